Source: an optimization exercise on an open RTL-to-GDS flow (aim: small area). Production flows keep margins and buffers that such runs may drop. At most, simulation tests tie the RTL to the original design; equivalence was not proved. Order is by start time. A run may have started before the one above it ended, and the first run may already hold edits. Not every run is shown, and edits may drop behaviour that the tests do not exercise. The RTL of run 1 was laid out without a check of its function. Power and IR drop assume default switching activity.

==> flow/design.v <==
module matrix_stream_loader (
  input  logic          clk,
  input  logic          rst,
  input  logic          cfg_valid,
  input  logic [2:0]    rows,
  input  logic [2:0]    cols,
  output logic          cfg_err,
  input  logic          in_valid,
  input  logic [31:0]   in_data,
  output logic          in_ready,
  output logic [1151:0] Aout,
  output logic          start,
  input  logic          done,
  output logic          busy,
  output logic [1:0]    dbg_state
);
  typedef enum logic [1:0] {
    S_IDLE  = 2'd0,
    S_LOAD  = 2'd1,
    S_HOLD  = 2'd2,
    S_DRAIN = 2'd3
  } state_e;
  state_e        state_q, state_d;
  logic [5:0]    idx_q, idx_d;
  logic [5:0]    total_q, total_d;
  logic [1151:0] aout_q, aout_d;
  logic          start_q, start_d;
  logic          cfg_err_q, cfg_err_d;
  logic          dims_ok;
  assign dims_ok = (rows != 3'd0) && (rows != 3'd7) &&
                   (cols != 3'd0) && (cols != 3'd7);
  always_comb begin
    state_d   = state_q;
    idx_d     = idx_q;
    total_d   = total_q;
    aout_d    = aout_q;
    start_d   = start_q;
    cfg_err_d = 1'b0;
    case (state_q)
      S_IDLE: begin
        if (cfg_valid) begin
          if (dims_ok) begin
            total_d = 6'(rows) * 6'(cols);
            aout_d  = '0;
            idx_d   = 6'd0;
            state_d = S_LOAD;
          end else begin
            cfg_err_d = 1'b1;
          end
        end
      end
      S_LOAD: begin
        if (in_valid) begin
          aout_d[{idx_q, 5'd0} +: 32] = in_data;
          idx_d = idx_q + 6'd1;
          if (idx_q == total_q - 6'd1) begin
            start_d = 1'b1;
            state_d = S_HOLD;
          end
        end
      end
      S_HOLD: begin
        if (done) begin
          start_d = 1'b0;
          state_d = S_DRAIN;
        end
      end
      S_DRAIN: begin
        if (!done) state_d = S_IDLE;
      end
      default: state_d = S_IDLE;
    endcase
  end
  always_ff @(posedge clk or posedge rst) begin
    if (rst) begin
      state_q   <= S_IDLE;
      idx_q     <= 6'd0;
      total_q   <= 6'd0;
      aout_q    <= '0;
      start_q   <= 1'b0;
      cfg_err_q <= 1'b0;
    end else begin
      state_q   <= state_d;
      idx_q     <= idx_d;
      total_q   <= total_d;
      aout_q    <= aout_d;
      start_q   <= start_d;
      cfg_err_q <= cfg_err_d;
    end
  end
  assign in_ready  = (state_q == S_LOAD);
  assign busy      = (state_q != S_IDLE);
  assign Aout      = aout_q;
  assign start     = start_q;
  assign cfg_err   = cfg_err_q;
  assign dbg_state = state_q;
endmodule
==> flow/run.sh <==
#!/bin/bash
# synth_recipe.tcl (not shown) runs the flow's synth.tcl, then flattens the netlist and writes it again
# the make line also repeats each setting of config.mk as NAME=value (left out here)
make -C /OpenROAD-flow-scripts/flow DESIGN_CONFIG=/design/flow/config.mk WORK_HOME=/design/flow/orfs CLKGATE_MAP_FILE= SYNTH_SCRIPT=/design/flow/synth_recipe.tcl finish
==> flow/config.mk <==
export PLATFORM = sky130hd
export DESIGN_NAME = matrix_stream_loader
export DESIGN_NICKNAME = matrix_stream_loader
export VERILOG_FILES = /design/flow/design.v
export SDC_FILE = /design/flow/constraint.sdc
export NUM_CORES = 4
export LEC_CHECK = 0
export CAP_MARGIN = 20
export CORE_AREA = 5 5 415 415
export DIE_AREA = 0 0 420 420
export SLEW_MARGIN = 20
==> flow/constraint.sdc <==
create_clock -name core_clock -period 5.0 [get_ports {clk}]
set_input_delay 1.0000 -clock core_clock [delete_from_list [all_inputs] [get_ports {clk}]]
set_output_delay 1.0000 -clock core_clock [all_outputs]
set_load 0.01 [all_outputs]
==> results.py, run 1 <==
metrics = {
    "power": {
        "power.density_nw_per_um2": 459,
        "vdd_drop_max_mv": 0.446,
        "sw_frac_of_total_pct": 40.5,
        "seq_power_share_pct": 34.3,
        "switching_power_mw": 12.3,
        "p_leak_nw": 28.1,
        "power.internal_mw": 18.1,
        "finalPower_mw": 30.4,
        "clock_power_share_pct": 33.5,
        "comb_power_share_pct": 32.2,
    },
    "cts": {
        "cts_resized": 0,
        "holdBufCountCts": 0,
        "htreeDepth": 4,
        "clk_latency_ns": 0.81,
        "clk_path_buf_depth": 3,
        "cts_inserted_buffers": 130,
        "cts.sinks": 1168,
        "cts_setup_buffers": 0,
        "tritoncts": "done",
        "cts.clk_slew.worst_paths_ns": 0.06,
        "clockRootBuffer": "clkbuf_16",
    },
    "grt": {
        "grt_max_degree": 195,
        "grtUsageTotal_pct": 26.8,
        "antenna_found_initial": 28,
        "grt_overflow_total": 0,
        "grt_pass1_vias": 41000,
        "grt_first_pass_wirelength_um": 336000,
    },
    "sta": {
        "finalWorstSetupSlack_ns": 0.876,
        "slew_violations": 0,
        "rsz0062_at_grt": "no",
        "relSlewSlack_pct": 23.0,
        "setup_viol_count_final": 0,
        "fin_crit_sh_pct": 82.5,
        "hold_viol_final": 0,
        "tightest_slew_ns": 1.15,
        "period_needed_ns": 4.12,
        "skew_ns": 0.0403,
        "setup_tns_ns": 0,
        "whs_ns": 0.487,
        "clock.fmax_mhz": 242,
    },
    "critical_path": {
        "cp.required_ns": 4.00,
        "critPathMaxFanout": 194,
        "critPathKind": "flop to output port",
        "cp-start-kind": "flop",
        "r2r_cells": 9,
        "arrival_ns": 3.12,
        "endpoint_kind": "output port",
    },
    "job": {
        "maxCapViolations": 0,
    },
    "logic_synthesis": {
        "async_reset_ff_share_pct": 100,
        "synthMostInstantiatedCell": "dfrtp_1",
        "synth_seq_cells": 1168,
        "synth_top_area_cell": "dfrtp_1",
        "synth_area_um2": 47100,
        "synth-edff-count": 0,
        "yosysSeqAreaShare_pct": 62.1,
        "ys.flop_type": "dfrtp_1",
        "yosysWarnings": 1,
        "synth_area_leaders": "dfrtp_1 (62%), o2bb2ai_1 (7.9%), o21ai_0 (6.4%)",
        "synthDistinctLibCells": 52,
        "synthTopCellsByCount": "dfrtp_1 (1168), o21ai_0 (600), nand2_1 (488)",
        "synth_cells": 4195,
        "syn_area_per_cell_um2": 11.2,
        "post-synth-top-area-fraction_pct": 62.1,
        "syn_nets": 4254,
    },
    "routing": {
        "drt_first_pass_iters": 6,
        "via_per_inst": 5.60,
        "wl_per_cell_um": 32.5,
        "routed_wl_um": 245000,
        "num_vias": 42200,
        "drt_iter0_drc": 4873,
        "drc": 0,
        "postRouteAntennaNets": 0,
    },
    "floorplanning": {
        "dieArea_um2": 176000,
        "row_count": 150,
        "core-area_um2": 167000,
        "fp.dieW_um": 420,
        "io_pins": 1201,
        "die_h_um": 420,
        "start_util_pct": 28.2,
    },
    "placement": {
        "dp_hpwl_um": 168000,
        "gp_congestion": 0.878,
        "io_buffers": 1200,
        "dp_slack_ns": 0.934,
    },
    "final_layout": {
        "layout-drive-gt1-share_pct": 8.14,
        "area_growth_syn_to_layout_pct": 40.5,
        "multiInputGateArea_um2": 16200,
        "ff_latch_area_um2": 29200,
        "nets": 5277,
        "n_fill_cell": 16100,
        "fin_util_pct": 39.6,
    },
    "worst_hold_path": {
        "hp-class": "flop to flop",
        "holdPathStages": 1,
    },
    "run_status": {
        "run_status": "complete, no violations",
    },
}
==> flip-flops by register name (all words and copies together), names as in the netlist <==
name / count
idx_q: 6
cfg_err_q: 1
aout_q: 1152
total_q: 6
state_q: 2
start_q: 1
==> cell families (layout without fill, tap and decap cells) <==
kind of cell | after synthesis | count (layout) | synth area share [%]
buf+inv | 478 | 1601 | 4.08
other cells | 0 | 12 | 0
flops | 1168 | 1168 | 62.1
fa+ha+maj | 16 | 16 | 0.457
xor+xnor | 11 | 11 | 0.205
simple gates | 1047 | 1047 | 11.0
mux | 5 | 5 | 0.114
compound gates | 1470 | 1470 | 22.1
==> path summary, 6_finish.rpt <==
check | start | end | slack (ns)
setup / recovery | state_q[1]$_DFFE_PP0P_ | in_ready | 0.88
hold / removal | aout_q[810]$_DFFE_PP0P_ | aout_q[810]$_DFFE_PP0P_ | 0.49
setup reg to reg | idx_q[0]$_DFFE_PP0P_ | aout_q[222]$_DFFE_PP0P_ | 1.05
hold reg to reg | aout_q[810]$_DFFE_PP0P_ | aout_q[810]$_DFFE_PP0P_ | 0.49
max in group asynchronous | rst | aout_q[241]$_DFFE_PP0P_ | 3.03
min in group asynchronous | rst | aout_q[677]$_DFFE_PP0P_ | 0.70
==> through the flow <==
stage               cell area [um2]  instances
floorplan                     47100       4195
global placement              61700       7290
detailed placement            61700       7290
CTS                           66100       7522
global route                  66100       7524
finish                        66200       7534
==> worst max-delay path, cell delays in order, from the launching register on <==
cell	delay [ns]
dfrtp_1	0.43
inv_1	0.15
ha_4	0.51
buf_12	0.53
clkdlybuf4s50_1	0.67
==> cell type report <==
| cell class | count | area share (%) |
|---|---|---|
| flip-flops and latches | 1168 | 44.2 |
| multi-input cells | 2549 | 24.5 |
| repair buffers | 1350 | 20.2 |
| clock buffers | 190 | 5.76 |
| well taps | 2204 | 4.17 |
| clock inverters | 42 | 0.995 |
| inverters | 19 | 0.117 |
| diodes | 12 | 0.0454 |
==> per-layer routing <==
layer  track usage (%)  vias up  share of wire, %
li1                  -    17500                 -
met1              32.9    21700                38
met2              42.1     2394                46
met3              8.43      566               9.7
met4              14.2       22               6.2
met5                 0        -             0.065
==> cell usage in the layout (no fill, tap or decap), types with 6 or more instances in the layout <==
master	n
a31oi_1	35
xnor2_1	8
o21ai_0	600
and3_1	228
clkbuf_1	28
clkbuf_8	31
clkinv_2	14
nand3_1	156
a221o_1	224
buf_4	123
o2bb2ai_1	423
a22oi_1	96
ha_1	13
diode_2	12
buf_2	17
clkdlybuf4s50_1	1183
dfrtp_1	1168
buf_12	27
nand2_2	6
clkbuf_16	131
bufinv_16	10
nand4_1	23
o21ai_4	6
nand2_1	481
nor2_1	12
inv_1	17
o21ai_1	65
and2_1	75
or3_1	8
nor3_1	9
==> power groups by stage <==
stage                     Combinational (mW)  Sequential, mW  Clock [mW]
after CTS                               9.75            10.4        10.3
final                                   9.78            10.4        10.2
after floorplan                         4.73            10.7           0
after detailed placement                9.73            10.6           0
after global placement                  9.64            10.6           0
after global routing                    10.2            10.5        10.6
==> run 2: changes to the inputs <==
==> flow/design.v (replaced) <==
module matrix_stream_loader (
  input  logic          clk,
  input  logic          rst,
  input  logic          cfg_valid,
  input  logic [2:0]    rows,
  input  logic [2:0]    cols,
  output logic          cfg_err,
  input  logic          in_valid,
  input  logic [31:0]   in_data,
  output logic          in_ready,
  output logic [1151:0] Aout,
  output logic          start,
  input  logic          done,
  output logic          busy,
  output logic [1:0]    dbg_state
);
  localparam logic [1:0] S_IDLE  = 2'd0;
  localparam logic [1:0] S_LOAD  = 2'd1;
  localparam logic [1:0] S_HOLD  = 2'd2;
  localparam logic [1:0] S_DRAIN = 2'd3;
  logic [1:0]    state_q;
  logic          cfg_err_q;
  logic [5:0]    idx_q;     
  logic [5:0]    last_q;    
  logic [1151:0] aout_q;
  logic idle, load, dims_ok, accept, is_last;
  assign idle    = (state_q == S_IDLE);
  assign load    = (state_q == S_LOAD);
  assign dims_ok = (rows != 3'd0) && (rows != 3'd7) &&
                   (cols != 3'd0) && (cols != 3'd7);
  assign accept  = load & in_valid;
  assign is_last = (idx_q == last_q);
  always_ff @(posedge clk or posedge rst) begin
    if (rst) begin
      state_q   <= S_IDLE;
      cfg_err_q <= 1'b0;
    end else begin
      cfg_err_q <= idle & cfg_valid & ~dims_ok;
      case (state_q)
        S_IDLE:  if (cfg_valid && dims_ok) state_q <= S_LOAD;
        S_LOAD:  if (in_valid && is_last)  state_q <= S_HOLD;
        S_HOLD:  if (done)                 state_q <= S_DRAIN;
        default: if (!done)                state_q <= S_IDLE;
      endcase
    end
  end
  always_ff @(posedge clk) begin
    if (idle) begin
      idx_q  <= 6'd0;
      last_q <= 6'(rows) * 6'(cols) - 6'd1;
    end else if (accept) begin
      idx_q  <= idx_q + 6'd1;
    end
  end
  logic        keep;
  logic [35:0] sel;
  assign keep = ~idle;
  always_comb begin
    for (int k = 0; k < 36; k++)
      sel[k] = accept & (idx_q == 6'(k));
  end
  always_ff @(posedge clk) begin
    for (int k = 0; k < 36; k++)
      aout_q[32*k +: 32] <= (aout_q[32*k +: 32] & {32{keep}}) |
                            (in_data & {32{sel[k]}});
  end
  assign Aout      = aout_q;
  assign cfg_err   = cfg_err_q;
  assign dbg_state = state_q;
  assign in_ready  = load;
  assign busy      = ~idle;
  assign start     = (state_q == S_HOLD);
endmodule
==> run 2 against run 1 <==
  * Sequential power down 5%
  * Clock skew grew 0.010 ns
  * Global-route usage shrank 7.8 points
  * Power down 25%
  * Clock power down 9%
  * Register-to-register slack better by 0.96 ns
  * Via count fell by 31%
==> results.py, run 2 <==
metrics = {
    "logic_synthesis": {
        "synthDistinctLibCells": 39,
        "yosysWarnings": 1,
        "ys.flop_type": "dfxtp_1",
        "synth_cells": 2860,
        "synth_area_um2": 36100,
        "synth_seq_cells": 1167,
        "synth-edff-count": 6,
        "synthTopCellsByCount": "dfxtp_1 (1158), a22o_1 (1152), clkbuf_1 (254)",
        "post-synth-top-area-fraction_pct": 64.2,
        "synthMostInstantiatedCell": "dfxtp_1",
        "yosysSeqAreaShare_pct": 64.9,
        "async_reset_ff_share_pct": 0.257,
        "synth_area_leaders": "dfxtp_1 (64%), a22o_1 (28%), clkbuf_1 (2.6%)",
        "syn_nets": 2921,
        "synth_top_area_cell": "dfxtp_1",
        "syn_area_per_cell_um2": 12.6,
    },
    "final_layout": {
        "n_fill_cell": 16700,
        "area_growth_syn_to_layout_pct": 49.5,
        "reg.largest.list": "aout_q: 1152 flops, idx_q: 6 flops, last_q: 6 flops",
        "regMostFlops": "aout_q",
        "mostFrequentLayoutCell": "clkdlybuf4s50_1",
        "layout-drive-gt1-share_pct": 8.57,
        "layout_common_cells": "clkdlybuf4s50_1 (1168), dfxtp_1 (1158), a22o_1 (1152)",
        "nets": 3918,
        "largest_reg_flops": 1152,
        "multiInputGateArea_um2": 11100,
        "ff_latch_area_um2": 23400,
    },
    "critical_path": {
        "critPathMaxFanout": 80,
        "endpoint_kind": "output port",
        "critPathKind": "flop to output port",
        "r2r_setup_slack_ns": 2.01,
        "r2r-start": "state_q[0]$_DFFE_PP0P_",
        "rr_endpoint": "aout_q[279]$_DFF_P_",
        "cp-start-kind": "flop",
        "cp.required_ns": 4.00,
        "r2r_cells": 5,
        "arrival_ns": 3.08,
    },
    "floorplanning": {
        "start_util_pct": 21.6,
        "io_pins": 1201,
        "core-area_um2": 167000,
        "dieArea_um2": 176000,
        "row_count": 150,
        "die_h_um": 420,
        "fp.dieW_um": 420,
    },
    "sta": {
        "skew_ns": 0.0507,
        "clock.fmax_mhz": 245,
        "setup_viol_count_final": 0,
        "setup_tns_ns": 0,
        "rsz0062_at_grt": "no",
        "hold_viol_final": 0,
        "period_needed_ns": 4.08,
        "slew_violations": 0,
        "fin_crit_sh_pct": 81.6,
        "relSlewSlack_pct": 19.1,
        "tightest_slew_ns": 1.21,
    },
    "cts": {
        "clk_path_buf_depth": 3,
        "cts_setup_buffers": 0,
        "clockRootBuffer": "clkbuf_16",
        "cts_inserted_buffers": 120,
        "tritoncts": "done",
        "cts.sinks": 1167,
        "cts.clk_slew.worst_paths_ns": 0.06,
        "htreeDepth": 3,
        "clk_latency_ns": 0.76,
        "cts_resized": 0,
        "holdBufCountCts": 0,
    },
    "power": {
        "power.density_nw_per_um2": 423,
        "clock_power_share_pct": 40.8,
        "sw_frac_of_total_pct": 29.7,
        "power.internal_mw": 16.1,
        "vdd_drop_max_mv": 0.388,
        "p_leak_nw": 20.2,
        "finalPower_mw": 22.8,
        "switching_power_mw": 6.77,
        "comb_power_share_pct": 16.2,
        "seq_power_share_pct": 43.0,
    },
    "run_status": {
        "run_status": "complete, no violations",
    },
    "grt": {
        "grt_pass1_vias": 28200,
        "grt_first_pass_wirelength_um": 236000,
        "grt_overflow_total": 0,
        "grt_max_degree": 208,
        "grtUsageTotal_pct": 18.9,
        "antenna_found_initial": 11,
    },
    "job": {
        "maxCapViolations": 0,
    },
    "routing": {
        "wl_per_cell_um": 28.9,
        "via_per_inst": 4.74,
        "num_vias": 29200,
        "drt_first_pass_iters": 10,
        "routed_wl_um": 178000,
        "drt_iter0_drc": 2885,
        "drc": 0,
        "postRouteAntennaNets": 0,
    },
    "placement": {
        "io_buffers": 1200,
        "dp_hpwl_um": 120000,
        "gp_congestion": 0.806,
    },
    "worst_hold_path": {
        "holdPathStages": 1,
        "min_to": "aout_q[586]$_DFF_P_",
        "hp-start": "aout_q[586]$_DFF_P_",
        "hp-class": "flop to flop",
    },
}
run 2: cell count changes in the layout (fill, tap and decap cells not counted), moves of 224 or more:
cell	before	now
and3_1	228	1
o2bb2ai_1	423	0
dfrtp_1	1168	3
a22o_1	0	1152
nand2_1	481	17
o21ai_0	600	1
a221o_1	224	0
dfxtp_1	0	1158
run 2: worst max-delay path by stage:
stage | from | endpoint | depth (start not counted)
2_1_floorplan | cols[1] | last_q[5]$_DFFE_PP_ | 10
3_3_place_gp | rows[0] | last_q[5]$_DFFE_PP_ | 11
3_5_place_dp | rows[0] | last_q[5]$_DFFE_PP_ | 11
4_1_cts | state_q[0]$_DFFE_PP0P_ | busy | 4
5_1_grt | state_q[0]$_DFFE_PP0P_ | busy | 4
6_report | state_q[0]$_DFFE_PP0P_ | busy | 4
run 2: metal layers:
| metal | up-vias | wire [um] | GRT usage (%) | share of wire, % |
|---|---|---|---|---|
| met5 | - | 0 | 0 | 0 |
| met3 | 340 | 14000 | 4.56 | 7.8 |
| li1 | 12700 | - | - | - |
| met1 | 14700 | 68500 | 22.2 | 38 |
| met4 | 0 | 8380 | 8.54 | 4.7 |
| met2 | 1401 | 87500 | 32.7 | 49 |
run 2: critical path, cell delays in order, from the launching register on:
cell             delay [ns]
dfrtp_1                0.41
inv_1                  0.12
ha_1                   0.70
inv_8                  0.41
clkdlybuf4s50_1        0.62
run 2: logic make-up after synthesis:
| kind of cell | share of synthesized area [%] |
|---|---|
| muxes | 0.0312 |
| DFF | 64.9 |
| adders and majority gates | 0.665 |
| buffers and inverters | 4.63 |
| xor gates and xnor gates | 0.315 |
| and+or+nand+nor | 1.34 |
| AOI/OAI and AO/OA | 28.1 |
run 2: layout make-up:
| cell class | instances | area share [%] |
|---|---|---|
| Sequential cell | 1167 | 43.4 |
| Timing Repair Buffer | 1265 | 23.0 |
| Antenna cell | 3 | 0.0139 |
| Clock inverter | 39 | 0.857 |
| Multi-Input combinational cell | 1284 | 20.6 |
| Inverter | 19 | 0.146 |
| Clock buffer | 181 | 6.80 |
| Tap cell | 2204 | 5.11 |
run 2: stage by stage:
stage | setup slack, ns | area [um2] | utilization [%] | std cells | hold slack, ns
global placement | 1.09 | 49800 | 29.8 | 5937 | 0.464
finish | 0.920 | 54000 | 32.3 | 6162 | 0.482
CTS | 0.825 | 54000 | 32.3 | 6159 | 0.484
detailed placement | 1.23 | 49900 | 29.8 | 5939 | 0.468
floorplan | 2.15 | 36100 | - | 2860 | 0.505
global route | 0.726 | 54000 | 32.3 | 6159 | 0.491
run 2: power by group through the flow:
stage	Clock [mW]	Combinational, mW	Sequential, mW
2_1_floorplan	0	1.96	10.2
3_3_place_gp	0	3.66	10.0
3_5_place_dp	0	3.68	10.0
4_1_cts	9.45	3.69	9.82
5_1_grt	9.82	3.88	9.86
6_report	9.31	3.70	9.83
==> run 3: changes to the inputs <==
==> flow/flow/run.sh (new file) <==
#!/bin/bash
# Standard ORFS layout with two changes that only affect cell area:
#  - port buffers are the smallest buffer (buf_1) instead of the default pick;
#  - clock tree synthesis uses no dummy loads.
set -euo pipefail
export BUFFER_PORTS_ARGS="-buffer_cell sky130_fd_sc_hd__buf_1"
export CTS_ARGS="-sink_clustering_enable -repair_clock_nets -dont_use_dummy_load -buf_list {${CTS_BUF_LIST:-sky130_fd_sc_hd__clkbuf_4 sky130_fd_sc_hd__clkbuf_8}}"
bash standard.sh finish > standard_flow.log 2>&1
==> flow/standard.sh (new file) <==
#!/bin/bash
# synth_recipe.tcl (not shown) runs the flow's synth.tcl, then flattens the netlist and writes it again
# the make line also repeats each setting of config.mk as NAME=value (left out here)
make -C /OpenROAD-flow-scripts/flow DESIGN_CONFIG=/design/flow/config.mk WORK_HOME=/design/flow/orfs CLKGATE_MAP_FILE= SYNTH_SCRIPT=/design/flow/synth_recipe.tcl "${@:-finish}"
--- a/flow/config.mk
+++ b/flow/config.mk
@@ -6,6 +6,7 @@
 export NUM_CORES = 4
 export LEC_CHECK = 0
 export CAP_MARGIN = 20
-export CORE_AREA = 5 5 415 415
-export DIE_AREA = 0 0 420 420
+export CORE_AREA = 5 5 265 265
+export DIE_AREA = 0 0 270 270
+export PLACE_DENSITY = 0.72
 export SLEW_MARGIN = 20
removed: flow/run.sh
==> run 3 against run 2 <==
  * The flow now stops in 3_2_place_iop
  * Synthesized cell count stayed put
  * Synthesized area unchanged
==> results.py, run 3 <==
metrics = {
    "run_status": {
        "stop_error": "[ERROR PPL-0024] Number of IO pins (1201) exceeds maximum number of available positions (974). Increase the die perimeter from 1080.00um to 1633.36um.",
        "run_status": "aborted with a tool error",
        "lastStage": "3_2_place_iop",
    },
    "floorplanning": {
        "row_count": 95,
        "fp.dieW_um": 270,
        "die_h_um": 270,
        "start_util_pct": 53.8,
    },
    "logic_synthesis": {
        "synth_seq_cells": 1167,
        "yosysWarnings": 1,
        "synthMostInstantiatedCell": "dfxtp_1",
        "syn_nets": 2921,
        "yosysSeqAreaShare_pct": 64.9,
        "muxShareOfSynthArea_pct": 0.0312,
        "synth_area_um2": 36100,
        "synth_adder_area_share_pct": 0.665,
        "ys.flop_type": "dfxtp_1",
        "synth-simple-area-share_pct": 1.34,
        "async_reset_ff_share_pct": 0.257,
        "synthXorXnorAreaFrac_pct": 0.315,
        "synth_area_leaders": "dfxtp_1 (64%), a22o_1 (28%), clkbuf_1 (2.6%)",
        "synth-edff-count": 6,
        "synth_cells": 2860,
        "post-synth-top-area-fraction_pct": 64.2,
        "synth_comb_area_leader": "compound AO/OA/AOI/OAI gates",
        "synth-compound-area-share_pct": 28.1,
        "synthTopCellsByCount": "dfxtp_1 (1158), a22o_1 (1152), clkbuf_1 (254)",
        "syn_area_per_cell_um2": 12.6,
        "synthDistinctLibCells": 39,
        "synth_top_area_cell": "dfxtp_1",
    },
}
## run 3: cell families after synthesis
kind of cell,Yosys count
buffers and inverters,409
DFF,1167
and+or+nand+nor,88
muxes,1
adders and majority gates,18
AOI/OAI and AO/OA,1164
xor gates and xnor gates,13
==> run 4: changes to the inputs <==
==> flow/flow/run.sh (replaced) <==
#!/bin/bash
# Standard ORFS layout with these changes that only affect cell area:
#  - port buffers are the smallest buffer (buf_1) instead of the default pick;
#  - clock tree synthesis uses no dummy loads;
#  - pins may sit on adjacent routing tracks, so a smaller die fits them.
set -euo pipefail
export BUFFER_PORTS_ARGS="-buffer_cell sky130_fd_sc_hd__buf_1"
export PLACE_PINS_ARGS="-min_distance 1 -min_distance_in_tracks"
export CTS_ARGS="-sink_clustering_enable -repair_clock_nets -dont_use_dummy_load -buf_list {${CTS_BUF_LIST:-sky130_fd_sc_hd__clkbuf_4 sky130_fd_sc_hd__clkbuf_8}}"
bash standard.sh finish > standard_flow.log 2>&1
==> run 4 against run 3 <==
  * The run now finishes clean
  * Synthesized area unchanged
  * Synthesized cell count unchanged
==> results.py, run 4 <==
metrics = {
    "critical_path": {
        "cp.required_ns": 4.00,
        "endpoint_kind": "output port",
        "r2r_setup_slack_ns": 2.18,
        "cp-start-kind": "flop",
        "rr_endpoint": "aout_q[31]$_DFF_P_",
        "arrival_ns": 2.61,
        "critPathKind": "flop to output port",
        "r2r_cells": 5,
        "r2r-start": "state_q[0]$_DFFE_PP0P_",
        "critPathMaxFanout": 110,
    },
    "final_layout": {
        "area_growth_syn_to_layout_pct": 19.5,
        "ff_latch_area_um2": 23400,
        "layout-drive-gt1-share_pct": 7.45,
        "mostFrequentLayoutCell": "buf_1",
        "multiInputGateArea_um2": 11100,
        "reg.largest.list": "aout_q: 1152 flops, idx_q: 6 flops, last_q: 6 flops",
        "n_fill_cell": 5373,
        "largest_reg_flops": 1152,
        "layout_common_cells": "buf_1 (1168), dfxtp_1 (1158), a22o_1 (1152)",
        "regMostFlops": "aout_q",
        "nets": 3970,
    },
    "routing": {
        "num_vias": 30200,
        "drt_first_pass_iters": 6,
        "drc": 0,
        "drt_iter0_drc": 3324,
        "via_per_inst": 6.32,
        "routed_wl_um": 147000,
        "postRouteAntennaNets": 0,
        "wl_per_cell_um": 30.8,
    },
    "grt": {
        "grt_first_pass_wirelength_um": 206000,
        "antenna_found_initial": 2,
        "grtUsageTotal_pct": 37.8,
        "grt_overflow_total": 0,
        "grt_pass1_vias": 28000,
        "grt_max_degree": 182,
    },
    "floorplanning": {
        "dieArea_um2": 72900,
        "row_count": 95,
        "die_h_um": 270,
        "io_pins": 1201,
        "core-area_um2": 67200,
        "start_util_pct": 53.8,
        "fp.dieW_um": 270,
    },
    "sta": {
        "fin_crit_sh_pct": 72.2,
        "slew_violations": 0,
        "skew_ns": 0.110,
        "finalWorstSetupSlack_ns": 1.39,
        "period_needed_ns": 3.61,
        "clock.fmax_mhz": 277,
        "rsz0062_at_grt": "no",
        "setup_tns_ns": 0,
        "hold_viol_final": 0,
        "relSlewSlack_pct": 21.1,
        "tightest_slew_ns": 1.18,
        "setup_viol_count_final": 0,
    },
    "logic_synthesis": {
        "synthMostInstantiatedCell": "dfxtp_1",
        "synth_top_area_cell": "dfxtp_1",
        "yosysWarnings": 1,
        "synth-edff-count": 6,
        "yosysSeqAreaShare_pct": 64.9,
        "synth_seq_cells": 1167,
        "synth_cells": 2860,
        "ys.flop_type": "dfxtp_1",
        "async_reset_ff_share_pct": 0.257,
        "synth_area_um2": 36100,
        "synthDistinctLibCells": 39,
        "synthTopCellsByCount": "dfxtp_1 (1158), a22o_1 (1152), clkbuf_1 (254)",
        "syn_area_per_cell_um2": 12.6,
        "syn_nets": 2921,
        "post-synth-top-area-fraction_pct": 64.2,
        "synth_area_leaders": "dfxtp_1 (64%), a22o_1 (28%), clkbuf_1 (2.6%)",
    },
    "cts": {
        "holdBufCountCts": 0,
        "clockRootBuffer": "clkbuf_8",
        "cts.sinks": 1167,
        "tritoncts": "done",
        "clk_path_buf_depth": 3,
        "cts_inserted_buffers": 174,
        "htreeDepth": 4,
        "cts_setup_buffers": 0,
        "cts.clk_slew.worst_paths_ns": 0.05,
        "cts_resized": 0,
        "clk_latency_ns": 0.83,
    },
    "power": {
        "p_leak_nw": 16.8,
        "vdd_drop_max_mv": 0.455,
        "power.density_nw_per_um2": 449,
    },
    "placement": {
        "gp_congestion": 0.926,
        "dp_hpwl_um": 93600,
        "dp_slack_ns": 1.81,
        "io_buffers": 1200,
    },
    "worst_hold_path": {
        "hp-class": "input port to asynchronous set/reset pin",
    },
    "job": {
        "maxCapViolations": 0,
    },
    "run_status": {
        "run_status": "complete, no violations",
    },
}
[run 4: how the worst max path moves through the flow]
stage                           startpoint             endpoint  slack [ns]
finish              state_q[0]$_DFFE_PP0P_                 busy        1.39
global route        state_q[0]$_DFFE_PP0P_                 busy        1.24
CTS                 state_q[0]$_DFFE_PP0P_                 busy        1.35
detailed placement                 rows[1]  last_q[5]$_DFFE_PP_        1.81
global placement                   cols[1]  last_q[5]$_DFFE_PP_        1.84
floorplan                          cols[1]  last_q[5]$_DFFE_PP_        2.15
[run 4: worst max-delay path: stages (launching register included)]
cell and delay, ns:
dfrtp_1 0.39, inv_1 0.10, ha_1 0.65, inv_8 0.43, buf_1 0.24
[run 4: per-stage QoR]
stage | hold WS [ns] | cells | power (mW) | util, % | area, um2
after global routing | 0.0496 | 4782 | 20.0 | 64.3 | 43200
final | 0.0915 | 4782 | 19.4 | 64.3 | 43200
after global placement | 0.464 | 4606 | 13.1 | 60.7 | 40800
after CTS | 0.0329 | 4780 | 19.2 | 64.3 | 43200
after floorplan | 0.505 | 2860 | 12.1 | - | 36100
after detailed placement | 0.464 | 4606 | 13.1 | 60.7 | 40800
[run 4: layout make-up]
class                           count  share of cell area [%]
Sequential cell                  1167                    54.3
Multi-Input combinational cell   1284                    25.7
Timing Repair Buffer             1263                    11.7
Clock buffer                      174                    5.55
Tap cell                          873                    2.53
Inverter                           19                   0.183
Antenna cell                        2                  0.0116
[run 4: metal layers]
layer | wire length (um) | part of all wire [%] | vias up | GRT usage, %
met2 | 57800 | 39 | 2283 | 50.3
met4 | 10600 | 7.2 | 2 | 23.4
met1 | 56700 | 38 | 14700 | 47.5
met3 | 22300 | 15 | 464 | 20.5
li1 | - | - | 12700 | -
met5 | 68 | 0.046 | - | 1.51
[run 4: logic make-up after synthesis]
logic type / Yosys count / synth area share, %
AOI/OAI and AO/OA: 1164 / 28.1
and+or+nand+nor: 88 / 1.34
xor gates and xnor gates: 13 / 0.315
DFF: 1167 / 64.9
muxes: 1 / 0.0312
buffers and inverters: 409 / 4.63
adders and majority gates: 18 / 0.665
[run 4: power by group]
part	switching, mW	internal [mW]
Combinational	2.56	0.690
Sequential	0.190	9.65
Clock	3.23	3.06
Total	5.97	13.4
==> run 5: changes to the inputs <==
==> flow/flow/run.sh (replaced) <==
#!/bin/bash
# Standard ORFS layout with these changes, which only affect cell area:
#  - port buffers are the smallest buffer (buf_1) instead of the default pick;
#  - pins may sit on adjacent routing tracks, so a smaller die fits them;
#  - clock tree synthesis uses clkbuf_8 leaf buffers with larger sink
#    clusters and no dummy loads (flip-flop clock slew stays near 105 ps).
set -euo pipefail
export BUFFER_PORTS_ARGS="-buffer_cell sky130_fd_sc_hd__buf_1"
export PLACE_PINS_ARGS="-min_distance 1 -min_distance_in_tracks"
export CTS_ARGS="-sink_clustering_enable -repair_clock_nets -dont_use_dummy_load -buf_list {sky130_fd_sc_hd__clkbuf_8} -sink_clustering_size 17 -sink_clustering_max_diameter 60"
bash standard.sh finish > standard_flow.log 2>&1
==> run 5 against run 4 <==
  * Still clean
  * Critical path depth did not move
  * Count of clock-buffer cells in the layout fell by 94
  * Register-to-register slack barely moved
  * Routed wire length fell by 1.2%
  * Global-route usage fell by 0.63 points
  * Sequential power barely moved
  * Die area did not move
  * Hold slack improved by 0.067 ns
  * Power fell by 11%
  * Core utilization fell by 1.9 points
  * Combinational power barely moved
  * Highest routed layer unchanged
==> results.py, run 5 <==
metrics = {
    "cts": {
        "clockRootBuffer": "clkbuf_8",
        "clk_path_buf_depth": 3,
        "cts.clk_slew.worst_paths_ns": 0.11,
        "cts_resized": 0,
        "holdBufCountCts": 0,
        "clk_latency_ns": 0.70,
        "tritoncts": "done",
        "htreeDepth": 3,
        "cts_inserted_buffers": 80,
        "cts_setup_buffers": 0,
        "cts.sinks": 1167,
    },
    "final_layout": {
        "reg.largest.list": "aout_q: 1152 flops, idx_q: 6 flops, last_q: 6 flops",
        "mostFrequentLayoutCell": "buf_1",
        "n_fill_cell": 5521,
        "largest_reg_flops": 1152,
        "layout_common_cells": "buf_1 (1168), dfxtp_1 (1158), a22o_1 (1152)",
        "multiInputGateArea_um2": 11100,
        "regMostFlops": "aout_q",
        "nets": 3876,
        "area_growth_syn_to_layout_pct": 15.9,
        "layout-drive-gt1-share_pct": 5.17,
        "finalNonFillerCells": 4688,
        "ff_latch_area_um2": 23400,
    },
    "sta": {
        "skew_ns": 0.0731,
        "period_needed_ns": 3.54,
        "finalWorstSetupSlack_ns": 1.46,
        "fin_crit_sh_pct": 70.9,
        "rsz0062_at_grt": "no",
        "hold_viol_final": 0,
        "setup_tns_ns": 0,
        "setup_viol_count_final": 0,
        "clock.fmax_mhz": 282,
        "tightest_slew_ns": 1.19,
        "slew_violations": 0,
        "relSlewSlack_pct": 20.6,
    },
    "worst_hold_path": {
        "hp-class": "input port to asynchronous set/reset pin",
    },
    "placement": {
        "dp_hpwl_um": 93600,
        "dp_slack_ns": 1.81,
        "io_buffers": 1200,
        "gp_congestion": 0.926,
        "place_inst": 4606,
    },
    "floorplanning": {
        "die_h_um": 270,
        "fp.dieW_um": 270,
        "dieArea_um2": 72900,
        "io_pins": 1201,
        "start_util_pct": 53.8,
        "core-area_um2": 67200,
        "row_count": 95,
    },
    "critical_path": {
        "cp.required_ns": 4.00,
        "path_cells": "inv_1 -> ha_1 -> inv_8 -> buf_1",
        "arrival_ns": 2.54,
        "max_stage_delay_ns": 0.63,
        "endpoint_kind": "output port",
        "cp_slowest_cell": "ha_1",
        "cp-start-kind": "flop",
        "critPathKind": "flop to output port",
        "critPathMaxFanout": 110,
        "r2r_cells": 7,
    },
    "logic_synthesis": {
        "async_reset_ff_share_pct": 0.257,
        "syn_nets": 2921,
        "syn_area_per_cell_um2": 12.6,
        "synth_area_leaders": "dfxtp_1 (64%), a22o_1 (28%), clkbuf_1 (2.6%)",
        "synthTopCellsByCount": "dfxtp_1 (1158), a22o_1 (1152), clkbuf_1 (254)",
        "synth_cells": 2860,
        "ys.flop_type": "dfxtp_1",
        "synth_seq_cells": 1167,
        "yosysSeqAreaShare_pct": 64.9,
        "synth-edff-count": 6,
        "synthDistinctLibCells": 39,
        "yosysWarnings": 1,
        "post-synth-top-area-fraction_pct": 64.2,
        "synth_top_area_cell": "dfxtp_1",
        "synthMostInstantiatedCell": "dfxtp_1",
        "synth_area_um2": 36100,
    },
    "grt": {
        "antenna_found_initial": 2,
        "grt_max_degree": 182,
        "met3_usage_pct": 17.7,
        "grt_first_pass_wirelength_um": 203000,
        "grtUsageMet1_pct": 48.0,
        "gr-max-usage-layer": "met2",
        "grt.met2_usage_pct": 49.9,
        "grt_pass1_vias": 27100,
        "grt_overflow_total": 0,
        "grtUsageTotal_pct": 37.2,
    },
    "routing": {
        "via_per_inst": 6.34,
        "drc": 0,
        "drt_iter0_drc": 3714,
        "drt_first_pass_iters": 5,
        "routed_wl_um": 146000,
        "num_vias": 29700,
        "postRouteAntennaNets": 0,
        "wl_per_cell_um": 31.1,
    },
    "power": {
        "vdd_drop_max_mv": 0.432,
        "power.density_nw_per_um2": 414,
        "p_leak_nw": 16.1,
    },
    "run_status": {
        "run_status": "complete, no violations",
    },
    "job": {
        "maxCapViolations": 0,
    },
}
run 5: cell types whose count changed in the layout (fill, tap and decap cells not counted), sizes merged:
cell / before / now
clkbuf: 206 / 112
run 5: final timing paths:
path	start	endpoint	slack (ns)
hold / removal	rst	cfg_err_q$_DFF_PP0_	0.16
min in group core_clock	aout_q[712]$_DFF_P_	aout_q[712]$_DFF_P_	0.49
setup reg to reg	state_q[1]$_DFFE_PP0P_	aout_q[190]$_DFF_P_	2.17
max in group asynchronous	rst	state_q[0]$_DFFE_PP0P_	4.68
setup / recovery	state_q[0]$_DFFE_PP0P_	busy	1.46
hold reg to reg	aout_q[712]$_DFF_P_	aout_q[712]$_DFF_P_	0.49
run 5: final cells by class:
cell class              instances  area share (%)
diodes                          2          0.0119
well taps                     873            2.61
flip-flops and latches       1167            55.9
clock buffers                  80            2.63
multi-input cells            1284            26.5
inverters                      19           0.188
repair buffers               1263            12.1
run 5: metrics by stage:
| step | hold WS, ns | power [mW] | area (um2) | util (%) |
|---|---|---|---|---|
| 3_5_place_dp | 0.464 | 13.1 | 40800 | 60.7 |
| 3_3_place_gp | 0.464 | 13.1 | 40800 | 60.7 |
| 4_1_cts | 0.103 | 17.2 | 41900 | 62.4 |
| 6_report | 0.159 | 17.3 | 41900 | 62.4 |
| 5_1_grt | 0.119 | 17.9 | 41900 | 62.4 |
| 2_1_floorplan | 0.505 | 12.1 | 36100 | - |
run 5: layer usage:
metal / wire length, um / share of wire, % / vias to the layer above
li1: - / - / 12500
met1: 56100 / 39 / 14400
met2: 57000 / 39 / 2276
met3: 21400 / 15 / 472
met4: 11000 / 7.5 / 6
met5: 163 / 0.11 / -
run 5: worst max-delay path, delay by kind of cell (launching register included):
family | cells | cell delay [ns]
buffers and inverters | 3 | 0.75
adder cells (fa/ha/maj) | 1 | 0.63
flip-flops | 1 | 0.41
run 5: cell families (layout without fill, tap and decap cells):
| kind of cell | count (synthesis) | after routing | synth area share [%] |
|---|---|---|---|
| AOI/OAI and AO/OA | 1164 | 1164 | 28.1 |
| xor gates and xnor gates | 13 | 13 | 0.315 |
| adders and majority gates | 18 | 18 | 0.665 |
| buffers and inverters | 409 | 1362 | 4.63 |
| DFF | 1167 | 1167 | 64.9 |
| muxes | 1 | 1 | 0.0312 |
| other | 0 | 2 | 0 |
| and+or+nand+nor | 88 | 88 | 1.34 |
run 5: power breakdown:
part | leakage (nW) | switching (mW) | internal [mW]
clock network | 0.575 | 2.83 | 1.45
registers | 9.42 | 0.189 | 9.63
logic | 6.12 | 2.53 | 0.690
total | 16.1 | 5.55 | 11.8
==> run 6: changes to the inputs <==
--- a/flow/config.mk
+++ b/flow/config.mk
@@ -6,7 +6,7 @@
 export NUM_CORES = 4
 export LEC_CHECK = 0
 export CAP_MARGIN = 20
-export CORE_AREA = 5 5 265 265
-export DIE_AREA = 0 0 270 270
-export PLACE_DENSITY = 0.72
+export CORE_AREA = 5 5 245 245
+export DIE_AREA = 0 0 250 250
+export PLACE_DENSITY = 0.82
 export SLEW_MARGIN = 20
==> run 6 against run 5 <==
  * Still clean on timing, DRC and antenna
  * Hold slack lost 0.0015 ns
  * Fmax shrank 0.24%
  * Sequential share of layout area grew 0.16 points
  * Flip-flop and latch count is the same
  * Count of clock-buffer cells in the layout shrank 1
  * Critical path depth is the same
  * Synthesized cell count is the same
  * Highest routed layer unchanged
==> results.py, run 6 <==
metrics = {
    "grt": {
        "grt_overflow_total": 0,
        "grtUsageTotal_pct": 43.0,
        "grt_max_degree": 214,
        "antenna_found_initial": 2,
        "grt_pass1_vias": 27800,
        "grt_first_pass_wirelength_um": 202000,
    },
    "logic_synthesis": {
        "syn_area_per_cell_um2": 12.6,
        "synth_cells": 2860,
        "synth-edff-count": 6,
        "yosysWarnings": 1,
        "post-synth-top-area-fraction_pct": 64.2,
        "yosysSeqAreaShare_pct": 64.9,
        "syn_nets": 2921,
        "synth_seq_cells": 1167,
        "async_reset_ff_share_pct": 0.257,
        "synthTopCellsByCount": "dfxtp_1 (1158), a22o_1 (1152), clkbuf_1 (254)",
        "synth_area_um2": 36100,
        "synthMostInstantiatedCell": "dfxtp_1",
        "ys.flop_type": "dfxtp_1",
        "synthDistinctLibCells": 39,
        "synth_area_leaders": "dfxtp_1 (64%), a22o_1 (28%), clkbuf_1 (2.6%)",
        "synth_top_area_cell": "dfxtp_1",
    },
    "critical_path": {
        "critical_path_buf_inv_count": 3,
        "critPathLaunch": "state_q[0]$_DFFE_PP0P_",
        "r2r-start": "state_q[1]$_DFFE_PP0P_",
        "critPathKind": "flop to output port",
        "critPathMaxFanout": 109,
        "crit_family": "buffers and inverters",
        "arrival_ns": 2.55,
        "max_stage_delay_ns": 0.67,
        "cp-start-kind": "flop",
        "endpoint_kind": "output port",
        "cp_slowest_cell": "ha_1",
        "path_cells": "inv_1 -> ha_1 -> inv_8 -> buf_1",
        "cp.required_ns": 4.00,
    },
    "floorplanning": {
        "core-area_um2": 57400,
        "io_pins": 1201,
        "dieArea_um2": 62500,
        "fp.dieW_um": 250,
        "start_util_pct": 63.0,
        "die_h_um": 250,
        "row_count": 88,
    },
    "power": {
        "seq_power_share_pct": 56.7,
        "vdd_drop_max_mv": 0.431,
        "power.density_nw_per_um2": 415,
        "sw_frac_of_total_pct": 32.2,
        "power.internal_mw": 11.8,
        "finalPower_mw": 17.3,
        "switching_power_mw": 5.58,
        "p_leak_nw": 16.1,
        "clock_power_share_pct": 24.5,
        "comb_power_share_pct": 18.8,
    },
    "routing": {
        "routed_wl_um": 145000,
        "drt_first_pass_iters": 9,
        "via_per_inst": 6.65,
        "num_vias": 30500,
        "postRouteAntennaNets": 0,
        "wl_per_cell_um": 31.6,
        "drc": 0,
        "drt_iter0_drc": 3729,
    },
    "sta": {
        "relSlewSlack_pct": 21.2,
        "slew_violations": 0,
        "finalWorstSetupSlack_ns": 1.45,
        "rsz0062_at_grt": "no",
        "hold_viol_final": 0,
        "skew_ns": 0.0650,
        "tightest_slew_ns": 1.18,
        "setup_viol_count_final": 0,
        "whs_ns": 0.157,
        "period_needed_ns": 3.55,
        "clock.fmax_mhz": 282,
        "setup_tns_ns": 0,
        "fin_crit_sh_pct": 71.0,
    },
    "final_layout": {
        "largest_reg_flops": 1152,
        "regMostFlops": "aout_q",
        "multiInputGateArea_um2": 11100,
        "nets": 3877,
        "area_growth_syn_to_layout_pct": 15.6,
        "layout_common_cells": "buf_1 (1168), dfxtp_1 (1158), a22o_1 (1152)",
        "n_fill_cell": 4145,
        "finalNonFillerCells": 4581,
        "reg.largest.list": "aout_q: 1152 flops, idx_q: 6 flops, last_q: 6 flops",
        "layout-drive-gt1-share_pct": 5.17,
        "mostFrequentLayoutCell": "buf_1",
        "ff_latch_area_um2": 23400,
    },
    "cts": {
        "cts.clk_slew.worst_paths_ns": 0.10,
        "cts.sinks": 1167,
        "clockRootBuffer": "clkbuf_8",
        "tritoncts": "done",
        "clk_latency_ns": 0.71,
        "htreeDepth": 3,
        "cts_setup_buffers": 0,
        "cts_inserted_buffers": 79,
        "holdBufCountCts": 0,
        "clk_path_buf_depth": 3,
        "cts_resized": 0,
    },
    "placement": {
        "place_inst": 4499,
        "io_buffers": 1200,
        "gp_congestion": 0.956,
        "dp_slack_ns": 1.84,
        "dp_hpwl_um": 92500,
    },
    "run_status": {
        "run_status": "complete, no violations",
    },
    "job": {
        "maxCapViolations": 0,
    },
    "worst_hold_path": {
        "hp-class": "input port to asynchronous set/reset pin",
    },
}
[run 6: layer usage]
layer  global-route usage [%]  vias up  share of wire (%)
met4                     29.2        6                8.0
met3                     21.2      544                 16
met2                     58.0     2633                 40
met1                     53.7    14800                 36
met5                     2.24        -              0.097
li1                         -    12500                  -
[run 6: logic make-up after synthesis]
kind of cell | after synthesis | synth area share (%)
flip-flops | 1167 | 64.9
AO/OA/AOI/OAI | 1164 | 28.1
buffers and inverters | 409 | 4.63
AND/OR/NAND/NOR | 88 | 1.34
adder cells (fa/ha/maj) | 18 | 0.665
XOR/XNOR | 13 | 0.315
multiplexers | 1 | 0.0312
[run 6: worst register-to-register path, cell delays in order (launching register included)]
cell and delay (ns):
dfrtp_1 0.42, inv_1 0.09, ha_1 0.32, nand2_1 0.21, nor4_1 0.41, and2_1 0.89
buf_4 0.33, a22o_1 0.14
[run 6: layout make-up]
type                    count  share of cell area [%]
multi-input cells        1284                    26.6
clock buffers              79                    2.60
well taps                 765                    2.29
inverters                  19                   0.189
flip-flops and latches   1167                    56.1
diodes                      2                  0.0120
repair buffers           1265                    12.2
[run 6: worst paths after layout]
kind | end | slack [ns] | cells after the start
max | busy | 1.45 | 4
max in group asynchronous | cfg_err_q$_DFF_PP0_ | 4.69 | 2
max reg2reg | aout_q[168]$_DFF_P_ | 2.17 | 7
min in group core_clock | aout_q[191]$_DFF_P_ | 0.49 | 1
min reg2reg | aout_q[191]$_DFF_P_ | 0.49 | 1
min | state_q[1]$_DFFE_PP0P_ | 0.16 | 2
[run 6: per-stage QoR]
step | instance area (um2) | utilization [%]
after floorplan | 36100 | -
after detailed placement | 40700 | 70.9
final | 41800 | 72.8
after CTS | 41700 | 72.8
after global routing | 41800 | 72.8
after global placement | 40600 | 70.8
[run 6: power by group through the flow]
stage	sequential [mW]	clock [mW]	combinational, mW
after floorplan	10.2	0	1.96
after global placement	10.0	0	3.05
after detailed placement	10.0	0	3.05
after CTS	9.82	4.20	3.05
after global routing	9.87	4.56	3.37
final	9.84	4.24	3.26
==> run 7: changes to the inputs <==
--- a/flow/design.v
+++ b/flow/design.v
@@ -21,7 +21,7 @@
   logic [1:0]    state_q;
   logic          cfg_err_q;
   logic [5:0]    idx_q;     
-  logic [5:0]    last_q;    
+  logic [5:0]    n_q;       
   logic [1151:0] aout_q;
   logic idle, load, dims_ok, accept, is_last;
   assign idle    = (state_q == S_IDLE);
@@ -29,7 +29,7 @@
   assign dims_ok = (rows != 3'd0) && (rows != 3'd7) &&
                    (cols != 3'd0) && (cols != 3'd7);
   assign accept  = load & in_valid;
-  assign is_last = (idx_q == last_q);
+  assign is_last = (idx_q + 6'd1 == n_q);    
   always_ff @(posedge clk or posedge rst) begin
     if (rst) begin
       state_q   <= S_IDLE;
@@ -47,7 +47,7 @@
   always_ff @(posedge clk) begin
     if (idle) begin
       idx_q  <= 6'd0;
-      last_q <= 6'(rows) * 6'(cols) - 6'd1;
+      n_q <= 6'(rows) * 6'(cols);
     end else if (accept) begin
       idx_q  <= idx_q + 6'd1;
     end
==> flow/flow/run.sh (replaced) <==
#!/bin/bash
# Standard ORFS layout with these changes, which only affect cell area:
#  - port buffers are the smallest buffer (buf_1) instead of the default pick;
#  - pins may sit on adjacent routing tracks, so a smaller die fits them;
#  - after placement, a gate followed by a lone buffer is folded into one
#    stronger gate (flow/post_place.tcl);
#  - clock tree synthesis uses clkbuf_8 leaf buffers with larger sink
#    clusters and no dummy loads (flip-flop clock slew stays near 105 ps).
set -euo pipefail
export BUFFER_PORTS_ARGS="-buffer_cell sky130_fd_sc_hd__buf_1"
export PLACE_PINS_ARGS="-min_distance 1 -min_distance_in_tracks"
export CTS_ARGS="-sink_clustering_enable -repair_clock_nets -dont_use_dummy_load -buf_list {sky130_fd_sc_hd__clkbuf_8} -sink_clustering_size 17 -sink_clustering_max_diameter 60"
bash standard.sh place > standard_place.log 2>&1
P=$FLOW_HOME/platforms/sky130hd
RESULTS=$PWD/orfs/results/sky130hd/matrix_stream_loader/base PLATFORM_DIR=$P \
  PLATFORM_LIB=$P/lib/sky130_fd_sc_hd__tt_025C_1v80.lib \
  openroad -no_init -exit flow/post_place.tcl > post_place.log 2>&1
bash standard.sh finish > standard_finish.log 2>&1
==> flow/flow/collapse.tcl (new file) <==
# Collapse "gate -> buffer" pairs: when a buffer's input net is driven by a
# single logic gate that drives nothing else, remove the buffer and let the
# gate (sized up) drive the loads directly. Also fold a port buffer followed
# by a lone buffer into one port buffer.
proc cell_area {inst} { return [get_property [get_lib_cells */[get_property $inst ref_name]] area] }
proc total_area {} { set a 0; foreach i [get_cells *] { set m [get_property $i ref_name]; if {[string match "*tapvpwr*" $m]} continue; set a [expr $a + [cell_area $i]] }; return $a }
proc upsized {m} {
  # the _4 variant of a logic cell, if it exists and is not dont-use
  if {![regexp {^(sky130_fd_sc_hd__\w+)_(\d+)$} $m -> base d]} { return "" }
  foreach s {4} {
    if {$d >= $s} { return "" }
    set lc [get_lib_cells -quiet */${base}_$s]
    if {[llength $lc]} { return ${base}_$s }
  }
  return ""
}
puts "area before [total_area]"
set block [ord::get_db_block]
set removed 0; set resized 0
set todo {}
foreach inst [$block getInsts] {
  set m [[$inst getMaster] getName]
  if {![regexp {__(buf|clkbuf)_\d+$} $m]} continue
  if {[string match "input*" [$inst getName]] || [string match "output*" [$inst getName]]} continue
  set in [$inst findITerm A]
  set net [$in getNet]
  if {$net == "NULL"} continue
  if {[llength [$net getBTerms]]} continue
  set its [$net getITerms]
  if {[llength $its] > 40} continue
  set outnet [[$inst findITerm X] getNet]
  if {$outnet == "NULL" || [llength [$outnet getBTerms]]} continue
  set drv ""
  foreach it $its { if {[$it isOutputSignal]} { set drv [$it getInst] } }
  if {$drv == ""} continue
  set dm [[$drv getMaster] getName]
  if {[string match "*df*" $dm]} continue
  lappend todo [list $inst $drv $dm [llength $its]]
}
foreach t $todo {
  lassign $t inst drv dm nits
  set dname [$drv getName]
  set bname [$inst getName]
  if {[regexp {__(buf|clkbuf)_\d+$} $dm] && [string match "input*" $dname]} {
    set new sky130_fd_sc_hd__buf_4
  } elseif {$nits <= 6} {
    set new [upsized $dm]
  } else {
    set new ""
  }
  if {$new == ""} { continue }
  puts "collapse $bname into $dname ($dm -> $new)"
  remove_buffers [get_cells $bname]
  replace_cell [get_cells $dname] $new
  incr removed; incr resized
}
puts "collapsed $removed buffers"
puts "area after [total_area]"
==> flow/flow/post_place.tcl (new file) <==
# Runs between ORFS's placement and clock tree synthesis: folds gate->buffer
# pairs into one stronger gate, fixes any slew/cap violation that leaves,
# legalizes, and writes the placement back for the rest of the flow.
set R $::env(RESULTS)
read_liberty $::env(PLATFORM_LIB)
read_db $R/3_place.odb
read_sdc $R/3_place.sdc
source $::env(PLATFORM_DIR)/setRC.tcl
set_dont_use [get_lib_cells {*__probe* *__lpflow*}]
estimate_parasitics -placement
source [file dirname [info script]]/collapse.tcl
repair_design -slew_margin 20 -cap_margin 20
detailed_placement
check_placement
estimate_parasitics -placement
report_check_types -max_slew -max_capacitance -violators
report_worst_slack -max
report_worst_slack -min
puts "area final [total_area]"
write_db $R/3_place.odb
--- a/flow/config.mk
+++ b/flow/config.mk
@@ -6,7 +6,7 @@
 export NUM_CORES = 4
 export LEC_CHECK = 0
 export CAP_MARGIN = 20
-export CORE_AREA = 5 5 245 245
-export DIE_AREA = 0 0 250 250
-export PLACE_DENSITY = 0.82
+export CORE_AREA = 5 5 265 265
+export DIE_AREA = 0 0 270 270
+export PLACE_DENSITY = 0.72
 export SLEW_MARGIN = 20
==> run 7 against run 6 <==
  * Via count shrank 3.7%
  * Register-to-register slack worse by 0.20 ns
  * Sequential power fell by 0.6%
  * Routed wire length down 0.20%
  * Fmax shrank 3.4%
  * Critical endpoint unchanged
==> results.py, run 7 <==
metrics = {
    "cts": {
        "cts_inserted_buffers": 80,
        "cts_setup_buffers": 0,
        "cts.clk_slew.worst_paths_ns": 0.10,
        "clk_path_buf_depth": 3,
        "cts_resized": 0,
        "holdBufCountCts": 0,
        "htreeDepth": 3,
        "cts.sinks": 1167,
        "clk_latency_ns": 0.73,
        "tritoncts": "done",
        "clockRootBuffer": "clkbuf_8",
    },
    "job": {
        "maxCapViolations": 0,
    },
    "logic_synthesis": {
        "synth_cells": 2853,
        "synth_top_area_cell": "dfxtp_1",
        "yosysSeqAreaShare_pct": 65.1,
        "synthTopCellsByCount": "dfxtp_1 (1158), a22o_1 (1152), clkbuf_1 (328)",
        "yosysWarnings": 1,
        "post-synth-top-area-fraction_pct": 64.4,
        "synth-edff-count": 6,
        "synth_seq_cells": 1167,
        "syn_nets": 2910,
        "ys.flop_type": "dfxtp_1",
        "async_reset_ff_share_pct": 0.257,
        "synthDistinctLibCells": 39,
        "syn_area_per_cell_um2": 12.6,
        "synth_area_leaders": "dfxtp_1 (64%), a22o_1 (28%), clkbuf_1 (3.4%)",
        "synth_area_um2": 36000,
        "synthMostInstantiatedCell": "dfxtp_1",
    },
    "worst_hold_path": {
        "hp-class": "input port to asynchronous set/reset pin",
    },
    "critical_path": {
        "r2r_cells": 5,
        "cp_slowest_cell": "ha_1",
        "r2r_setup_slack_ns": 1.97,
        "cp-start-kind": "flop",
        "cp.required_ns": 4.00,
        "critical_path.endpoint": "busy",
        "max_stage_delay_ns": 0.67,
        "endpoint_kind": "output port",
        "crit_family": "buffers and inverters",
        "rr_endpoint": "aout_q[894]$_DFF_P_",
        "r2r-start": "state_q[0]$_DFFE_PP0P_",
        "arrival_ns": 2.68,
        "path_depth": 4,
        "path_cells": "inv_1 -> ha_1 -> inv_8 -> buf_1",
        "critical_path_buf_inv_count": 3,
        "critPathMaxFanout": 119,
        "critPathKind": "flop to output port",
        "critPathLaunch": "state_q[0]$_DFFE_PP0P_",
    },
    "power": {
        "finalPower_mw": 17.2,
        "power.density_nw_per_um2": 414,
        "switching_power_mw": 5.52,
        "vdd_drop_max_mv": 0.357,
        "power.internal_mw": 11.7,
        "clock_power_share_pct": 24.9,
        "seq_power_share_pct": 56.8,
        "comb_power_share_pct": 18.3,
        "sw_frac_of_total_pct": 32.1,
        "p_leak_nw": 15.8,
    },
    "final_layout": {
        "area_growth_syn_to_layout_pct": 15.5,
        "layout_common_cells": "buf_1 (1168), dfxtp_1 (1158), a22o_1 (1152)",
        "ff_latch_area_um2": 23400,
        "regMostFlops": "aout_q",
        "n_fill_cell": 5535,
        "largest_reg_flops": 1152,
        "layout-drive-gt1-share_pct": 4.27,
        "reg.largest.list": "aout_q: 1152 flops, idx_q: 6 flops, n_q: 6 flops",
        "nets": 3807,
        "multiInputGateArea_um2": 11100,
        "mostFrequentLayoutCell": "buf_1",
    },
    "placement": {
        "io_buffers": 1200,
        "gp_congestion": 0.947,
        "dp_hpwl_um": 92500,
    },
    "routing": {
        "routed_wl_um": 145000,
        "drt_first_pass_iters": 6,
        "wl_per_cell_um": 31.3,
        "drc": 0,
        "num_vias": 29300,
        "via_per_inst": 6.34,
        "postRouteAntennaNets": 0,
        "drt_iter0_drc": 3565,
    },
    "sta": {
        "rsz0062_at_grt": "no",
        "setup_tns_ns": 0,
        "setup_viol_count_final": 0,
        "fin_crit_sh_pct": 73.5,
        "hold_viol_final": 0,
        "skew_ns": 0.0837,
        "period_needed_ns": 3.68,
        "relSlewSlack_pct": 20.9,
        "tightest_slew_ns": 1.19,
        "clock.fmax_mhz": 272,
        "slew_violations": 0,
    },
    "grt": {
        "antenna_found_initial": 6,
        "grt_first_pass_wirelength_um": 202000,
        "grt_pass1_vias": 26800,
        "grtUsageTotal_pct": 37.0,
        "grt_max_degree": 250,
        "grt_overflow_total": 0,
    },
    "floorplanning": {
        "start_util_pct": 53.6,
        "fp.dieW_um": 270,
        "row_count": 95,
        "io_pins": 1201,
        "die_h_um": 270,
        "core-area_um2": 67200,
        "dieArea_um2": 72900,
    },
    "run_status": {
        "run_status": "complete, no violations",
    },
}
-- run 7: cell count changes in the layout (fill, tap and decap cells not counted), moves of 4 or more --
cell      delta
o21ai_0      +4
nand2_1      -5
and2_4      +17
ha_1         -4
buf_4       -26
inv_1       -11
nor2_4       +5
clkbuf_2    -30
and2_1      -14
-- run 7: cell type report --
type / instances / share of cell area, %
antenna: 4 / 0.0241
multi-input combinational: 1285 / 26.8
inverter: 8 / 0.0903
timing repair buffer: 1208 / 11.4
clock buffer: 80 / 2.65
sequential: 1167 / 56.4
tap: 873 / 2.63
-- run 7: worst min path at each step --
stage / from / to / slack, ns / depth (start not counted)
global placement: aout_q[1150]$_DFF_P_ / aout_q[1150]$_DFF_P_ / 0.46 / 1
floorplan: idx_q[1]$_SDFFE_PP0P_ / idx_q[1]$_SDFFE_PP0P_ / 0.51 / 2
finish: rst / state_q[0]$_DFFE_PP0P_ / 0.12 / 2
CTS: rst / cfg_err_q$_DFF_PP0_ / 0.07 / 2
global route: rst / cfg_err_q$_DFF_PP0_ / 0.11 / 2
detailed placement: aout_q[136]$_DFF_P_ / aout_q[136]$_DFF_P_ / 0.47 / 1
-- run 7: cells by family after synthesis --
logic type               synth area share [%]
buffers and inverters                    4.31
flip-flops                               65.1
AO/OA/AOI/OAI                            28.4
multiplexers                           0.0695
XOR/XNOR                                0.268
AND/OR/NAND/NOR                          1.30
adder cells (fa/ha/maj)                 0.528
-- run 7: worst register-to-register path: stages (launching register included) --
cell and delay [ns]:
dfrtp_1 0.38, inv_1 0.09, ha_1 0.47, inv_8 0.60
buf_12 0.80, a22o_1 0.61
-- run 7: layer usage --
| metal | part of all wire, % | GRT usage, % | vias to the layer above |
|---|---|---|---|
| li1 | - | - | 12400 |
| met1 | 38 | 46.5 | 14400 |
| met2 | 39 | 49.8 | 2106 |
| met3 | 15 | 18.2 | 467 |
| met4 | 8.1 | 24.5 | 4 |
| met5 | 0.048 | 1.25 | - |
-- run 7: power groups by stage --
stage	Combinational (mW)	Sequential (mW)	Clock (mW)
floorplan	2.00	10.1	0
global placement	3.06	9.98	0
detailed placement	3.03	9.99	0
CTS	3.04	9.77	4.28
global route	3.29	9.81	4.64
finish	3.16	9.78	4.28
-- run 7: through the flow --
| stage | area [um2] | setup slack [ns] | hold slack [ns] | std cells | utilization [%] |
|---|---|---|---|---|---|
| 6_report | 41600 | 1.32 | 0.117 | 4625 | 61.9 |
| 5_1_grt | 41600 | 1.22 | 0.106 | 4623 | 61.9 |
| 4_1_cts | 41500 | 1.29 | 0.0709 | 4621 | 61.9 |
| 3_5_place_dp | 40700 | 2.01 | 0.468 | 4590 | 60.6 |
| 3_3_place_gp | 40700 | 2.05 | 0.463 | 4590 | 60.6 |
| 2_1_floorplan | 36000 | 2.28 | 0.505 | 2853 | - |
==> run 8: changes to the inputs <==
--- a/flow/flow/post_place.tcl
+++ b/flow/flow/post_place.tcl
@@ -9,7 +9,7 @@
 set_dont_use [get_lib_cells {*__probe* *__lpflow*}]
 estimate_parasitics -placement
 source [file dirname [info script]]/collapse.tcl
-repair_design -slew_margin 20 -cap_margin 20
+repair_design -slew_margin 5 -cap_margin 5
 detailed_placement
 check_placement
 estimate_parasitics -placement
--- a/flow/config.mk
+++ b/flow/config.mk
@@ -5,8 +5,8 @@
 export SDC_FILE = /design/flow/constraint.sdc
 export NUM_CORES = 4
 export LEC_CHECK = 0
-export CAP_MARGIN = 20
+export CAP_MARGIN = 5
 export CORE_AREA = 5 5 265 265
 export DIE_AREA = 0 0 270 270
 export PLACE_DENSITY = 0.72
-export SLEW_MARGIN = 20
+export SLEW_MARGIN = 5
==> run 8 against run 7 <==
  * Non-clock buffer count is the same
  * Still clean
  * Clock power is essentially flat
  * Critical path type unchanged
  * Highest routed layer unchanged
  * Sequential share of layout area hardly changed
  * Global-route usage decreased by 0.097 points
  * Core utilization about the same
==> results.py, run 8 <==
metrics = {
    "cts": {
        "htreeDepth": 3,
        "cts_setup_buffers": 0,
        "clockRootBuffer": "clkbuf_8",
        "clk_latency_ns": 0.72,
        "cts.clk_slew.worst_paths_ns": 0.10,
        "tritoncts": "done",
        "cts.sinks": 1167,
        "clk_path_buf_depth": 3,
        "holdBufCountCts": 0,
        "cts_resized": 0,
        "cts_inserted_buffers": 80,
    },
    "final_layout": {
        "regMostFlops": "aout_q",
        "nets": 3807,
        "area_growth_syn_to_layout_pct": 15.5,
        "layout_common_cells": "buf_1 (1168), dfxtp_1 (1158), a22o_1 (1152)",
        "mostFrequentLayoutCell": "buf_1",
        "largest_reg_flops": 1152,
        "multiInputGateArea_um2": 11100,
        "fin_area_um2": 41500,
        "ff_latch_area_um2": 23400,
        "n_fill_cell": 5531,
        "layout-drive-gt1-share_pct": 4.27,
        "reg.largest.list": "aout_q: 1152 flops, idx_q: 6 flops, n_q: 6 flops",
    },
    "logic_synthesis": {
        "yosysSeqAreaShare_pct": 65.1,
        "synth_cells": 2853,
        "synth_area_um2": 36000,
        "synth-edff-count": 6,
        "async_reset_ff_share_pct": 0.257,
        "synth_seq_cells": 1167,
        "synth_top_area_cell": "dfxtp_1",
        "post-synth-top-area-fraction_pct": 64.4,
        "synthTopCellsByCount": "dfxtp_1 (1158), a22o_1 (1152), clkbuf_1 (328)",
        "ys.flop_type": "dfxtp_1",
        "synthDistinctLibCells": 39,
        "yosysWarnings": 1,
        "synthMostInstantiatedCell": "dfxtp_1",
        "syn_area_per_cell_um2": 12.6,
        "syn_nets": 2910,
        "synth_area_leaders": "dfxtp_1 (64%), a22o_1 (28%), clkbuf_1 (3.4%)",
    },
    "critical_path": {
        "cp_slowest_cell": "ha_1",
        "path_depth": 4,
        "path_cells": "inv_1 -> ha_1 -> inv_8 -> buf_1",
        "critical_path.endpoint": "busy",
        "critical_path_buf_inv_count": 3,
        "critPathLaunch": "state_q[0]$_DFFE_PP0P_",
        "critPathKind": "flop to output port",
        "arrival_ns": 2.68,
        "rr_endpoint": "aout_q[849]$_DFF_P_",
        "r2r_setup_slack_ns": 2.00,
        "endpoint_kind": "output port",
        "crit_family": "buffers and inverters",
        "r2r-start": "state_q[0]$_DFFE_PP0P_",
        "max_stage_delay_ns": 0.67,
        "r2r_cells": 5,
        "cp-start-kind": "flop",
        "cp.required_ns": 4.00,
        "critPathMaxFanout": 119,
    },
    "grt": {
        "grt_overflow_total": 0,
        "grt_max_degree": 250,
        "antenna_found_initial": 6,
        "grt_pass1_vias": 26800,
        "grtUsageTotal_pct": 36.9,
        "grt_first_pass_wirelength_um": 202000,
    },
    "placement": {
        "io_buffers": 1200,
        "dp_hpwl_um": 92500,
        "gp_congestion": 0.947,
        "place_area_um2": 40700,
    },
    "sta": {
        "hold_viol_final": 0,
        "tightest_slew_ns": 1.29,
        "fin_crit_sh_pct": 73.6,
        "setup_viol_count_final": 0,
        "rsz0062_at_grt": "no",
        "setup_tns_ns": 0,
        "slew_violations": 0,
        "relSlewSlack_pct": 13.7,
        "skew_ns": 0.0917,
        "period_needed_ns": 3.68,
        "clock.fmax_mhz": 272,
    },
    "floorplanning": {
        "start_util_pct": 53.6,
        "die_h_um": 270,
        "row_count": 95,
        "dieArea_um2": 72900,
        "fp.dieW_um": 270,
        "core-area_um2": 67200,
        "io_pins": 1201,
    },
    "routing": {
        "drc": 0,
        "wl_per_cell_um": 31.3,
        "num_vias": 29500,
        "drt_iter0_drc": 3501,
        "via_per_inst": 6.38,
        "postRouteAntennaNets": 0,
        "drt_first_pass_iters": 6,
        "routed_wl_um": 145000,
    },
    "worst_hold_path": {
        "hp-class": "input port to asynchronous set/reset pin",
    },
    "power": {
        "p_leak_nw": 15.8,
        "power.density_nw_per_um2": 414,
        "vdd_drop_max_mv": 0.350,
        "finalPower_mw": 17.2,
    },
    "run_status": {
        "run_status": "complete, no violations",
    },
    "job": {
        "maxCapViolations": 0,
    },
}
## run 8: cell counts after synthesis
Identical to the previous run, type by type.
## run 8: power by group
group          switching (mW)  internal (mW)
Sequential              0.180           9.60
Combinational            2.51          0.653
Clock                    2.83           1.44
Total                    5.52           11.7
## run 8: area by class of cell
| cell class | count | share of cell area (%) |
|---|---|---|
| flip-flops and latches | 1167 | 56.4 |
| well taps | 873 | 2.63 |
| diodes | 2 | 0.0120 |
| repair buffers | 1208 | 11.4 |
| clock buffers | 80 | 2.65 |
| multi-input cells | 1285 | 26.8 |
| inverters | 8 | 0.0903 |
## run 8: cell families after synthesis
logic type	count (synthesis)	synth area share (%)
XOR/XNOR	11	0.268
AO/OA/AOI/OAI	1169	28.4
flip-flops	1167	65.1
adder cells (fa/ha/maj)	14	0.528
buffers and inverters	401	4.31
multiplexers	2	0.0695
AND/OR/NAND/NOR	89	1.30
## run 8: worst min path at each step
stage                             end  slack [ns]  cells after the start
2_1_floorplan   idx_q[1]$_SDFFE_PP0P_        0.51                      2
3_3_place_gp     aout_q[1150]$_DFF_P_        0.46                      1
3_5_place_dp      aout_q[647]$_DFF_P_        0.47                      1
4_1_cts        state_q[0]$_DFFE_PP0P_        0.07                      2
5_1_grt        state_q[0]$_DFFE_PP0P_        0.10                      2
6_report       state_q[0]$_DFFE_PP0P_        0.12                      2
## run 8: worst register-to-register path, stage by stage, from the launching register on
cell	delay, ns
dfrtp_1	0.38
inv_1	0.09
ha_1	0.47
inv_8	0.60
buf_12	0.84
a22o_1	0.55
## run 8: through the flow
stage               utilization, %  hold WS [ns]  setup WS [ns]  instances
floorplan                        -         0.505           2.28       2853
global placement              60.6         0.463           2.05       4590
detailed placement            60.6         0.468           2.00       4590
CTS                           61.9        0.0740           1.29       4621
global route                  61.9         0.101           1.22       4623
finish                        61.9         0.116           1.32       4623
## run 8: per-layer routing
metal / up-vias / GRT usage, % / share of wire (%)
li1: 12400 / - / -
met1: 14500 / 46.2 / 38
met2: 2126 / 50.4 / 40
met3: 459 / 18.1 / 14
met4: 2 / 23.4 / 7.8
met5: - / 1.12 / 0.0090
==> run 9: changes to the inputs <==
--- a/flow/flow/collapse.tcl
+++ b/flow/flow/collapse.tcl
@@ -35,12 +35,13 @@
   if {$drv == ""} continue
   set dm [[$drv getMaster] getName]
   if {[string match "*df*" $dm]} continue
-  lappend todo [list $inst $drv $dm [llength $its]]
+  # a buffer driven by another (non-port) buffer is left alone
+  if {[regexp {__(buf|clkbuf)_\d+$} $dm] && ![string match "input*" [$drv getName]]} continue
+  lappend todo [list [$inst getName] [$drv getName] $dm [llength $its]]
 }
 foreach t $todo {
-  lassign $t inst drv dm nits
-  set dname [$drv getName]
-  set bname [$inst getName]
+  lassign $t bname dname dm nits
+  if {[$block findInst $bname] == "NULL" || [$block findInst $dname] == "NULL"} continue
   if {[regexp {__(buf|clkbuf)_\d+$} $dm] && [string match "input*" $dname]} {
     set new sky130_fd_sc_hd__buf_4
   } elseif {$nits <= 6} {
--- a/flow/flow/post_place.tcl
+++ b/flow/flow/post_place.tcl
@@ -9,7 +9,7 @@
 set_dont_use [get_lib_cells {*__probe* *__lpflow*}]
 estimate_parasitics -placement
 source [file dirname [info script]]/collapse.tcl
-repair_design -slew_margin 5 -cap_margin 5
+repair_design -slew_margin 20 -cap_margin 20
 detailed_placement
 check_placement
 estimate_parasitics -placement
--- a/flow/config.mk
+++ b/flow/config.mk
@@ -5,8 +5,8 @@
 export SDC_FILE = /design/flow/constraint.sdc
 export NUM_CORES = 4
 export LEC_CHECK = 0
-export CAP_MARGIN = 5
+export CAP_MARGIN = 20
 export CORE_AREA = 5 5 265 265
 export DIE_AREA = 0 0 270 270
-export PLACE_DENSITY = 0.72
-export SLEW_MARGIN = 5
+export PLACE_DENSITY = 0.85
+export SLEW_MARGIN = 20
==> run 9 against run 8 <==
  * Non-clock buffer count increased by 2
  * Cell count about the same
  * Flip-flop and latch count unchanged
  * Clock skew increased by 0.015 ns
  * Die area unchanged
  * Hold slack got worse by 0.011 ns
  * Still clean on timing, DRC and antenna
  * Power decreased by 0.47%
  * Routed wire length decreased by 0.79%
  * Critical path depth unchanged
  * Design area increased by 0.12%
  * Clock power about the same
  * Via count increased by 2.8%
==> results.py, run 9 <==
metrics = {
    "sta": {
        "setup_tns_ns": 0,
        "relSlewSlack_pct": 20.5,
        "setup_viol_count_final": 0,
        "hold_viol_final": 0,
        "rsz0062_at_grt": "no",
        "tightest_slew_ns": 1.19,
        "slew_violations": 0,
        "period_needed_ns": 3.75,
        "clock.fmax_mhz": 267,
        "finalWorstSetupSlack_ns": 1.25,
        "skew_ns": 0.107,
        "fin_crit_sh_pct": 75.0,
    },
    "final_layout": {
        "mostFrequentLayoutCell": "buf_1",
        "largest_reg_flops": 1152,
        "layout_common_cells": "buf_1 (1168), dfxtp_1 (1158), a22o_1 (1152)",
        "area_growth_syn_to_layout_pct": 15.6,
        "regMostFlops": "aout_q",
        "nets": 3809,
        "reg.largest.list": "aout_q: 1152 flops, idx_q: 6 flops, n_q: 6 flops",
        "layout-drive-gt1-share_pct": 4.29,
    },
    "routing": {
        "num_vias": 30300,
        "drc": 0,
        "drt_iter0_drc": 4569,
        "routed_wl_um": 144000,
        "postRouteAntennaNets": 0,
        "via_per_inst": 6.56,
        "drt_first_pass_iters": 7,
        "wl_per_cell_um": 31.0,
    },
    "floorplanning": {
        "start_util_pct": 53.6,
        "row_count": 95,
        "core-area_um2": 67200,
        "die_h_um": 270,
        "dieArea_um2": 72900,
        "io_pins": 1201,
        "fp.dieW_um": 270,
    },
    "cts": {
        "cts_setup_buffers": 0,
        "htreeDepth": 3,
        "clk_latency_ns": 0.72,
        "cts.clk_slew.worst_paths_ns": 0.11,
        "holdBufCountCts": 0,
        "clk_path_buf_depth": 3,
        "clockRootBuffer": "clkbuf_8",
        "tritoncts": "done",
        "cts_resized": 0,
        "cts.sinks": 1167,
        "cts_inserted_buffers": 80,
    },
    "logic_synthesis": {
        "async_reset_ff_share_pct": 0.257,
        "synthTopCellsByCount": "dfxtp_1 (1158), a22o_1 (1152), clkbuf_1 (328)",
        "post-synth-top-area-fraction_pct": 64.4,
        "syn_nets": 2910,
        "synth_seq_cells": 1167,
        "yosysWarnings": 1,
        "yosysSeqAreaShare_pct": 65.1,
        "ys.flop_type": "dfxtp_1",
        "synthMostInstantiatedCell": "dfxtp_1",
        "synth-edff-count": 6,
        "synth_top_area_cell": "dfxtp_1",
        "syn_area_per_cell_um2": 12.6,
        "synthDistinctLibCells": 39,
        "synth_cells": 2853,
        "synth_area_um2": 36000,
        "synth_area_leaders": "dfxtp_1 (64%), a22o_1 (28%), clkbuf_1 (3.4%)",
    },
    "grt": {
        "grt_max_degree": 274,
        "grt_first_pass_wirelength_um": 202000,
        "grt_overflow_total": 0,
        "antenna_found_initial": 5,
        "grtUsageTotal_pct": 36.6,
        "grt_pass1_vias": 28200,
    },
    "critical_path": {
        "critPathMaxFanout": 181,
        "max_stage_delay_ns": 0.84,
        "critPathKind": "flop to output port",
        "arrival_ns": 2.75,
        "cp_slowest_cell": "inv_8",
        "endpoint_kind": "output port",
        "path_cells": "inv_1 -> ha_1 -> inv_8 -> buf_1",
        "cp.required_ns": 4.00,
        "cp-start-kind": "flop",
    },
    "placement": {
        "io_buffers": 1200,
        "dp_slack_ns": 1.81,
        "gp_congestion": 0.934,
        "dp_hpwl_um": 89300,
    },
    "power": {
        "vdd_drop_max_mv": 0.453,
        "p_leak_nw": 15.8,
        "power.density_nw_per_um2": 412,
    },
    "worst_hold_path": {
        "hp-class": "input port to asynchronous set/reset pin",
    },
    "run_status": {
        "run_status": "complete, no violations",
    },
    "job": {
        "maxCapViolations": 0,
    },
}
[run 9: cell families (layout without fill, tap and decap cells)]
logic type / Yosys count / after routing / synth area share (%)
other: 0 / 3 / 0
muxes: 2 / 2 / 0.0695
DFF: 1167 / 1167 / 65.1
buffers and inverters: 401 / 1298 / 4.31
xor gates and xnor gates: 11 / 11 / 0.268
adders and majority gates: 14 / 14 / 0.528
and+or+nand+nor: 89 / 89 / 1.30
AOI/OAI and AO/OA: 1169 / 1169 / 28.4
[run 9: worst paths after layout]
kind                                              from  depth (start not counted)                     end  slack (ns)
worst max register to register  state_q[0]$_DFFE_PP0P_                          6     aout_q[150]$_DFF_P_        1.69
worst max-delay path            state_q[0]$_DFFE_PP0P_                          4                    busy        1.25
min in group core_clock            aout_q[402]$_DFF_P_                          1     aout_q[402]$_DFF_P_        0.49
worst min register to register     aout_q[402]$_DFF_P_                          1     aout_q[402]$_DFF_P_        0.49
max in group asynchronous                          rst                          2  state_q[1]$_DFFE_PP0P_        4.71
worst min-delay path                               rst                          2  state_q[0]$_DFFE_PP0P_        0.10
[run 9: metal layers]
metal | global-route usage, % | routed length (um) | vias up
met2 | 49.5 | 56500 | 2661
met5 | 1.05 | 13 | -
met3 | 18.4 | 23400 | 556
met1 | 46.0 | 53000 | 14700
li1 | - | - | 12400
met4 | 23.4 | 10600 | 2
[run 9: power by group]
part	leakage [nW]	switching, mW	internal (mW)
clock network	0.575	2.81	1.44
registers	9.42	0.182	9.60
logic	5.84	2.43	0.672
total	15.8	5.42	11.7
[run 9: worst max-delay path: cells and delay by family, from the launching register on]
| family | cells | cell delay, ns |
|---|---|---|
| buf+inv | 3 | 1.16 |
| fa+ha+maj | 1 | 0.46 |
| flops | 1 | 0.40 |
[run 9: area by class of cell]
cell class / count / area [um2]
flip-flops and latches: 1167 / 23400
diodes: 3 / 7.51
inverters: 8 / 37.5
well taps: 873 / 1090
fillers: 5140 / 25600
clock buffers: 80 / 1100
repair buffers: 1210 / 4780
multi-input cells: 1285 / 11100
[run 9: through the flow]
step	instances	util (%)	instance area, um2	total power [mW]	hold slack [ns]
floorplan	2853	-	36000	12.1	0.505
global placement	4591	60.6	40700	12.9	0.462
detailed placement	4591	60.6	40700	13.0	0.468
CTS	4621	61.9	41500	17.0	0.0325
global route	4625	61.9	41600	17.7	0.0592
finish	4626	61.9	41600	17.1	0.105
==> run 10: changes to the inputs <==
--- a/flow/config.mk
+++ b/flow/config.mk
@@ -8,5 +8,5 @@
 export CAP_MARGIN = 20
 export CORE_AREA = 5 5 265 265
 export DIE_AREA = 0 0 270 270
-export PLACE_DENSITY = 0.85
+export PLACE_DENSITY = 0.62
 export SLEW_MARGIN = 20
==> run 10 against run 9 <==
  * Routed wire length rose by 4.3%
  * Die area stayed put
  * Non-clock buffer count unchanged
  * Sequential power about the same
  * Clock skew is 0.039 ns lower
  * Design area barely moved
  * First-iteration DRC count decreased by 28%
  * Synthesized cell count did not move
  * Core utilization hardly changed
  * Critical path type unchanged
  * Highest routed layer unchanged
==> results.py, run 10 <==
metrics = {
    "logic_synthesis": {
        "synth_top_area_cell": "dfxtp_1",
        "synth_area_um2": 36000,
        "yosysSeqAreaShare_pct": 65.1,
        "synth_cells": 2853,
        "synthTopCellsByCount": "dfxtp_1 (1158), a22o_1 (1152), clkbuf_1 (328)",
        "synth_area_leaders": "dfxtp_1 (64%), a22o_1 (28%), clkbuf_1 (3.4%)",
        "async_reset_ff_share_pct": 0.257,
        "synth_seq_cells": 1167,
        "syn_nets": 2910,
        "ys.flop_type": "dfxtp_1",
        "synthDistinctLibCells": 39,
        "synth-edff-count": 6,
        "synthMostInstantiatedCell": "dfxtp_1",
        "syn_area_per_cell_um2": 12.6,
        "post-synth-top-area-fraction_pct": 64.4,
        "yosysWarnings": 1,
    },
    "floorplanning": {
        "io_pins": 1201,
        "dieArea_um2": 72900,
        "core-area_um2": 67200,
        "fp.dieW_um": 270,
        "row_count": 95,
        "start_util_pct": 53.6,
        "die_h_um": 270,
    },
    "placement": {
        "dp_hpwl_um": 98000,
        "io_buffers": 1200,
        "gp_congestion": 0.939,
    },
    "grt": {
        "grt_pass1_vias": 27100,
        "antenna_found_initial": 4,
        "grt_max_degree": 250,
        "grt_overflow_total": 0,
        "grt_first_pass_wirelength_um": 208000,
        "grtUsageTotal_pct": 38.3,
    },
    "final_layout": {
        "mostFrequentLayoutCell": "buf_1",
        "reg.largest.list": "aout_q: 1152 flops, idx_q: 6 flops, n_q: 6 flops",
        "layout-drive-gt1-share_pct": 4.29,
        "area_growth_syn_to_layout_pct": 15.6,
        "largest_reg_flops": 1152,
        "nets": 3808,
        "layout_common_cells": "buf_1 (1168), dfxtp_1 (1158), a22o_1 (1152)",
        "regMostFlops": "aout_q",
    },
    "cts": {
        "cts.sinks": 1167,
        "clk_latency_ns": 0.72,
        "cts_inserted_buffers": 79,
        "cts.clk_slew.worst_paths_ns": 0.10,
        "htreeDepth": 3,
        "holdBufCountCts": 0,
        "tritoncts": "done",
        "clockRootBuffer": "clkbuf_8",
        "clk_path_buf_depth": 3,
        "cts_resized": 0,
        "cts_setup_buffers": 0,
    },
    "power": {
        "power.density_nw_per_um2": 414,
        "p_leak_nw": 15.8,
        "vdd_drop_max_mv": 0.656,
    },
    "job": {
        "maxCapViolations": 0,
    },
    "sta": {
        "slew_violations": 0,
        "fin_crit_sh_pct": 67.2,
        "skew_ns": 0.0680,
        "relSlewSlack_pct": 18.6,
        "tightest_slew_ns": 1.22,
        "setup_viol_count_final": 0,
        "rsz0062_at_grt": "no",
        "clock.fmax_mhz": 298,
        "period_needed_ns": 3.36,
        "hold_viol_final": 0,
        "setup_tns_ns": 0,
        "whs_ns": 0.119,
    },
    "routing": {
        "drt_first_pass_iters": 6,
        "wl_per_cell_um": 32.4,
        "num_vias": 29400,
        "postRouteAntennaNets": 0,
        "drc": 0,
        "via_per_inst": 6.35,
        "drt_iter0_drc": 3307,
        "routed_wl_um": 150000,
    },
    "critical_path": {
        "endpoint_kind": "output port",
        "cp_slowest_cell": "inv_8",
        "arrival_ns": 2.36,
        "critPathMaxFanout": 141,
        "cp.required_ns": 4.00,
        "critPathKind": "flop to output port",
        "max_stage_delay_ns": 0.60,
        "r2r_setup_slack_ns": 1.99,
        "cp-start-kind": "flop",
        "path_cells": "inv_1 -> ha_4 -> inv_8 -> buf_1",
    },
    "worst_hold_path": {
        "hp-class": "input port to asynchronous set/reset pin",
    },
    "run_status": {
        "run_status": "complete, no violations",
    },
}
[run 10: cell count changes in the layout (fill, tap and decap cells not counted), sizes merged]
cell / before / now
buf: 1209 / 1205
clkbuf: 81 / 84
[run 10: critical path, delay by kind of cell (launching register included)]
| family | cells | cell delay (ns) |
|---|---|---|
| buf+inv | 3 | 0.94 |
| flops | 1 | 0.41 |
| fa+ha+maj | 1 | 0.24 |
[run 10: area by class of cell]
type                       instances  area, um2
antenna                            3       7.51
clock buffer                      79       1090
fill                            5608      25600
inverter                           8       37.5
multi-input combinational       1285      11200
sequential                      1167      23400
tap                              873       1090
timing repair buffer            1210       4760
[run 10: cell families (layout without fill, tap and decap cells)]
family	count (synthesis)	in the layout	share of synthesized area (%)
multiplexers	2	2	0.0695
AND/OR/NAND/NOR	89	89	1.30
XOR/XNOR	11	11	0.268
AO/OA/AOI/OAI	1169	1169	28.4
buffers and inverters	401	1297	4.31
flip-flops	1167	1167	65.1
adder cells (fa/ha/maj)	14	14	0.528
other	0	3	0
[run 10: where the power goes]
part | switching [mW] | internal [mW]
Sequential | 0.171 | 9.60
Combinational | 2.50 | 0.674
Clock | 2.84 | 1.43
Total | 5.51 | 11.7
[run 10: layer usage]
| layer | global-route usage [%] | vias up | wire (um) | part of all wire (%) |
|---|---|---|---|---|
| met5 | 1.71 | - | 76 | 0.051 |
| met4 | 24.2 | 2 | 11100 | 7.4 |
| met3 | 19.1 | 389 | 21200 | 14 |
| met2 | 52.0 | 1960 | 59500 | 40 |
| met1 | 48.1 | 14600 | 57800 | 39 |
| li1 | - | 12400 | - | - |
[run 10: metrics by stage]
step	cell area, um2	worst slack, ns	power [mW]	util [%]	cells
after floorplan	36000	2.28	12.1	-	2853
after global placement	40700	1.80	12.9	60.5	4592
after detailed placement	40700	1.76	13.0	60.6	4593
after CTS	41600	1.62	17.1	61.9	4622
after global routing	41600	1.52	17.8	61.9	4625
final	41600	1.64	17.2	61.9	4625
[run 10: worst paths after layout]
path	startpoint	endpoint	depth (start not counted)
worst max register to register	state_q[1]$_DFFE_PP0P_	aout_q[301]$_DFF_P_	8
worst max-delay path	state_q[1]$_DFFE_PP0P_	busy	4
min in group core_clock	aout_q[51]$_DFF_P_	aout_q[51]$_DFF_P_	1
worst min-delay path	rst	cfg_err_q$_DFF_PP0_	2
worst min register to register	aout_q[51]$_DFF_P_	aout_q[51]$_DFF_P_	1
max in group asynchronous	rst	state_q[1]$_DFFE_PP0P_	2

## port drivers added, routing unchanged
No port has a modelled driver above. Below, the same layouts with a new extraction and two added sets of constraints. Step 1, drivers: a clkbuf_16 drives clk and a buf_2 each remaining input, both assumed. Step 2, shift: input delay + t, output delay - t, t = (earliest + latest rising clock arrival at the registers) / 2. This alone moves slack from input paths to output paths. a / b / c = ideal ports / drivers / drivers and shift; a / b = the first two.
run	t (ns)	slack for setup (ns)	worst setup path after step 2	latest minus earliest clock arrival (ns)
run 1	0.859	0.875 / 0.801 / 0.906	input to register	0.040 / 0.040
run 2	0.798	0.920 / 0.858 / 1.209	input to register	0.052 / 0.053
run 4	0.830	1.392 / 1.330 / 1.772	input to register	0.116 / 0.116
run 5	0.720	1.457 / 1.397 / 1.762	input to register	0.074 / 0.073
run 6	0.737	1.448 / 1.389 / 1.722	input to register	0.072 / 0.072
run 7	0.751	1.324 / 1.263 / 1.727	input to register	0.083 / 0.084
run 8	0.742	1.320 / 1.255 / 1.789	input to register	0.092 / 0.092
run 9	0.727	1.248 / 1.185 / 1.543	input to register	0.107 / 0.107
run 10	0.744	1.642 / 1.584 / 1.682	input to register	0.068 / 0.068
After both steps every run listed still meets setup and hold.
